Background: an optimization exercise with open tools, aiming at small area. Do not read the settings as production practice. The RTL was checked by simulation tests, not by an equivalence proof against the original design. Order is by start time. A run may have started before the one above it ended, and the first run may already hold edits. Some runs may be left out. An edit can pass the tests and still lose a function that they never use. No activity file was given, so power comes from the tool's default toggle rates. The flow treats the clock pin as an ideal source, which a real chip does not have.

==> design.v <==
package tiger_defines;
  localparam int REGNUM_W     = 5;
  localparam int NUM_REGS_DEF = 32;
  localparam int DATA_W       = 32;
  typedef enum logic {
    RF_CLEAR = 1'b0,
    RF_RUN   = 1'b1
  } rf_state_t;
endpackage
module tiger_regbank #(
  parameter int DEPTH    = tiger_defines::NUM_REGS_DEF,
  parameter int AW       = tiger_defines::REGNUM_W,
  parameter int DW       = tiger_defines::DATA_W,
  parameter int NR       = 2,
  parameter bit ZERO_REG = 1'b0
) (
  input  logic                   clk,
  input  logic                   we,
  input  logic [AW-1:0]          waddr,
  input  logic [DW-1:0]          wdata,
  input  logic [NR-1:0][AW-1:0]  raddr,
  output logic [NR-1:0][DW-1:0]  rdata
);
  logic [DW-1:0] mem [DEPTH];
  always_ff @(posedge clk) begin
    if (we && !(ZERO_REG && waddr == '0)) begin
      mem[waddr] <= wdata;
    end
  end
  always_comb begin
    rdata = '0;
    for (int i = 0; i < NR; i++) begin
      if (ZERO_REG && raddr[i] == '0) rdata[i] = '0;
      else                            rdata[i] = mem[raddr[i]];
    end
  end
endmodule
module tiger_regfile #(
  parameter int                NUM_REGS    = tiger_defines::NUM_REGS_DEF,
  parameter logic [tiger_defines::DATA_W-1:0] CLEAR_VALUE = 32'h0
) (
  input  logic                clk,
  input  logic                reset,
  input  logic                stall,
  input  logic [tiger_defines::REGNUM_W-1:0] readRegNumA,
  input  logic [tiger_defines::REGNUM_W-1:0] readRegNumB,
  input  logic [tiger_defines::REGNUM_W-1:0] readCopNum,
  input  logic                writeRegEn,
  input  logic                writeRegEnCop,
  input  logic [tiger_defines::REGNUM_W-1:0] writeRegNum,
  input  logic [tiger_defines::DATA_W-1:0]   writeRegData,
  output logic [tiger_defines::DATA_W-1:0]   regDataA,
  output logic [tiger_defines::DATA_W-1:0]   regDataB,
  output logic [tiger_defines::DATA_W-1:0]   copData,
  output logic                initBusy
);
  tiger_defines::rf_state_t           state, state_nxt;
  logic [tiger_defines::REGNUM_W-1:0] clear_idx;
  logic                clearing;
  logic                gpr_we, cop_we;
  logic [tiger_defines::REGNUM_W-1:0] bank_waddr;
  logic [tiger_defines::DATA_W-1:0]   bank_wdata;
  logic [1:0][tiger_defines::DATA_W-1:0] gpr_rd;
  logic [0:0][tiger_defines::DATA_W-1:0] cop_rd;
  logic [tiger_defines::DATA_W-1:0]      rd_a, rd_b, rd_c;
  assign clearing = (state == tiger_defines::RF_CLEAR);
  assign initBusy = clearing;
  always_comb begin
    state_nxt = state;
    if (clearing && clear_idx == tiger_defines::REGNUM_W'(NUM_REGS - 1)) begin
      state_nxt = tiger_defines::RF_RUN;
    end
  end
  always_comb begin
    gpr_we     = 1'b0;
    cop_we     = 1'b0;
    bank_waddr = writeRegNum;
    bank_wdata = writeRegData;
    if (clearing) begin
      gpr_we     = 1'b1;
      cop_we     = 1'b1;
      bank_waddr = clear_idx;
      bank_wdata = CLEAR_VALUE;
    end else if (!reset) begin
      gpr_we = writeRegEn;
      cop_we = writeRegEnCop;
    end
  end
  tiger_regbank #(
    .DEPTH(NUM_REGS), .AW(tiger_defines::REGNUM_W), .DW(tiger_defines::DATA_W), .NR(2), .ZERO_REG(1'b1)
  ) u_gpr (
    .clk   (clk),
    .we    (gpr_we),
    .waddr (bank_waddr),
    .wdata (bank_wdata),
    .raddr ({readRegNumB, readRegNumA}),
    .rdata (gpr_rd)
  );
  tiger_regbank #(
    .DEPTH(NUM_REGS), .AW(tiger_defines::REGNUM_W), .DW(tiger_defines::DATA_W), .NR(1), .ZERO_REG(1'b0)
  ) u_cop (
    .clk   (clk),
    .we    (cop_we),
    .waddr (bank_waddr),
    .wdata (bank_wdata),
    .raddr (readCopNum),
    .rdata (cop_rd)
  );
  assign rd_a = gpr_rd[0];
  assign rd_b = gpr_rd[1];
  assign rd_c = cop_rd[0];
  always_ff @(posedge clk) begin
    if (reset) begin
      state     <= tiger_defines::RF_CLEAR;
      clear_idx <= '0;
      regDataA  <= '0;
      regDataB  <= '0;
      copData   <= '0;
    end else begin
      state <= state_nxt;
      if (clearing) begin
        clear_idx <= clear_idx + 1'b1;
        regDataA  <= '0;
        regDataB  <= '0;
        copData   <= '0;
      end else if (!stall) begin
        regDataA <= rd_a;
        regDataB <= rd_b;
        copData  <= rd_c;
      end
    end
  end
endmodule
==> run.sh <==
#!/bin/bash
# synth_recipe.tcl (not shown) runs the flow's synth.tcl, then flattens the netlist and writes it again
# the make line also repeats each setting of config.mk as NAME=value (left out here)
make -C /OpenROAD-flow-scripts/flow DESIGN_CONFIG=/design/flow/config.mk WORK_HOME=/design/flow/orfs CLKGATE_MAP_FILE= SYNTH_SCRIPT=/design/flow/synth_recipe.tcl finish
==> config.mk <==
export PLATFORM = sky130hd
export DESIGN_NAME = tiger_regfile
export DESIGN_NICKNAME = tiger_regfile
export VERILOG_FILES = /design/flow/design.v
export SDC_FILE = /design/flow/constraint.sdc
export NUM_CORES = 4
export LEC_CHECK = 0
export CAP_MARGIN = 20
export CORE_MARGIN = 2
export CORE_UTILIZATION = 40
export SLEW_MARGIN = 20
==> constraint.sdc <==
create_clock -name core_clock -period 5.0 [get_ports {clk}]
set_input_delay 1.0000 -clock core_clock [delete_from_list [all_inputs] [get_ports {clk}]]
set_output_delay 1.0000 -clock core_clock [all_outputs]
set_load 0.01 [all_outputs]
==> impl_metrics.tcl, run 1 <==
set metrics [dict create \
    synth.most_common_cell "edfxtp_1" \
    clockRootBuffer "clkbuf_16" \
    netlist_area_mm2 0.0896 \
    routed-via-count 47000 \
    fmax_ghz 0.294 \
    final_antenna_net_count 0 \
    worstPathArrival_ns 2.40 \
    power.share.clock 0.430 \
    min_from "regDataB[20]" \
    grt_pass1_wl_mm 368 \
    synth_top_area_cell "edfxtp_1" \
    finalHoldViolCount 0 \
    timing.rr.start "state" \
    yosys-top-cells-area "edfxtp_1, mux4_2, dfxtp_1" \
    p_switching_mw 8.34 \
    cts_hold_buf 0 \
    ys.flop_type "edfxtp_1" \
    cts_tree "built" \
    drv_cap 0 \
    die_h_um 477 \
    rrSetupSlack_ns 1.78 \
    wl_mm 260 \
    drc_errors 0 \
    die-width_um 477 \
    critPathCaptureType "primary output" \
    tns_ns 0 \
    clk_pin_slew_worst_paths_ns 0.06 \
    place_area_mm2 0.0963 \
    ir_drop_v 0.000398 \
    crit_required_ns 4.00 \
    ys_seq_area_frac 0.709 \
    cts_made_buffers 216 \
    clock-skew-final_ns 0.0787 \
    worstSetupStartpointType "flip-flop" \
    viasPerCell 6.11 \
    async_flop_share 0 \
    synth_seq_cells 2150 \
    htreeDepth 4 \
    first_iter_violations 5867 \
    critPathMaxStageDelay_ns 0.71 \
    die-area_mm2 0.228 \
    io_buffer_count 153 \
    insertion_delay_ns 0.92 \
    powerDensity_mw_per_mm2 368 \
    p_leak_nw 32.1 \
    slew_viol_final 0 \
    wl_per_cell_um 33.9 \
    clkSinkCount 2150 \
    period_share 0.681 \
    layout_min_cycle_time_ns 3.40 \
    stdcell_count 7690 \
    path_max_fanout 33 \
    synth_edf_count 2048 \
    cts.repair.resized 0 \
    yosys-top-cells-count "edfxtp_1, mux4_2, mux2i_1" \
    clk_path_buf_depth 3 \
    stdcell_area_mm2 0.104 \
    hold_end "regDataB[20]" \
    setup_viol 0 \
    path_delay_family "buffers and inverters" \
    drtPass1Iterations 6 \
    crit_type "reg -> out" \
    worst_slew_pin_slew_ns 1.15 \
    grt_max_degree 80 \
    io_pins 154 \
    rsz0062_at_grt "false" \
    r2r_cells 4 \
    netlist_instances 4207 \
    grt_overflow 0 \
    crit_chain "inv_1 > clkdlybuf4s50_1" \
    track_usage 0.227 \
    gp_congestion 0.812 \
    hold_path_depth 2 \
    slew_headroom 0.233 \
    start_util 0.403 \
    nets 4582 \
    area_delta_synth_final_pct 15.6 \
    p_int_mw 29.8 \
    cp_num_buf_inv 2 \
    core_area_mm2 0.223 \
    avgSynthCellArea_um2 21.3 \
    synth_cell_type_count 49 \
    hp-class "reg -> reg" \
    cts_setup_buffers 0 \
    drive_gt1_frac 0.321 \
    seqPwrFrac 0.515 \
    rr_endpoint "u_gpr.mem[17][27]" \
    p_sw_frac 0.219 \
    combPwrFrac 0.055 \
    status "timing/DRC/antenna clean" \
    dp_hpwl_mm 149 \
    critPathSlowestCell "dfxtp_2" \
    synth_top_area_frac 0.687 \
    antenna_found_initial 14 \
    grt_pass1_vias 47400 \
    yosys_warnings 3 \
    dp_cells 7280 \
    num_rows 173 \
]
registers in the layout, summed over array words and instances (netlist names):
| signal | cells |
|---|---|
| u_cop.mem | 1024 |
| state | 1 |
| u_gpr.mem | 1024 |
| copData | 32 |
| regDataA | 32 |
| regDataB | 32 |
| clear_idx | 5 |
tightest hold or removal path, stage by stage, from the launching register on:
cell,delay (ns)
dfxtp_1,0.32
nand2_1,0.05
o31ai_1,0.05
worst max path at each step:
stage | slack [ns] | cells past startpoint | endpoint | from
after floorplan | 1.28 | 6 | u_gpr.mem[1][0] | reset
after global placement | 1.23 | 5 | u_gpr.mem[19][20] | writeRegNum[3]
after detailed placement | 1.23 | 5 | u_gpr.mem[19][20] | writeRegNum[3]
after CTS | 0.98 | 2 | initBusy | state
after global routing | 1.44 | 2 | initBusy | state
final | 1.60 | 2 | initBusy | state
metrics by stage:
stage / setup WS (ns) / hold slack, ns / util / power [mW]
global placement: 1.23 / 0.441 / 0.433 / 22.1
global route: 1.44 / 0.485 / 0.465 / 39.2
finish: 1.60 / 0.448 / 0.465 / 38.1
CTS: 0.980 / 0.454 / 0.465 / 38.4
detailed placement: 1.23 / 0.440 / 0.433 / 22.2
floorplan: 1.28 / 0.474 / - / 21.4
layer usage:
metal / part of all wire / track usage / up-vias
li1: - / - / 18700
met1: 0.40 / 0.316 / 25600
met2: 0.49 / 0.367 / 2255
met3: 0.075 / 0.0349 / 399
met4: 0.034 / 0.0728 / 0
met5: 0 / 0 / -
final cells by class:
class | count | area (um2)
clock inverters | 112 | 1420
well taps | 2975 | 3720
diodes | 6 | 15.0
repair buffers | 361 | 3780
flip-flops and latches | 2150 | 63500
multi-input cells | 1788 | 25300
clock buffers | 292 | 5810
fillers | 18500 | 119000
inverters | 6 | 22.5
power groups by stage:
stage / Combinational (mW) / Sequential, mW / Clock (mW)
6_report: 2.09 / 19.7 / 16.4
5_1_grt: 2.19 / 19.7 / 17.3
4_1_cts: 2.11 / 19.7 / 16.6
3_5_place_dp: 2.11 / 20.0 / 0
3_3_place_gp: 2.11 / 20.0 / 0
2_1_floorplan: 1.37 / 20.0 / 0
cells in the final DEF (no fill, tap or decap), drive strengths merged, types with 33 or more instances in the layout:
cell	count
nor2	73
nor2b	39
nand3	41
o22ai	52
a211oi	64
mux2i	198
dfxtp	102
edfxtp	2048
o221ai	33
mux4	735
mux2	140
buf	219
a2111oi	52
nand2b	45
nand2	78
clkinv	83
a22oi	33
a22o	52
and2	33
clkbuf	292
clkdlybuf4s50	142
cell families after synthesis:
| kind of cell | count (synthesis) | share of synthesized area |
|---|---|---|
| AND/OR/NAND/NOR | 326 | 0.0181 |
| multiplexers | 1073 | 0.225 |
| flip-flops | 2150 | 0.709 |
| AO/OA/AOI/OAI | 353 | 0.0309 |
| XOR/XNOR | 2 | 0.000196 |
| adder cells (fa/ha/maj) | 2 | 0.000279 |
| other | 1 | 0.0000419 |
| buffers and inverters | 300 | 0.0167 |
==> run 2, diff against run 1 <==
==> design.v (replaced) <==
package tiger_defines;
  localparam int REGNUM_W     = 5;
  localparam int NUM_REGS_DEF = 32;
  localparam int DATA_W       = 32;
  typedef enum logic {
    RF_CLEAR = 1'b0,
    RF_RUN   = 1'b1
  } rf_state_t;
endpackage
module tiger_rowin_bit (
  input  logic we,
  input  logic keep,
  input  logic wdata,
  input  logic q,
  output logic d
);
  assign d = (q & keep) | (wdata & we);
endmodule
module tiger_rowin #(
  parameter int DW = tiger_defines::DATA_W
) (
  input  logic          we,
  input  logic          keep,
  input  logic [DW-1:0] wdata,
  input  logic [DW-1:0] q,
  output logic [DW-1:0] d
);
  for (genvar i = 0; i < DW; i++) begin : g_bit
    tiger_rowin_bit u_bit (.we(we), .keep(keep), .wdata(wdata[i]), .q(q[i]), .d(d[i]));
  end
endmodule
module tiger_row #(
  parameter int DW = tiger_defines::DATA_W
) (
  input  logic          clk,
  input  logic          we,
  input  logic          keep,
  input  logic [DW-1:0] wdata,
  output logic [DW-1:0] q
);
  logic [DW-1:0] d;
  tiger_rowin #(.DW(DW)) u_in (.we(we), .keep(keep), .wdata(wdata), .q(q), .d(d));
  always_ff @(posedge clk) q <= d;
endmodule
module tiger_aoi3_bit #(
  parameter int K = 3
) (
  input  logic [K-1:0] sel,
  input  logic [K-1:0] data,
  output logic         yn
);
  assign yn = ~|(sel & data);
endmodule
module tiger_aoi3 #(
  parameter int K  = 3,
  parameter int DW = tiger_defines::DATA_W
) (
  input  logic [K-1:0]         sel,
  input  logic [K-1:0][DW-1:0] data,
  output logic [DW-1:0]        yn
);
  for (genvar b = 0; b < DW; b++) begin : g_bit
    logic [K-1:0] d;
    for (genvar i = 0; i < K; i++) begin : g_in
      assign d[i] = data[i][b];
    end
    tiger_aoi3_bit #(.K(K)) u_bit (.sel(sel), .data(d), .yn(yn[b]));
  end
endmodule
module tiger_nandn #(
  parameter int G  = 11,
  parameter int DW = tiger_defines::DATA_W
) (
  input  logic [G-1:0][DW-1:0] gn,
  output logic [DW-1:0]        y
);
  always_comb begin
    y = '1;
    for (int i = 0; i < G; i++) y &= gn[i];
    y = ~y;
  end
endmodule
module tiger_rdmux #(
  parameter int N  = 32,
  parameter int DW = tiger_defines::DATA_W
) (
  input  logic [N-1:0]         sel,
  input  logic [N-1:0][DW-1:0] data,
  output logic [DW-1:0]        y
);
  localparam int G = (N + 2) / 3;
  logic [G-1:0][DW-1:0] gn;
  for (genvar g = 0; g < G; g++) begin : g_grp
    localparam int K = (3 * g + 3 <= N) ? 3 : N - 3 * g;
    tiger_aoi3 #(.K(K), .DW(DW)) u_aoi (
      .sel(sel[3*g +: K]), .data(data[3*g +: K]), .yn(gn[g])
    );
  end
  tiger_nandn #(.G(G), .DW(DW)) u_or (.gn(gn), .y(y));
endmodule
module tiger_regfile #(
  parameter int NUM_REGS = tiger_defines::NUM_REGS_DEF
) (
  input  logic                clk,
  input  logic                reset,
  input  logic                stall,
  input  logic [tiger_defines::REGNUM_W-1:0] readRegNumA,
  input  logic [tiger_defines::REGNUM_W-1:0] readRegNumB,
  input  logic [tiger_defines::REGNUM_W-1:0] readCopNum,
  input  logic                writeRegEn,
  input  logic                writeRegEnCop,
  input  logic [tiger_defines::REGNUM_W-1:0] writeRegNum,
  input  logic [tiger_defines::DATA_W-1:0]   writeRegData,
  output logic [tiger_defines::DATA_W-1:0]   regDataA,
  output logic [tiger_defines::DATA_W-1:0]   regDataB,
  output logic [tiger_defines::DATA_W-1:0]   copData,
  output logic                initBusy
);
  localparam int DW = tiger_defines::DATA_W;
  localparam int AW = tiger_defines::REGNUM_W;
  tiger_defines::rf_state_t state;
  logic [AW-1:0]  clear_idx;
  logic           clearing;
  assign clearing = (state == tiger_defines::RF_CLEAR);
  assign initBusy = clearing;
  always_ff @(posedge clk) begin
    if (reset) begin
      state     <= tiger_defines::RF_CLEAR;
      clear_idx <= '0;
    end else if (clearing) begin
      clear_idx <= clear_idx + 1'b1;
      if (clear_idx == AW'(NUM_REGS - 1)) state <= tiger_defines::RF_RUN;
    end
  end
  logic [NUM_REGS-1:0] gpr_we, cop_we;
  logic [DW-1:0]       bank_wdata;
  assign bank_wdata = writeRegData & {DW{~clearing}};
  always_comb begin
    for (int r = 0; r < NUM_REGS; r++) begin
      gpr_we[r] = clearing | (!reset && writeRegEn    && writeRegNum == AW'(r));
      cop_we[r] = clearing | (!reset && writeRegEnCop && writeRegNum == AW'(r));
    end
  end
  logic [NUM_REGS-1:0][DW-1:0] gpr_q, cop_q;
  assign gpr_q[0] = '0;
  for (genvar r = 1; r < NUM_REGS; r++) begin : g_gpr
    tiger_row #(.DW(DW)) u_row (
      .clk(clk), .we(gpr_we[r]), .keep(~gpr_we[r]), .wdata(bank_wdata), .q(gpr_q[r])
    );
  end
  for (genvar r = 0; r < NUM_REGS; r++) begin : g_cop
    tiger_row #(.DW(DW)) u_row (
      .clk(clk), .we(cop_we[r]), .keep(~cop_we[r]), .wdata(bank_wdata), .q(cop_q[r])
    );
  end
  logic zero, load, hold;
  assign zero = reset | clearing;
  assign load = !zero && !stall;
  assign hold = !zero && stall;
  logic [NUM_REGS-1:0] sel_a, sel_b, sel_c;
  always_comb begin
    for (int r = 0; r < NUM_REGS; r++) begin
      sel_a[r] = load && readRegNumA == AW'(r);
      sel_b[r] = load && readRegNumB == AW'(r);
      sel_c[r] = load && readCopNum  == AW'(r);
    end
    sel_a[0] = hold;    
    sel_b[0] = hold;
  end
  logic [DW-1:0] nxt_a, nxt_b, nxt_c;
  tiger_rdmux #(.N(NUM_REGS), .DW(DW)) u_mux_a (
    .sel(sel_a), .data({gpr_q[NUM_REGS-1:1], regDataA}), .y(nxt_a)
  );
  tiger_rdmux #(.N(NUM_REGS), .DW(DW)) u_mux_b (
    .sel(sel_b), .data({gpr_q[NUM_REGS-1:1], regDataB}), .y(nxt_b)
  );
  tiger_rdmux #(.N(NUM_REGS + 1), .DW(DW)) u_mux_c (
    .sel({sel_c, hold}), .data({cop_q, copData}), .y(nxt_c)
  );
  always_ff @(posedge clk) begin
    regDataA <= nxt_a;
    regDataB <= nxt_b;
    copData  <= nxt_c;
  end
endmodule
--- a/config.mk
+++ b/config.mk
@@ -9,3 +9,4 @@
 export CORE_MARGIN = 2
 export CORE_UTILIZATION = 40
 export SLEW_MARGIN = 20
+export SYNTH_HIERARCHICAL = 1
==> run 2 against run 1 <==
Compared with the run above:
- global-route usage grew 12 points
- highest routed layer is now met5
- register-to-register slack lost 0.46 ns
- wire length grew 33%
- fmax shrank 12%
- sequential share of layout area shrank 15 points
==> impl_metrics.tcl, run 2 <==
set metrics [dict create \
    top_regs "g_cop.u_row.q: 1024 flops, g_gpr.u_row.q: 992 flops" \
    ys.flop_type "dfxtp_1" \
    yosys-top-cells-count "dfxtp_1, a22o_1, a222oi_1" \
    tns_ns 0 \
    ys_seq_area_frac 0.564 \
    fmax_ghz 0.260 \
    synth_top_area_frac 0.564 \
    viasPerCell 7.52 \
    wl_mm 348 \
    cts_made_buffers 208 \
    worstSetupStartpointType "input pin" \
    first_iter_violations 13100 \
    clock-skew-final_ns 0.0414 \
    final_antenna_net_count 0 \
    synth_seq_cells 2118 \
    hp-class "reg -> reg" \
    num_rows 159 \
    top_register "g_cop.u_row.q" \
    netlist_area_mm2 0.0751 \
    die-area_mm2 0.191 \
    wl_per_cell_um 37.4 \
    cts_tree "built" \
    stdcell_area_mm2 0.0909 \
    drv_cap 0 \
    setup_viol 0 \
    period_share 0.770 \
    start_util 0.401 \
    place_area_mm2 0.0837 \
    critPathCaptureType "flip-flop" \
    min_from "g_cop[23].u_row.q[3]" \
    slew_viol_final 0 \
    clockRootBuffer "clkbuf_16" \
    clkSinkCount 2118 \
    crit_required_ns 5.81 \
    grt_overflow 0 \
    core_area_mm2 0.187 \
    rrSetupSlack_ns 1.32 \
    gp_congestion 0.951 \
    drc_errors 0 \
    netlist_instances 5965 \
    critPathMaxStageDelay_ns 0.98 \
    hold_end "g_cop[23].u_row.q[3]" \
    yosys-top-cells-area "dfxtp_1, a22o_1, a222oi_1" \
    io_pins 154 \
    grt_pass1_vias 66500 \
    slew_headroom 0.175 \
    grt_max_degree 65 \
    worstPathArrival_ns 4.66 \
    rr_endpoint "regDataA[5]" \
    timing.rr.start "state" \
    routed-via-count 69800 \
    clk_pin_slew_worst_paths_ns 0.06 \
    stdcell_count 9282 \
    clk_path_buf_depth 3 \
    drive_gt1_frac 0.135 \
    die-width_um 437 \
    rsz0062_at_grt "false" \
    avgSynthCellArea_um2 12.6 \
    synth_edf_count 0 \
    synth.most_common_cell "dfxtp_1" \
    nets 6655 \
    dp_hpwl_mm 202 \
    dp_cells 8881 \
    synth_cell_type_count 34 \
    worst_slew_pin_slew_ns 1.23 \
    track_usage 0.345 \
    drtPass1Iterations 14 \
    layout_common_cells "dfxtp_1, a22o_1, a222oi_1, buf_4, clkbuf_16" \
    r2r_cells 6 \
    async_flop_share 0 \
    cts.repair.resized 0 \
    htreeDepth 4 \
    finalHoldViolCount 0 \
    hold_slack_ns 0.483 \
    cts_hold_buf 0 \
    status "timing/DRC/antenna clean" \
    cts_setup_buffers 0 \
    hold_path_depth 1 \
    crit_chain "clkdlybuf4s50_1 > nor3b_1 > nand3_1 > nor2_4 > a222oi_1 > nand4_1 > or3_1" \
    antenna_found_initial 48 \
    yosys_warnings 9 \
    insertion_delay_ns 0.87 \
    io_buffer_count 153 \
    area_delta_synth_final_pct 21.0 \
    critPathSlowestCell "nor2_4" \
    crit_type "in -> reg" \
    path_max_fanout 30 \
    largest_reg_flops 1024 \
    final_common_cell "dfxtp_1" \
    die_h_um 437 \
    grt_pass1_wl_mm 490 \
    synth_top_area_cell "dfxtp_1" \
    layout_min_cycle_time_ns 3.85 \
]
[run 2: changes by cell type after synthesis, moves of 196 or more]
cell / previous run / this run
nand4_1: 0 / 196
mux2i_1: 198 / 2
edfxtp_1: 2048 / 0
dfxtp_1: 102 / 2118
a22o_1: 52 / 2016
mux4_2: 735 / 0
a222oi_1: 0 / 992
[run 2: area by class of cell]
cell class	count	area, um2
well taps	2495	3120
clock inverters	65	851
flip-flops and latches	2118	42400
clock buffers	313	6300
repair buffers	463	4440
multi-input cells	3800	33700
diodes	23	57.6
fillers	16700	96300
inverters	5	18.8
[run 2: worst max-delay path by stage]
stage / startpoint / to / cells past startpoint
final: reset / regDataA[5] / 7
after global routing: reset / copData[0] / 9
after CTS: state / initBusy / 3
after detailed placement: reset / copData[1] / 10
after global placement: reset / copData[16] / 7
after floorplan: reset / g_cop[15].u_row.q[0] / 4
[run 2: kinds of logic (layout without fill, tap and decap cells)]
group                      count (synthesis)  after routing  share of synthesized area
muxes                                      2              2                   0.000266
DFF                                     2118           2118                      0.564
xor gates and xnor gates                   3              3                   0.000350
adders and majority gates                  2              2                   0.000333
and+or+nand+nor                          599            599                     0.0441
other                                      0             23                          0
buffers and inverters                     47            846                    0.00280
AOI/OAI and AO/OA                       3194           3194                      0.388
[run 2: per-layer routing]
metal  track usage  up-vias  routed length (um)
met1         0.426    34900              127000
met4         0.273       18               31200
met5             0        -                 114
li1              -    28400                   -
met2         0.519     5330              150000
met3        0.0793     1150               39700
[run 2: critical path, delay by kind of cell]
family / cells / cell delay, ns
AND/OR/NAND/NOR: 5 / 2.73
buffers and inverters: 1 / 0.67
AO/OA/AOI/OAI: 1 / 0.23
[run 2: per-stage QoR]
stage	worst slack (ns)	util
finish	1.15	0.486
global placement	0.441	0.447
floorplan	0.319	-
global route	1.11	0.485
detailed placement	0.436	0.447
CTS	1.29	0.485
[run 2: per-module statistics from Yosys, one instance, submodules excluded, excerpt]
module	area, um2	copies in the design	cells
tiger_rowin_bit	8.76	2016	1
tiger_regfile	4110	1	493
Power of run 2 is not shown: the default activity estimate is doubtful for this run.
==> run 3, diff against run 2 <==
--- a/config.mk
+++ b/config.mk
@@ -8,5 +8,7 @@
 export CAP_MARGIN = 20
 export CORE_MARGIN = 2
 export CORE_UTILIZATION = 40
+export CTS_CLUSTER_DIAMETER = 150
+export CTS_CLUSTER_SIZE = 26
 export SLEW_MARGIN = 20
 export SYNTH_HIERARCHICAL = 1
==> run 3 against run 2 <==
Compared with the run above:
- design area shrank 5.2%
- still clean on timing, DRC and antenna
- area after synthesis unchanged
- register-to-register slack about the same
- first-iteration DRC count increased by 2.4%
- critical endpoint unchanged
- synthesized cell count unchanged
- sequential share of layout area increased by 2.5 points
- largest cell class unchanged
- clock skew is 0.0046 ns lower
==> impl_metrics.tcl, run 3 <==
set metrics [dict create \
    status "timing/DRC/antenna clean" \
    area_delta_synth_final_pct 14.7 \
    worstSetupStartpointType "input pin" \
    final_antenna_net_count 0 \
    drv_cap 0 \
    grt_overflow 0 \
    netlist_instances 5965 \
    wl_per_cell_um 38.2 \
    hp-class "reg -> reg" \
    dp_cells 8881 \
    synth.most_common_cell "dfxtp_1" \
    die-width_um 437 \
    async_flop_share 0 \
    r2r_cells 6 \
    io_buffer_count 153 \
    grt_max_degree 65 \
    final_core_util 0.460 \
    min_from "g_cop[15].u_row.q[26]" \
    netlist_area_mm2 0.0751 \
    clk_pin_slew_worst_paths_ns 0.10 \
    clockRootBuffer "clkbuf_16" \
    rrSetupSlack_ns 1.32 \
    synth_cell_type_count 34 \
    cts_made_buffers 91 \
    seq_area_mm2 0.0424 \
    htreeDepth 3 \
    io_pins 154 \
    start_util 0.401 \
    track_usage 0.342 \
    finalHoldViolCount 0 \
    critPathCaptureType "flip-flop" \
    tns_ns 0 \
    worstPathArrival_ns 4.65 \
    die-area_mm2 0.191 \
    antenna_found_initial 57 \
    fillCellCount 17000 \
    cp-endpoint "regDataA[5]" \
    timing.rr.start "state" \
    synth_top_area_cell "dfxtp_1" \
    die_h_um 437 \
    crit_required_ns 5.73 \
    yosys-top-cells-area "dfxtp_1, a22o_1, a222oi_1" \
    yosys_warnings 9 \
    viasPerCell 7.65 \
    fmax_ghz 0.255 \
    hold_slack_ns 0.491 \
    largest_reg_flops 1024 \
    path_max_fanout 30 \
    layout_common_cells "dfxtp_1, a22o_1, a222oi_1, buf_4, nand4_1" \
    gp_congestion 0.951 \
    insertion_delay_ns 0.81 \
    routed-via-count 68900 \
    cts.repair.resized 0 \
    core_area_mm2 0.187 \
    crit_type "in -> reg" \
    cts_tree "built" \
    period_share 0.784 \
    drtPass1Iterations 13 \
    final_common_cell "dfxtp_1" \
    grt_pass1_vias 65000 \
    crit_path_start "reset" \
    first_iter_violations 13500 \
    layout_min_cycle_time_ns 3.92 \
    num_rows 159 \
    rr_endpoint "regDataA[5]" \
    clkSinkCount 2118 \
    setup_viol 0 \
    cts_hold_buf 0 \
    clk_path_buf_depth 3 \
    dp_hpwl_mm 202 \
    wl_mm 344 \
    drc_errors 0 \
    clock-skew-final_ns 0.0367 \
    worst_slew_pin_slew_ns 1.27 \
    slew_headroom 0.154 \
    nets 6538 \
    rsz0062_at_grt "false" \
    stdcell_count 9006 \
    avgSynthCellArea_um2 12.6 \
    top_regs "g_cop.u_row.q: 1024 flops, g_gpr.u_row.q: 992 flops" \
    ys_seq_area_frac 0.564 \
    ys.flop_type "dfxtp_1" \
    yosys-top-cells-count "dfxtp_1, a22o_1, a222oi_1" \
    synth_top_area_frac 0.564 \
    slew_viol_final 0 \
    top_register "g_cop.u_row.q" \
    multi_input_area_mm2 0.0337 \
    grt_pass1_wl_mm 485 \
    synth_edf_count 0 \
    synth_seq_cells 2118 \
    cts_setup_buffers 0 \
    drive_gt1_frac 0.104 \
]
run 3: how the worst min path moves through the flow:
stage                                 end  slack, ns  depth (start not counted)
floorplan            g_cop[11].u_row.q[0]       0.45                          1
global placement    g_cop[11].u_row.q[15]       0.46                          1
detailed placement    g_cop[2].u_row.q[2]       0.47                          1
CTS                  g_cop[7].u_row.q[15]       0.49                          1
global route          g_cop[0].u_row.q[7]       0.50                          1
finish              g_cop[15].u_row.q[26]       0.49                          1
run 3: kinds of logic after synthesis:
family / synth area share
flops: 0.564
compound gates: 0.388
buf+inv: 0.00280
simple gates: 0.0441
mux: 0.000266
xor+xnor: 0.000350
fa+ha+maj: 0.000333
run 3: critical path, cell delays in order:
cell,delay [ns]
clkdlybuf4s50_1,0.67
nor3b_1,0.51
nand3_1,0.42
nor2_4,0.99
a222oi_1,0.23
nand4_1,0.60
or3_1,0.20
run 3: layout make-up:
type / count / share of cell area
Antenna cell: 25 / 0.000726
Clock buffer: 94 / 0.0270
Clock inverter: 6 / 0.00142
Inverter: 5 / 0.000218
Multi-Input combinational cell: 3800 / 0.391
Sequential cell: 2118 / 0.492
Tap cell: 2495 / 0.0362
Timing Repair Buffer: 463 / 0.0515
run 3: Yosys stat by module, one instance, submodules excluded, a selection:
module,cells,copies in the design,flops+latches
tiger_rowin_bit,1,2016,0
tiger_regfile,493,1,102
run 3: per-layer routing:
layer	GRT usage	routed length, um
met2	0.510	148000
met1	0.424	125000
met5	0.00454	264
met4	0.272	31000
met3	0.0774	39800
run 3: metrics by stage:
stage	setup WS (ns)	instance area [um2]
after floorplan	0.319	75100
after global placement	0.441	83700
after detailed placement	0.436	83700
after CTS	1.28	86100
after global routing	1.07	86200
final	1.08	86200
Power of run 3 is not shown: the default activity estimate is doubtful for this run.
==> run 4, diff against run 3 <==
--- a/config.mk
+++ b/config.mk
@@ -5,10 +5,10 @@
 export SDC_FILE = /design/flow/constraint.sdc
 export NUM_CORES = 4
 export LEC_CHECK = 0
-export CAP_MARGIN = 20
+export CAP_MARGIN = 0
 export CORE_MARGIN = 2
-export CORE_UTILIZATION = 40
+export CORE_UTILIZATION = 65
 export CTS_CLUSTER_DIAMETER = 150
 export CTS_CLUSTER_SIZE = 26
-export SLEW_MARGIN = 20
+export SLEW_MARGIN = 0
 export SYNTH_HIERARCHICAL = 1
==> run 4 against run 3 <==
Compared with the run above:
- the layout now fails its checks (capacitance limit, slew limit)
- sequential cell count did not move
- wire length fell by 5.3%
- first-iteration DRC count rose by 27%
- synthesized cell count did not move
- clock skew rose by 0.00090 ns
- non-clock buffer count fell by 11
- fmax fell by 13%
- design area fell by 2.4%
- worst setup slack got worse by 0.57 ns
- critical path type unchanged
==> impl_metrics.tcl, run 4 <==
set metrics [dict create \
    status "complete, but fails checks" \
    check-failures "capacitance limit, slew limit" \
    netlist_instances 5965 \
    synth_top_area_cell "dfxtp_1" \
    viasPerCell 8.89 \
    worstPathArrival_ns 5.16 \
    critPathCaptureType "flip-flop" \
    htreeDepth 3 \
    async_flop_share 0 \
    die_h_um 344 \
    final_common_cell "dfxtp_1" \
    wl_per_cell_um 40.6 \
    drive_gt1_frac 0.102 \
    worstSetupStartpointType "input pin" \
    cts_tree "built" \
    drc_errors 0 \
    drv_cap 1 \
    die-area_mm2 0.118 \
    hp-class "reg -> reg" \
    synth.most_common_cell "dfxtp_1" \
    layout_min_cycle_time_ns 4.49 \
    top_register "g_cop.u_row.q" \
    yosys-top-cells-area "dfxtp_1, a22o_1, a222oi_1" \
    first_iter_violations 17100 \
    grt_pass1_vias 65600 \
    ys.flop_type "dfxtp_1" \
    critPathMaxStageDelay_ns 1.00 \
    clk_pin_slew_worst_paths_ns 0.10 \
    die-width_um 344 \
    cts_made_buffers 91 \
    crit_type "in -> reg" \
    setup_viol 0 \
    yosys-top-cells-count "dfxtp_1, a22o_1, a222oi_1" \
    cts.repair.resized 0 \
    final_antenna_net_count 0 \
    avgSynthCellArea_um2 12.6 \
    area_delta_synth_final_pct 12.0 \
    slew_headroom -0.00350 \
    io_pins 154 \
    grt_max_degree 68 \
    clockRootBuffer "clkbuf_16" \
    fmax_ghz 0.223 \
    synth_cell_type_count 34 \
    finalHoldViolCount 0 \
    largest_reg_flops 1024 \
    worst_slew_pin_slew_ns 1.50 \
    yosys_warnings 9 \
    cts_hold_buf 0 \
    gp_congestion 1.04 \
    period_share 0.898 \
    cts_setup_buffers 0 \
    clkSinkCount 2118 \
    synth_top_area_frac 0.564 \
    netlist_area_mm2 0.0751 \
    insertion_delay_ns 0.78 \
    layout_common_cells "dfxtp_1, a22o_1, a222oi_1, buf_4, nand4_1" \
    crit_chain "clkdlybuf4s50_1 > nor2b_1 > buf_4 > nand4_1 > nor2_2 > buf_4 > a222oi_1 > nand4_1 > or3_1" \
    clock-skew-final_ns 0.0376 \
    cp_num_buf_inv 3 \
    ys_seq_area_frac 0.564 \
    core_area_mm2 0.115 \
    synth_seq_cells 2118 \
    path_max_fanout 12 \
    track_usage 0.529 \
    critPathSlowestCell "nand4_1" \
    io_buffer_count 153 \
    wl_mm 326 \
    routed-via-count 71300 \
    clk_path_buf_depth 3 \
    path_delay_family "simple AND/OR/NAND/NOR gates" \
    start_util 0.656 \
    dp_hpwl_mm 190 \
    rsz0062_at_grt "false" \
    grt_pass1_wl_mm 463 \
    drtPass1Iterations 22 \
    crit_required_ns 5.67 \
    tns_ns 0 \
    grt_overflow 0 \
    synth_edf_count 0 \
    antenna_found_initial 55 \
    fillCellCount 8049 \
    num_rows 124 \
    nets 6527 \
    slew_viol_final 33 \
    top_regs "g_cop.u_row.q: 1024 flops, g_gpr.u_row.q: 992 flops" \
]
-- run 4: cell types whose count changed in the layout (fill, tap and decap cells not counted), sizes merged --
| cell | change |
|---|---|
| clkbuf | +1 |
| inv | -2 |
| diode | +8 |
| clkinv | +1 |
| buf | -11 |
-- run 4: logic make-up after synthesis --
family	share of synthesized area
xor gates and xnor gates	0.000350
AOI/OAI and AO/OA	0.388
buffers and inverters	0.00280
DFF	0.564
adders and majority gates	0.000333
and+or+nand+nor	0.0441
muxes	0.000266
-- run 4: cell type report --
cell class / count / area, um2 / area share
Antenna cell: 33 / 82.6 / 0.000981
Clock buffer: 95 / 2360 / 0.0280
Inverter: 5 / 18.8 / 0.000223
Clock inverter: 5 / 73.8 / 0.000877
Timing Repair Buffer: 452 / 3880 / 0.0461
Sequential cell: 2118 / 42400 / 0.504
Tap cell: 1512 / 1890 / 0.0225
Multi-Input combinational cell: 3800 / 33400 / 0.397
-- run 4: path summary, 6_finish.rpt --
path / to / slack [ns] / from / cells past startpoint
worst min register to register: g_cop[30].u_row.q[20] / 0.49 / g_cop[30].u_row.q[20] / 1
worst min-delay path: g_cop[30].u_row.q[20] / 0.49 / g_cop[30].u_row.q[20] / 1
worst max register to register: regDataA[9] / 1.04 / state / 7
worst max-delay path: regDataB[24] / 0.51 / reset / 9
-- run 4: through the flow --
step / instance area [um2] / setup WS [ns] / std cells / hold WS, ns / utilization
finish: 84100 / 0.510 / 8020 / 0.492 / 0.735
CTS: 84100 / 1.22 / 7987 / 0.492 / 0.734
detailed placement: 81600 / 0.478 / 7887 / 0.469 / 0.713
floorplan: 75100 / 0.319 / 5965 / 0.455 / -
global placement: 81600 / 0.439 / 7887 / 0.464 / 0.713
global route: 84100 / 0.487 / 7995 / 0.503 / 0.734
-- run 4: per-module statistics from Yosys, one instance, submodules excluded, excerpt --
module / cells inside / copies in the design / area (um2) / flops+latches
tiger_regfile: 493 / 1 / 4110 / 102
tiger_rowin_bit: 1 / 2016 / 8.76 / 0
-- run 4: per-layer routing --
metal / GRT usage / up-vias / part of all wire
met3: 0.215 / 1921 / 0.16
li1: - / 28000 / -
met4: 0.480 / 40 / 0.12
met2: 0.724 / 7237 / 0.39
met1: 0.632 / 34100 / 0.32
met5: 0 / - / 0.00082
Power of run 4 is not shown: the default activity estimate is doubtful for this run.
==> run 5, diff against run 4 <==
==> flow/run.sh (new file) <==
#!/bin/bash
# Standard ORFS layout (standard.sh, standard synthesis unchanged) with two changes:
#  - port buffers use the smallest buffer cell instead of the default choice;
#  - clock tree synthesis without dummy loads, with larger sink clusters.
set -euo pipefail
export BUFFER_PORTS_ARGS="-buffer_cell sky130_fd_sc_hd__buf_1"
export CTS_ARGS="-sink_clustering_enable -repair_clock_nets -dont_use_dummy_load -sink_clustering_size 26 -sink_clustering_max_diameter 150"
bash standard.sh > standard.log 2>&1
==> standard.sh (new file) <==
#!/bin/bash
# synth_recipe.tcl (not shown) runs the flow's synth.tcl, then flattens the netlist and writes it again
# the make line also repeats each setting of config.mk as NAME=value (left out here)
make -C /OpenROAD-flow-scripts/flow DESIGN_CONFIG=/design/flow/config.mk WORK_HOME=/design/flow/orfs CLKGATE_MAP_FILE= SYNTH_SCRIPT=/design/flow/synth_recipe.tcl "${@:-finish}"
removed: run.sh
==> run 5 against run 4 <==
Compared with the run above:
- critical path type unchanged
- worst setup slack improved by 0.54 ns
- non-clock buffer count fell by 36
- global-route usage fell by 1.5 points
- hold slack got worse by 0.0018 ns
- the layout still fails its checks (capacitance limit, slew limit)
==> impl_metrics.tcl, run 5 <==
set metrics [dict create \
    status "complete, but fails checks" \
    check-failures "capacitance limit, slew limit" \
    async_flop_share 0 \
    area_delta_synth_final_pct 10.2 \
    clk_path_buf_depth 3 \
    path_delay_family "simple AND/OR/NAND/NOR gates" \
    rrSetupSlack_ns 1.11 \
    ys.flop_type "dfxtp_1" \
    die-width_um 344 \
    track_usage 0.514 \
    grt_overflow 0 \
    critPathCaptureType "flip-flop" \
    grt_max_degree 138 \
    layout_min_cycle_time_ns 3.95 \
    crit_chain "buf_1 > nor3b_1 > nand3_1 > nor2_2 > buf_4 > buf_4 > a222oi_1 > nand4_1 > or3_1" \
    netlist_area_mm2 0.0751 \
    rsz0062_at_grt "false" \
    nets 6491 \
    cp_common_cell "buf_4" \
    synth.most_common_cell "dfxtp_1" \
    hold_end "g_cop[13].u_row.q[0]" \
    path_max_fanout 15 \
    clk_pin_slew_worst_paths_ns 0.10 \
    synth_top_area_frac 0.564 \
    critical_path_depth 9 \
    rr_endpoint "regDataA[19]" \
    synth_edf_count 0 \
    drive_gt1_frac 0.0955 \
    critPathSlowestCell "nor2_2" \
    netlist_instances 5965 \
    setup_viol 0 \
    slew_viol_final 33 \
    fmax_ghz 0.253 \
    cts_made_buffers 91 \
    ys_seq_area_frac 0.564 \
    grt_pass1_wl_mm 453 \
    finalHoldViolCount 0 \
    hold_path_depth 1 \
    yosys_warnings 9 \
    drc_errors 0 \
    antenna_found_initial 44 \
    clock-skew-final_ns 0.0451 \
    gp_congestion 1.05 \
    cts.repair.resized 0 \
    top_regs "g_cop.u_row.q: 1024 flops, g_gpr.u_row.q: 992 flops" \
    synth_top_area_cell "dfxtp_1" \
    start_util 0.656 \
    routed-via-count 70300 \
    largest_reg_flops 1024 \
    cts_tree "built" \
    wl_mm 319 \
    drv_cap 1 \
    viasPerCell 8.83 \
    grt_pass1_vias 65500 \
    insertion_delay_ns 0.75 \
    r2r_cells 8 \
    worst_slew_pin_slew_ns 1.55 \
    synth_cell_type_count 34 \
    timing.rr.start "state" \
    crit_required_ns 5.68 \
    wl_per_cell_um 40.0 \
    cp_num_buf_inv 3 \
    critPathMaxStageDelay_ns 0.84 \
    period_share 0.790 \
    num_rows 124 \
    synth_seq_cells 2118 \
    top_register "g_cop.u_row.q" \
    die_h_um 344 \
    first_iter_violations 16500 \
    worstSetupStartpointType "input pin" \
    die-area_mm2 0.118 \
    yosys-top-cells-area "dfxtp_1, a22o_1, a222oi_1" \
    dp_hpwl_mm 182 \
    worstPathArrival_ns 4.63 \
    cts_hold_buf 0 \
    final_antenna_net_count 0 \
    io_buffer_count 153 \
    core_area_mm2 0.115 \
    avgSynthCellArea_um2 12.6 \
    cts_setup_buffers 0 \
    drtPass1Iterations 22 \
    crit_type "in -> reg" \
    final_common_cell "dfxtp_1" \
    io_pins 154 \
    tns_ns 0 \
    hp-class "reg -> reg" \
    layout_common_cells "dfxtp_1, a22o_1, a222oi_1, buf_4, nand4_1" \
    slew_headroom -0.0364 \
    min_from "g_cop[13].u_row.q[0]" \
    clockRootBuffer "clkbuf_16" \
    clkSinkCount 2118 \
    htreeDepth 3 \
    yosys-top-cells-count "dfxtp_1, a22o_1, a222oi_1" \
]
[run 5: cell type report]
| type | count | area, um2 |
|---|---|---|
| flip-flops and latches | 2118 | 42400 |
| multi-input cells | 3800 | 33500 |
| fillers | 8232 | 31700 |
| repair buffers | 416 | 2690 |
| clock buffers | 91 | 2280 |
| well taps | 1512 | 1890 |
| diodes | 21 | 52.6 |
| inverters | 5 | 18.8 |
[run 5: worst max-delay path by stage]
stage,startpoint,endpoint,slack [ns]
2_1_floorplan,reset,g_cop[15].u_row.q[0],0.32
3_3_place_gp,reset,copData[20],0.80
3_5_place_dp,reset,copData[20],0.76
4_1_cts,reset,copData[20],1.53
5_1_grt,reset,regDataA[19],1.16
6_report,reset,regDataA[19],1.05
[run 5: cells by family after synthesis]
group / count (synthesis) / share of synthesized area
AOI/OAI and AO/OA: 3194 / 0.388
DFF: 2118 / 0.564
and+or+nand+nor: 599 / 0.0441
buffers and inverters: 47 / 0.00280
xor gates and xnor gates: 3 / 0.000350
muxes: 2 / 0.000266
adders and majority gates: 2 / 0.000333
[run 5: routing by layer]
layer	up-vias	routed length (um)	GRT usage
met5	-	260	0.000401
met2	6694	127000	0.714
met3	1632	51400	0.204
met4	42	34700	0.451
met1	34100	105000	0.615
li1	27900	-	-
[run 5: modules after synthesis (local to each module, per instance), excerpt]
module           area [um2]  copies in the design  flip-flops and latches  cells
tiger_regfile          4110                     1                     102    493
tiger_rowin_bit        8.76                  2016                       0      1
[run 5: worst reg2reg max path: cells and delay by family, from the launching register on]
family                 cells  cell delay, ns
and+or+nand+nor            5            2.45
buffers and inverters      2            0.64
DFF                        1            0.62
AOI/OAI and AO/OA          1            0.12
[run 5: per-stage QoR]
stage / util / worst slack, ns / hold slack, ns / cell area, um2 / std cells
2_1_floorplan: - / 0.319 / 0.455 / 75100 / 5965
3_3_place_gp: 0.703 / 0.799 / 0.464 / 80500 / 7851
3_5_place_dp: 0.703 / 0.765 / 0.469 / 80500 / 7851
4_1_cts: 0.723 / 1.53 / 0.485 / 82800 / 7942
5_1_grt: 0.723 / 1.16 / 0.495 / 82800 / 7949
6_report: 0.724 / 1.05 / 0.490 / 82800 / 7963
Power of run 5 is not shown: the default activity estimate is doubtful for this run.
==> run 6, diff against run 5 <==
--- a/design.v
+++ b/design.v
@@ -7,27 +7,14 @@
     RF_RUN   = 1'b1
   } rf_state_t;
 endpackage
-module tiger_rowin_bit (
+module tiger_cell (
+  input  logic clk,
   input  logic we,
   input  logic keep,
   input  logic wdata,
-  input  logic q,
-  output logic d
+  output logic q
 );
-  assign d = (q & keep) | (wdata & we);
-endmodule
-module tiger_rowin #(
-  parameter int DW = tiger_defines::DATA_W
-) (
-  input  logic          we,
-  input  logic          keep,
-  input  logic [DW-1:0] wdata,
-  input  logic [DW-1:0] q,
-  output logic [DW-1:0] d
-);
-  for (genvar i = 0; i < DW; i++) begin : g_bit
-    tiger_rowin_bit u_bit (.we(we), .keep(keep), .wdata(wdata[i]), .q(q[i]), .d(d[i]));
-  end
+  always_ff @(posedge clk) q <= ~((q | we) & (wdata | keep));
 endmodule
 module tiger_row #(
   parameter int DW = tiger_defines::DATA_W
@@ -38,9 +25,9 @@
   input  logic [DW-1:0] wdata,
   output logic [DW-1:0] q
 );
-  logic [DW-1:0] d;
-  tiger_rowin #(.DW(DW)) u_in (.we(we), .keep(keep), .wdata(wdata), .q(q), .d(d));
-  always_ff @(posedge clk) q <= d;
+  for (genvar i = 0; i < DW; i++) begin : g_bit
+    tiger_cell u_cell (.clk(clk), .we(we), .keep(keep), .wdata(wdata[i]), .q(q[i]));
+  end
 endmodule
 module tiger_aoi3_bit #(
   parameter int K = 3
@@ -67,17 +54,29 @@
     tiger_aoi3_bit #(.K(K)) u_bit (.sel(sel), .data(d), .yn(yn[b]));
   end
 endmodule
+module tiger_nandn_bit #(
+  parameter int G = 11
+) (
+  input  logic [G-1:0] gn,
+  input  logic         inv,
+  output logic         y
+);
+  assign y = ~&gn ^ inv;
+endmodule
 module tiger_nandn #(
   parameter int G  = 11,
   parameter int DW = tiger_defines::DATA_W
 ) (
   input  logic [G-1:0][DW-1:0] gn,
+  input  logic                 inv,
   output logic [DW-1:0]        y
 );
-  always_comb begin
-    y = '1;
-    for (int i = 0; i < G; i++) y &= gn[i];
-    y = ~y;
+  for (genvar b = 0; b < DW; b++) begin : g_bit
+    logic [G-1:0] g;
+    for (genvar i = 0; i < G; i++) begin : g_in
+      assign g[i] = gn[i][b];
+    end
+    tiger_nandn_bit #(.G(G)) u_bit (.gn(g), .inv(inv), .y(y[b]));
   end
 endmodule
 module tiger_rdmux #(
@@ -86,17 +85,20 @@
 ) (
   input  logic [N-1:0]         sel,
   input  logic [N-1:0][DW-1:0] data,
+  input  logic                 inv,
   output logic [DW-1:0]        y
 );
-  localparam int G = (N + 2) / 3;
+  localparam int G3 = N / 3;
+  localparam int G  = G3 + N % 3;
   logic [G-1:0][DW-1:0] gn;
   for (genvar g = 0; g < G; g++) begin : g_grp
-    localparam int K = (3 * g + 3 <= N) ? 3 : N - 3 * g;
+    localparam int K  = (g < G3) ? 3 : 1;
+    localparam int LO = (g < G3) ? 3 * g : 3 * G3 + (g - G3);
     tiger_aoi3 #(.K(K), .DW(DW)) u_aoi (
-      .sel(sel[3*g +: K]), .data(data[3*g +: K]), .yn(gn[g])
+      .sel(sel[LO +: K]), .data(data[LO +: K]), .yn(gn[g])
     );
   end
-  tiger_nandn #(.G(G), .DW(DW)) u_or (.gn(gn), .y(y));
+  tiger_nandn #(.G(G), .DW(DW)) u_or (.gn(gn), .inv(inv), .y(y));
 endmodule
 module tiger_regfile #(
   parameter int NUM_REGS = tiger_defines::NUM_REGS_DEF
@@ -123,6 +125,11 @@
   logic           clearing;
   assign clearing = (state == tiger_defines::RF_CLEAR);
   assign initBusy = clearing;
+  logic phase;
+  always_ff @(posedge clk) begin
+    if (reset) phase <= 1'b0;
+    else       phase <= ~phase;
+  end
   always_ff @(posedge clk) begin
     if (reset) begin
       state     <= tiger_defines::RF_CLEAR;
@@ -134,7 +141,7 @@
   end
   logic [NUM_REGS-1:0] gpr_we, cop_we;
   logic [DW-1:0]       bank_wdata;
-  assign bank_wdata = writeRegData & {DW{~clearing}};
+  assign bank_wdata = (writeRegData & {DW{~clearing}}) ^ {DW{phase}};
   always_comb begin
     for (int r = 0; r < NUM_REGS; r++) begin
       gpr_we[r] = clearing | (!reset && writeRegEn    && writeRegNum == AW'(r));
@@ -153,10 +160,13 @@
       .clk(clk), .we(cop_we[r]), .keep(~cop_we[r]), .wdata(bank_wdata), .q(cop_q[r])
     );
   end
-  logic zero, load, hold;
-  assign zero = reset | clearing;
-  assign load = !zero && !stall;
-  assign hold = !zero && stall;
+  logic zero, load, hold, inv_a, inv_b, inv_c;
+  assign zero   = reset | clearing;
+  assign load   = !zero && !stall;
+  assign hold   = !zero && stall;
+  assign inv_a  = load && phase && readRegNumA != '0;
+  assign inv_b  = load && phase && readRegNumB != '0;
+  assign inv_c  = load && phase;
   logic [NUM_REGS-1:0] sel_a, sel_b, sel_c;
   always_comb begin
     for (int r = 0; r < NUM_REGS; r++) begin
@@ -169,13 +179,13 @@
   end
   logic [DW-1:0] nxt_a, nxt_b, nxt_c;
   tiger_rdmux #(.N(NUM_REGS), .DW(DW)) u_mux_a (
-    .sel(sel_a), .data({gpr_q[NUM_REGS-1:1], regDataA}), .y(nxt_a)
+    .sel(sel_a), .data({gpr_q[NUM_REGS-1:1], regDataA}), .inv(inv_a), .y(nxt_a)
   );
   tiger_rdmux #(.N(NUM_REGS), .DW(DW)) u_mux_b (
-    .sel(sel_b), .data({gpr_q[NUM_REGS-1:1], regDataB}), .y(nxt_b)
+    .sel(sel_b), .data({gpr_q[NUM_REGS-1:1], regDataB}), .inv(inv_b), .y(nxt_b)
   );
   tiger_rdmux #(.N(NUM_REGS + 1), .DW(DW)) u_mux_c (
-    .sel({sel_c, hold}), .data({cop_q, copData}), .y(nxt_c)
+    .sel({sel_c, hold}), .data({cop_q, copData}), .inv(inv_c), .y(nxt_c)
   );
   always_ff @(posedge clk) begin
     regDataA <= nxt_a;
==> run.sh (new file) <==
#!/bin/bash
# synth_recipe.tcl (not shown) runs the flow's synth.tcl, then flattens the netlist and writes it again
# the make line also repeats each setting of config.mk as NAME=value (left out here)
make -C /OpenROAD-flow-scripts/flow DESIGN_CONFIG=/design/flow/config.mk WORK_HOME=/design/flow/orfs CLKGATE_MAP_FILE= SYNTH_SCRIPT=/design/flow/synth_recipe.tcl finish
--- a/config.mk
+++ b/config.mk
@@ -5,10 +5,10 @@
 export SDC_FILE = /design/flow/constraint.sdc
 export NUM_CORES = 4
 export LEC_CHECK = 0
-export CAP_MARGIN = 0
+export CAP_MARGIN = 20
 export CORE_MARGIN = 2
-export CORE_UTILIZATION = 65
+export CORE_UTILIZATION = 40
 export CTS_CLUSTER_DIAMETER = 150
 export CTS_CLUSTER_SIZE = 26
-export SLEW_MARGIN = 0
+export SLEW_MARGIN = 20
 export SYNTH_HIERARCHICAL = 1
removed: flow/run.sh
removed: standard.sh
==> run 6 against run 5 <==
Compared with the run above:
- the run now finishes clean
- cell count rose by 14%
- global-route usage fell by 16 points
- design area fell by 0.55%
- wire length rose by 4.8%
- critical path type unchanged
- largest cell class unchanged
==> impl_metrics.tcl, run 6 <==
set metrics [dict create \
    clock-skew-final_ns 0.0273 \
    dp_hpwl_mm 194 \
    yosys-top-cells-count "dfxtp_1, o22ai_1, a222oi_1" \
    path_delay_family "simple AND/OR/NAND/NOR gates" \
    io_pins 154 \
    htreeDepth 3 \
    grt_overflow 0 \
    clkSinkCount 2119 \
    wl_mm 334 \
    top_regs "g_cop.u_row.g_bit.u_cell.q: 1024 flops, g_gpr.u_row.g_bit.u_cell.q: 992 flops" \
    drc_errors 0 \
    clk_path_buf_depth 3 \
    grt_pass1_wl_mm 472 \
    clockRootBuffer "clkbuf_16" \
    tns_ns 0 \
    fillCellCount 16400 \
    gp_congestion 0.904 \
    final_antenna_net_count 0 \
    critPathMaxStageDelay_ns 0.85 \
    synth_edf_count 0 \
    insertion_delay_ns 0.79 \
    drtPass1Iterations 12 \
    avgSynthCellArea_um2 11.6 \
    synth.most_common_cell "dfxtp_1" \
    synth_top_area_cell "dfxtp_1" \
    powerDensity_mw_per_mm2 353 \
    yosys-top-cells-area "dfxtp_1, o22ai_1, a222oi_1" \
    yosys_warnings 8 \
    cts.repair.resized 0 \
    path_max_fanout 26 \
    cp_num_buf_inv 3 \
    finalHoldViolCount 0 \
    cts_setup_buffers 0 \
    cts_made_buffers 91 \
    num_rows 155 \
    cts_tree "built" \
    largest_reg_flops 1024 \
    nets 6762 \
    dp_cells 8965 \
    setup_viol 0 \
    synth_seq_cells 2119 \
    worst_slew_pin_slew_ns 1.23 \
    stdcell_count 9074 \
    drv_cap 0 \
    netlist_area_mm2 0.0714 \
    status "timing/DRC/antenna clean" \
    async_flop_share 0 \
    viasPerCell 7.76 \
    critPathSlowestCell "nand4_1" \
    area_delta_synth_final_pct 15.4 \
    hp-class "reg -> reg" \
    ir_drop_v 0.000301 \
    cts_hold_buf 0 \
    routed-via-count 70400 \
    antenna_found_initial 19 \
    layout_common_cells "dfxtp_1, o22ai_1, a222oi_1, buf_4, nand4_1" \
    drive_gt1_frac 0.111 \
    first_iter_violations 14000 \
    layout_min_cycle_time_ns 4.06 \
    core_area_mm2 0.178 \
    period_share 0.813 \
    grt_max_degree 65 \
    crit_type "in -> reg" \
    rsz0062_at_grt "false" \
    netlist_instances 6164 \
    ys_seq_area_frac 0.594 \
    fmax_ghz 0.246 \
    die-width_um 426 \
    start_util 0.401 \
    final_common_cell "dfxtp_1" \
    clk_pin_slew_worst_paths_ns 0.11 \
    die_h_um 426 \
    cp_common_cell "buf_4" \
    die-area_mm2 0.182 \
    p_leak_nw 28.1 \
    critPathCaptureType "flip-flop" \
    track_usage 0.350 \
    slew_headroom 0.177 \
    wl_per_cell_um 36.8 \
    synth_cell_type_count 33 \
    worstPathArrival_ns 4.71 \
    crit_required_ns 5.65 \
    synth_top_area_frac 0.594 \
    crit_chain "clkdlybuf4s50_1 > buf_4 > nor4b_2 > nand2b_1 > nor2_2 > buf_4 > a222oi_1 > nand4_1 > nor3_2 > xnor2_1" \
    slew_viol_final 0 \
    ys.flop_type "dfxtp_1" \
    io_buffer_count 153 \
    worstSetupStartpointType "input pin" \
    grt_pass1_vias 65200 \
    top_register "g_cop.u_row.g_bit.u_cell.q" \
]
run 6: cell types whose count changed after synthesis, moves of 33 or more:
cell | previous run | this run
nor3_2 | 0 | 96
nand3_1 | 114 | 44
nand4_1 | 196 | 257
xnor2_1 | 1 | 129
a22o_1 | 2016 | 0
or3_1 | 96 | 0
and2_1 | 33 | 0
nand2_1 | 21 | 178
o22ai_1 | 0 | 2016
a22oi_2 | 64 | 0
run 6: power breakdown:
part | switching, mW | internal, mW
Combinational | 0.866 | 0.476
Sequential | 0.798 | 18.1
Clock | 5.46 | 3.36
run 6: worst register-to-register path, stage by stage, from the launching register on:
cell	delay (ns)
dfxtp_4	0.70
nor4b_2	0.82
nand3b_1	0.41
nor2_2	0.20
buf_4	0.35
buf_4	0.25
a222oi_1	0.11
buf_4	0.17
nand4_1	0.34
nor3_2	0.10
xnor2_1	0.14
run 6: final cells by class:
type                            instances  area (um2)  area share
Antenna cell                            9        22.5    0.000273
Clock buffer                           93        2310      0.0280
Clock inverter                          7         128     0.00155
Inverter                                5        18.8    0.000228
Multi-Input combinational cell       3995       29900       0.363
Sequential cell                      2119       42400       0.515
Tap cell                             2355        2950      0.0358
Timing Repair Buffer                  491        4640      0.0564
run 6: final timing paths:
kind / start / end / slack, ns / cells past startpoint
worst max-delay path: reset / regDataB[18] / 0.94 / 10
worst min-delay path: g_cop[0].u_row.g_bit[27].u_cell.q / g_cop[0].u_row.g_bit[27].u_cell.q / 0.45 / 1
worst max register to register: state / copData[27] / 1.26 / 10
worst min register to register: g_cop[0].u_row.g_bit[27].u_cell.q / g_cop[0].u_row.g_bit[27].u_cell.q / 0.45 / 1
run 6: stage by stage:
stage / hold slack [ns] / util / worst slack (ns) / cell area, um2 / power, mW
after detailed placement: 0.436 / 0.449 / 0.363 / 79900 / 20.5
after CTS: 0.449 / 0.463 / 1.19 / 82400 / 29.0
after global routing: 0.456 / 0.463 / 0.945 / 82400 / 29.9
final: 0.448 / 0.463 / 0.937 / 82400 / 29.1
after floorplan: 0.421 / - / 0.0109 / 71400 / 19.9
after global placement: 0.428 / 0.449 / 0.387 / 79900 / 20.4
run 6: metal layers:
layer,part of all wire,routed length [um],track usage,up-vias
li1,-,-,-,28800
met1,0.35,118000,0.430,34800
met2,0.43,143000,0.525,5611
met3,0.12,38400,0.0701,1227
met4,0.10,34000,0.297,8
met5,0.000099,33,0,-
run 6: cells by family after synthesis:
| logic type | Yosys count | share of synthesized area |
|---|---|---|
| xor+xnor | 131 | 0.0161 |
| flops | 2119 | 0.594 |
| compound gates | 3132 | 0.327 |
| mux | 2 | 0.000280 |
| simple gates | 728 | 0.0592 |
| fa+ha+maj | 2 | 0.000350 |
| buf+inv | 50 | 0.00321 |
run 6: Yosys stat by module, one instance, submodules excluded, a selection:
module | cells inside | flip-flops and latches
tiger_regfile | 532 | 103
tiger_cell | 2 | 1
==> run 7, diff against run 6 <==
==> flow/run.sh (new file) <==
#!/bin/bash
# Standard ORFS layout (standard.sh, standard synthesis unchanged) with two changes:
#  - port buffers use the smallest buffer cell instead of the default choice;
#  - clock tree synthesis without dummy loads, with larger sink clusters.
set -euo pipefail
export BUFFER_PORTS_ARGS="-buffer_cell sky130_fd_sc_hd__buf_1"
export CTS_ARGS="-sink_clustering_enable -repair_clock_nets -dont_use_dummy_load -sink_clustering_size 26 -sink_clustering_max_diameter 150"
bash standard.sh > standard.log 2>&1
==> standard.sh (new file) <==
#!/bin/bash
# synth_recipe.tcl (not shown) runs the flow's synth.tcl, then flattens the netlist and writes it again
# the make line also repeats each setting of config.mk as NAME=value (left out here)
make -C /OpenROAD-flow-scripts/flow DESIGN_CONFIG=/design/flow/config.mk WORK_HOME=/design/flow/orfs CLKGATE_MAP_FILE= SYNTH_SCRIPT=/design/flow/synth_recipe.tcl "${@:-finish}"
--- a/config.mk
+++ b/config.mk
@@ -7,7 +7,7 @@
 export LEC_CHECK = 0
 export CAP_MARGIN = 20
 export CORE_MARGIN = 2
-export CORE_UTILIZATION = 40
+export CORE_UTILIZATION = 50
 export CTS_CLUSTER_DIAMETER = 150
 export CTS_CLUSTER_SIZE = 26
 export SLEW_MARGIN = 20
removed: run.sh
==> run 7 against run 6 <==
Compared with the run above:
- register-to-register slack gained 0.04 ns
- still clean
- first-iteration DRC count grew 8.7%
- count of clock-buffer cells in the layout shrank 2
- sequential share of layout area grew 1.5 points
- clock skew grew 0.044 ns
- cell count shrank 5.7%
- area after synthesis is the same
==> impl_metrics.tcl, run 7 <==
set metrics [dict create \
    status "timing/DRC/antenna clean" \
    top_regs "g_cop.u_row.g_bit.u_cell.q: 1024 flops, g_gpr.u_row.g_bit.u_cell.q: 992 flops" \
    routed-via-count 69500 \
    synth-compound-area-share 0.327 \
    die-area_mm2 0.146 \
    synth_edf_count 0 \
    drive_gt1_frac 0.103 \
    drv_cap 0 \
    core_area_mm2 0.142 \
    io_buffer_count 153 \
    final_core_util 0.565 \
    worstSetupStartpointType "input pin" \
    num_rows 138 \
    top_register "g_cop.u_row.g_bit.u_cell.q" \
    layout_setup_ws_ns 0.887 \
    ys_seq_area_frac 0.594 \
    cts_setup_buffers 0 \
    slew_viol_final 0 \
    first_iter_violations 15200 \
    synth_fa_ha_area_frac 0.000351 \
    path_max_fanout 32 \
    htreeDepth 3 \
    pre_cts_slack_ns 0.315 \
    final_antenna_net_count 0 \
    yosys-top-cells-count "dfxtp_1, o22ai_1, a222oi_1" \
    slew_headroom 0.120 \
    netlist_instances 6164 \
    yosys-top-cells-area "dfxtp_1, o22ai_1, a222oi_1" \
    cts_hold_buf 0 \
    synth_cell_type_count 33 \
    powerDensity_mw_per_mm2 359 \
    rsz0062_at_grt "false" \
    layout_common_cells "dfxtp_1, o22ai_1, a222oi_1, buf_4, nand4_1" \
    synth_seq_cells 2119 \
    grt_overflow 0 \
    yosys_warnings 8 \
    period_share 0.823 \
    fmax_ghz 0.243 \
    clk_path_buf_depth 3 \
    die-width_um 382 \
    track_usage 0.428 \
    crit_required_ns 5.61 \
    synth_xor_area_frac 0.0161 \
    cts.repair.resized 0 \
    synth_top_area_cell "dfxtp_1" \
    finalHoldViolCount 0 \
    start_util 0.504 \
    synth_simple_gate_area_frac 0.0592 \
    async_flop_share 0 \
    cts_tree "built" \
    dp_hpwl_mm 187 \
    critPathCaptureType "flip-flop" \
    worstPathArrival_ns 4.72 \
    muxShareOfSynthArea 0.000280 \
    grt_max_degree 120 \
    clock-skew-final_ns 0.0716 \
    avgSynthCellArea_um2 11.6 \
    wl_mm 328 \
    stdcell_area_mm2 0.0800 \
    setup_viol 0 \
    tns_ns 0 \
    grt_pass1_wl_mm 464 \
    cts_made_buffers 91 \
    p_leak_nw 27.4 \
    ir_drop_v 0.000356 \
    netlist_area_mm2 0.0714 \
    drtPass1Iterations 12 \
    ys.flop_type "dfxtp_1" \
    stdcell_count 8554 \
    area_delta_synth_final_pct 12.1 \
    final_common_cell "dfxtp_1" \
    layout_min_cycle_time_ns 4.11 \
    hp-class "reg -> reg" \
    viasPerCell 8.12 \
    clkSinkCount 2119 \
    worst_slew_pin_slew_ns 1.32 \
    drc_errors 0 \
    largest_reg_flops 1024 \
    dp_cells 8451 \
    grt_pass1_vias 65100 \
    clockRootBuffer "clkbuf_16" \
    gp_congestion 1.07 \
    clk_pin_slew_worst_paths_ns 0.10 \
    crit_type "in -> reg" \
    wl_per_cell_um 38.3 \
    nets 6715 \
    antenna_found_initial 7 \
    synth_comb_area_leader "compound AO/OA/AOI/OAI gates" \
    place_area_mm2 0.0777 \
    io_pins 154 \
    die_h_um 382 \
    synth.most_common_cell "dfxtp_1" \
    insertion_delay_ns 0.77 \
    synth_top_area_frac 0.594 \
]
==> run 7: cell types whose count changed in the layout (fill, tap and decap cells not counted), moves of 2 or more <==
cell / before / now
nor2_4: 27 / 40
buf_1: 0 / 153
buf_16: 0 / 2
o21a_1: 50 / 58
o21ai_4: 33 / 31
clkdlybuf4s50_1: 153 / 0
clkinv_8: 3 / 0
o21a_2: 9 / 1
inv_16: 2 / 0
buf_4: 292 / 274
nor2_2: 61 / 48
o21ai_2: 30 / 32
buf_12: 46 / 15
==> run 7: cell type report <==
cell class                      instances  area (um2)
Clock buffer                           91        2280
Tap cell                             1890        2360
Sequential cell                      2119       42400
Fill cell                           12300       61600
Multi-Input combinational cell       3995       29900
Antenna cell                           10        25.0
Inverter                                5        18.8
Timing Repair Buffer                  444        2990
==> run 7: logic make-up after synthesis <==
group / after synthesis
compound gates: 3132
mux: 2
fa+ha+maj: 2
simple gates: 728
buf+inv: 50
xor+xnor: 131
flops: 2119
==> run 7: worst max-delay path, stage by stage <==
cell and delay [ns]:
buf_1 0.74, and4bb_2 0.35, nand2_1 0.36, nor2_2 0.04, buf_4 0.25, a222oi_1 0.74, nand4_1 0.72, nor3_2 0.38
xnor2_1 0.10
==> run 7: path summary, 6_finish.rpt <==
check / start / endpoint / slack [ns] / depth (start not counted)
worst min-delay path: g_cop[20].u_row.g_bit[17].u_cell.q / g_cop[20].u_row.g_bit[17].u_cell.q / 0.45 / 1
worst max register to register: state / copData[29] / 1.30 / 8
worst min register to register: g_cop[20].u_row.g_bit[17].u_cell.q / g_cop[20].u_row.g_bit[17].u_cell.q / 0.45 / 1
worst max-delay path: reset / copData[29] / 0.89 / 9
==> run 7: routing by layer <==
| layer | track usage | vias up | part of all wire |
|---|---|---|---|
| met5 | 0 | - | 0.00057 |
| met4 | 0.370 | 6 | 0.10 |
| met3 | 0.0966 | 1167 | 0.11 |
| met2 | 0.641 | 5288 | 0.43 |
| met1 | 0.520 | 34400 | 0.35 |
| li1 | - | 28600 | - |
==> run 7: power breakdown <==
| part | switching (mW) | internal, mW | total [mW] |
|---|---|---|---|
| combinational | 0.857 | 0.446 | 1.30 |
| clock | 5.29 | 3.27 | 8.56 |
| sequential | 0.792 | 18.1 | 18.9 |
| total | 6.94 | 21.8 | 28.7 |
==> run 7: metrics by stage <==
step,power (mW),hold WS [ns]
final,28.7,0.448
after global routing,29.5,0.459
after CTS,28.7,0.445
after detailed placement,20.5,0.436
after global placement,20.4,0.428
after floorplan,19.9,0.421
==> run 7: modules after synthesis, one instance, submodules excluded, excerpt <==
module | flip-flops and latches | cells | times used | area (um2)
tiger_regfile | 103 | 532 | 1 | 4450
tiger_cell | 1 | 2 | 2016 | 26.3
==> run 8, diff against run 7 <==
==> run.sh (new file) <==
#!/bin/bash
# synth_recipe.tcl (not shown) runs the flow's synth.tcl, then flattens the netlist and writes it again
# the make line also repeats each setting of config.mk as NAME=value (left out here)
make -C /OpenROAD-flow-scripts/flow DESIGN_CONFIG=/design/flow/config.mk WORK_HOME=/design/flow/orfs CLKGATE_MAP_FILE= SYNTH_SCRIPT=/design/flow/synth_recipe.tcl finish
removed: flow/run.sh
removed: standard.sh
==> run 8 against run 7 <==
Compared with the run above:
- still clean
- synthesized cell count is the same
- register-to-register slack got worse by 0.04 ns
- clock skew is 0.040 ns lower
- combinational power grew 5%
- design area grew 1.7%
- first-iteration DRC count decreased by 12%
- via count is 0.12% higher
- utilization grew 0.98 points
- worst setup slack worse by 0.10 ns
- highest routed layer unchanged
==> impl_metrics.tcl, run 8 <==
set metrics [dict create \
    status "timing/DRC/antenna clean" \
    die_h_um 382 \
    finalHoldViolCount 0 \
    tns_ns 0 \
    crit_required_ns 5.65 \
    stdcell_count 8580 \
    yosys_warnings 8 \
    num_rows 138 \
    powerDensity_mw_per_mm2 356 \
    setup_viol 0 \
    clk_pin_slew_worst_paths_ns 0.10 \
    avgSynthCellArea_um2 11.6 \
    nets 6738 \
    io_pins 154 \
    layout_common_cells "dfxtp_1, o22ai_1, a222oi_1, buf_4, nand4_1" \
    netlist_area_mm2 0.0714 \
    gp_congestion 0.971 \
    routed-via-count 69500 \
    worst_slew_pin_slew_ns 1.21 \
    ir_drop_v 0.000330 \
    synth_top_area_frac 0.594 \
    synth_cell_type_count 33 \
    grt_overflow 0 \
    layout_setup_ws_ns 0.786 \
    first_iter_violations 13400 \
    drc_errors 0 \
    final_antenna_net_count 0 \
    pre_cts_slack_ns 0.240 \
    hold_end "g_cop[18].u_row.g_bit[20].u_cell.q" \
    yosys-top-cells-area "dfxtp_1, o22ai_1, a222oi_1" \
    rrSetupSlack_ns 1.26 \
    ys_seq_area_frac 0.594 \
    track_usage 0.424 \
    wl_per_cell_um 37.8 \
    die-area_mm2 0.146 \
    insertion_delay_ns 0.79 \
    clockRootBuffer "clkbuf_16" \
    path_max_fanout 28 \
    clock-skew-final_ns 0.0319 \
    clkSinkCount 2119 \
    htreeDepth 3 \
    worstPathArrival_ns 4.86 \
    fillCellCount 12200 \
    antenna_found_initial 8 \
    synth_seq_cells 2119 \
    min_from "g_cop[18].u_row.g_bit[20].u_cell.q" \
    grt_max_degree 152 \
    cts_setup_buffers 0 \
    cts_made_buffers 91 \
    worstSetupStartpointType "input pin" \
    final_common_cell "dfxtp_1" \
    cts_hold_buf 0 \
    drtPass1Iterations 17 \
    cts_tree "built" \
    grt_pass1_wl_mm 460 \
    grt_pass1_vias 64100 \
    crit_type "in -> reg" \
    drv_cap 0 \
    r2r_cells 9 \
    hold_path_depth 1 \
    core_area_mm2 0.142 \
    area_delta_synth_final_pct 14.0 \
    die-width_um 382 \
    dp_cells 8476 \
    top_register "g_cop.u_row.g_bit.u_cell.q" \
    clk_path_buf_depth 3 \
    fmax_ghz 0.237 \
    critPathSlowestCell "a222oi_1" \
    synth.most_common_cell "dfxtp_1" \
    p_leak_nw 27.9 \
    critPathMaxStageDelay_ns 0.79 \
    netlist_instances 6164 \
    crit_chain "clkdlybuf4s50_1 > nor4b_2 > buf_4 > nand3b_1 > nor2_2 > buf_12 > a222oi_1 > nand4_1 > nor3_2 > xnor2_1" \
    slew_headroom 0.190 \
    hold_slack_ns 0.446 \
    rr_endpoint "copData[27]" \
    drive_gt1_frac 0.107 \
    layout_min_cycle_time_ns 4.21 \
    largest_reg_flops 1024 \
    yosys-top-cells-count "dfxtp_1, o22ai_1, a222oi_1" \
    ys.flop_type "dfxtp_1" \
    seq_area_mm2 0.0424 \
    synth_edf_count 0 \
    hp-class "reg -> reg" \
    top_regs "g_cop.u_row.g_bit.u_cell.q: 1024 flops, g_gpr.u_row.g_bit.u_cell.q: 992 flops" \
    rsz0062_at_grt "false" \
    wl_mm 325 \
    synth_top_area_cell "dfxtp_1" \
    timing.rr.start "state" \
    async_flop_share 0 \
    viasPerCell 8.11 \
    multi_input_area_mm2 0.0299 \
    start_util 0.504 \
    io_buffer_count 153 \
    cts.repair.resized 0 \
    slew_viol_final 0 \
    period_share 0.843 \
    critPathCaptureType "flip-flop" \
    dp_hpwl_mm 189 \
]
[run 8: worst max path at each step]
stage           from      endpoint
6_report       reset   copData[27]
5_1_grt        reset   copData[27]
4_1_cts        reset  regDataA[26]
3_5_place_dp   reset  regDataA[26]
3_3_place_gp   reset  regDataA[26]
2_1_floorplan  reset    copData[0]
[run 8: power breakdown]
part | internal [mW] | switching [mW]
clock | 3.36 | 5.39
sequential | 18.1 | 0.775
combinational | 0.480 | 0.880
total | 21.9 | 7.05
[run 8: metal layers]
metal	track usage	vias up	share of wire
met5	0	-	0.00067
met4	0.393	6	0.11
met3	0.0762	1241	0.11
met2	0.632	5258	0.43
met1	0.519	34400	0.35
li1	-	28700	-
[run 8: worst max-delay path: cells and delay by family]
kind / cells / cell delay, ns
AO/OA/AOI/OAI: 1 / 0.79
XOR/XNOR: 1 / 0.09
AND/OR/NAND/NOR: 5 / 1.75
buffers and inverters: 3 / 1.18
[run 8: through the flow]
stage	area [um2]	total power [mW]	util
after floorplan	71400	19.9	-
after global placement	79000	20.4	0.558
after detailed placement	79000	20.5	0.558
after CTS	81400	28.9	0.575
after global routing	81400	29.8	0.575
final	81400	29.0	0.575
[run 8: cell families after synthesis]
| group | share of synthesized area |
|---|---|
| mux | 0.000280 |
| simple gates | 0.0592 |
| flops | 0.594 |
| xor+xnor | 0.0161 |
| buf+inv | 0.00321 |
| fa+ha+maj | 0.000350 |
| compound gates | 0.327 |
[run 8: cell type report]
cell class / instances / share of cell area
repair buffers: 467 / 0.0525
clock inverters: 7 / 0.00161
diodes: 4 / 0.000123
multi-input cells: 3995 / 0.367
inverters: 5 / 0.000231
flip-flops and latches: 2119 / 0.521
clock buffers: 93 / 0.0283
well taps: 1890 / 0.0290
[run 8: modules after synthesis, one instance, submodules excluded, excerpt]
module	area, um2	times used	cells inside
tiger_regfile	4450	1	532
tiger_cell	26.3	2016	2
==> run 9, diff against run 8 <==
==> flow/run.sh (new file) <==
#!/bin/bash
# Standard ORFS layout (standard.sh, standard synthesis unchanged) with two changes:
#  - port buffers use the smallest buffer cell instead of the default choice;
#  - clock tree synthesis without dummy loads, with larger sink clusters.
set -euo pipefail
export BUFFER_PORTS_ARGS="-buffer_cell sky130_fd_sc_hd__buf_1"
export CTS_ARGS="-sink_clustering_enable -repair_clock_nets -dont_use_dummy_load -sink_clustering_size 26 -sink_clustering_max_diameter 150"
bash standard.sh > standard.log 2>&1
==> standard.sh (new file) <==
#!/bin/bash
# synth_recipe.tcl (not shown) runs the flow's synth.tcl, then flattens the netlist and writes it again
# the make line also repeats each setting of config.mk as NAME=value (left out here)
make -C /OpenROAD-flow-scripts/flow DESIGN_CONFIG=/design/flow/config.mk WORK_HOME=/design/flow/orfs CLKGATE_MAP_FILE= SYNTH_SCRIPT=/design/flow/synth_recipe.tcl "${@:-finish}"
--- a/config.mk
+++ b/config.mk
@@ -7,7 +7,7 @@
 export LEC_CHECK = 0
 export CAP_MARGIN = 20
 export CORE_MARGIN = 2
-export CORE_UTILIZATION = 50
+export CORE_UTILIZATION = 58
 export CTS_CLUSTER_DIAMETER = 150
 export CTS_CLUSTER_SIZE = 26
 export SLEW_MARGIN = 20
removed: run.sh
==> run 9 against run 8 <==
Compared with the run above:
- critical path depth is 1 lower
- synthesized cell count stayed put
- sequential share of layout area is 1.1 points higher
- highest routed layer unchanged
- largest cell class unchanged
- sequential power hardly changed
- still clean
- clock skew is 0.031 ns higher
- utilization is 7.8 points higher
- first-iteration DRC count is 16% higher
- cell count is 3.2% lower
- clock power is 2.6% lower
- non-clock buffer count is 5 lower
- critical path type is now reg -> reg
- worst setup slack better by 0.20 ns
==> impl_metrics.tcl, run 9 <==
set metrics [dict create \
    finalHoldViolCount 0 \
    cts_tree "built" \
    critPathCaptureType "flip-flop" \
    insertion_delay_ns 0.77 \
    clk_pin_slew_worst_paths_ns 0.10 \
    setup_viol 0 \
    clkSinkCount 2119 \
    layout_setup_ws_ns 0.991 \
    antenna_found_initial 8 \
    hp-class "reg -> reg" \
    netlist_area_mm2 0.0714 \
    stdcell_count 8303 \
    synth_seq_cells 2119 \
    final_antenna_net_count 0 \
    worstSetupStartpointType "flip-flop" \
    crit_type "reg -> reg" \
    cts.repair.resized 0 \
    io_buffer_count 153 \
    path_max_fanout 38 \
    largest_reg_flops 1024 \
    p_leak_nw 27.5 \
    synth_cell_type_count 33 \
    tns_ns 0 \
    cts_made_buffers 91 \
    top_register "g_cop.u_row.g_bit.u_cell.q" \
    core_area_mm2 0.122 \
    ir_drop_v 0.000385 \
    cts_hold_buf 0 \
    grt_max_degree 131 \
    drc_errors 0 \
    synth_top_area_cell "dfxtp_1" \
    p_total_mw 28.7 \
    layout_min_cycle_time_ns 4.01 \
    track_usage 0.483 \
    dp_cells 8203 \
    drtPass1Iterations 14 \
    first_iter_violations 15500 \
    slew_viol_final 0 \
    multi_input_area_mm2 0.0298 \
    gp_congestion 1.04 \
    pre_cts_slack_ns 0.743 \
    start_util 0.585 \
    area_delta_synth_final_pct 11.6 \
    die-area_mm2 0.126 \
    wl_mm 319 \
    final_common_cell "dfxtp_1" \
    io_pins 154 \
    viasPerCell 8.52 \
    netlist_instances 6164 \
    die_h_um 355 \
    grt_overflow 0 \
    worst_slew_pin_slew_ns 1.21 \
    fmax_ghz 0.249 \
    top_regs "g_cop.u_row.g_bit.u_cell.q: 1024 flops, g_gpr.u_row.g_bit.u_cell.q: 992 flops" \
    htreeDepth 3 \
    drive_gt1_frac 0.105 \
    drv_cap 0 \
    rsz0062_at_grt "false" \
    powerDensity_mw_per_mm2 360 \
    layout_common_cells "dfxtp_1, o22ai_1, a222oi_1, buf_4, nand4_1" \
    crit_required_ns 5.61 \
    clockRootBuffer "clkbuf_16" \
    period_share 0.802 \
    synth_top_area_frac 0.594 \
    clk_path_buf_depth 3 \
    slew_headroom 0.189 \
    synth_edf_count 0 \
    yosys_warnings 8 \
    ys.flop_type "dfxtp_1" \
    ys_seq_area_frac 0.594 \
    nets 6733 \
    grt_pass1_wl_mm 455 \
    num_rows 128 \
    status "timing/DRC/antenna clean" \
    final_core_util 0.653 \
    seq_area_mm2 0.0424 \
    worstPathArrival_ns 4.62 \
    fillCellCount 9938 \
    cts_setup_buffers 0 \
    wl_per_cell_um 38.4 \
    die-width_um 355 \
    dp_hpwl_mm 183 \
    clock-skew-final_ns 0.0628 \
    avgSynthCellArea_um2 11.6 \
    synth.most_common_cell "dfxtp_1" \
    yosys-top-cells-count "dfxtp_1, o22ai_1, a222oi_1" \
    yosys-top-cells-area "dfxtp_1, o22ai_1, a222oi_1" \
    grt_pass1_vias 66100 \
    routed-via-count 70700 \
    async_flop_share 0 \
]
-- run 9: path summary, 6_finish.rpt --
path	endpoint	startpoint	cells past startpoint	slack [ns]
worst max register to register	copData[26]	state	9	0.99
worst max-delay path	copData[26]	state	9	0.99
worst min register to register	g_cop[5].u_row.g_bit[6].u_cell.q	g_cop[5].u_row.g_bit[6].u_cell.q	1	0.45
worst min-delay path	g_cop[5].u_row.g_bit[6].u_cell.q	g_cop[5].u_row.g_bit[6].u_cell.q	1	0.45
-- run 9: cell families (layout without fill, tap and decap cells) --
| group | Yosys count | in the layout | share of synthesized area |
|---|---|---|---|
| AO/OA/AOI/OAI | 3132 | 3132 | 0.327 |
| flip-flops | 2119 | 2119 | 0.594 |
| AND/OR/NAND/NOR | 728 | 728 | 0.0592 |
| XOR/XNOR | 131 | 131 | 0.0161 |
| buffers and inverters | 50 | 558 | 0.00321 |
| adder cells (fa/ha/maj) | 2 | 2 | 0.000350 |
| multiplexers | 2 | 2 | 0.000280 |
| other | 0 | 6 | 0 |
-- run 9: layer usage --
layer  part of all wire  GRT usage  vias up  routed length (um)
met5           0.000041          0        -                  13
met4               0.12      0.464        2               37900
met3               0.14      0.118     1644               43100
met2               0.41      0.697     6285              131000
met1               0.34      0.588    34200              107000
li1                   -          -    28600                   -
-- run 9: area by class of cell --
cell class | instances | area share
diodes | 6 | 0.000188
clock buffers | 91 | 0.0286
inverters | 5 | 0.000235
multi-input cells | 3995 | 0.374
flip-flops and latches | 2119 | 0.532
well taps | 1625 | 0.0255
repair buffers | 462 | 0.0387
-- run 9: metrics by stage --
stage               hold slack, ns  instance area (um2)
floorplan                    0.421                71400
global placement             0.428                77300
detailed placement           0.436                77300
CTS                          0.447                79600
global route                 0.459                79700
finish                       0.446                79700
-- run 9: where the power goes --
group          internal [mW]  switching [mW]  total [mW]
clock network           3.27            5.25        8.52
logic                  0.447           0.860        1.31
registers               18.1           0.810        18.9
total                   21.8            6.92        28.7
-- run 9: per-module statistics from Yosys (local to each module, per instance), a selection --
| module | area, um2 | times used | flops+latches | cells |
|---|---|---|---|---|
| tiger_cell | 26.3 | 2016 | 1 | 2 |
| tiger_regfile | 4450 | 1 | 103 | 532 |
-- run 9: critical path: stages, from the launching register on --
cell,delay [ns]
dfxtp_4,0.68
nor4b_2,0.53
buf_4,0.23
nand3b_1,0.21
nor2_2,0.93
buf_4,0.36
a222oi_1,0.13
nand4_1,0.55
nor3_2,0.11
xnor2_1,0.15
==> run 10, diff against run 9 <==
==> flow/run.sh (replaced) <==
#!/bin/bash
# Standard ORFS layout (standard.sh, standard synthesis unchanged) with two changes:
#  - port buffers use the smallest buffer cell instead of the default choice;
#  - clock tree synthesis without dummy loads, with larger sink clusters.
set -euo pipefail
export BUFFER_PORTS_ARGS="-buffer_cell sky130_fd_sc_hd__buf_1"
export CTS_ARGS="-sink_clustering_enable -repair_clock_nets -dont_use_dummy_load -sink_clustering_size 30 -sink_clustering_max_diameter 150"
bash standard.sh > standard.log 2>&1
--- a/config.mk
+++ b/config.mk
@@ -7,8 +7,8 @@
 export LEC_CHECK = 0
 export CAP_MARGIN = 20
 export CORE_MARGIN = 2
-export CORE_UTILIZATION = 58
+export CORE_UTILIZATION = 50
 export CTS_CLUSTER_DIAMETER = 150
-export CTS_CLUSTER_SIZE = 26
+export CTS_CLUSTER_SIZE = 30
 export SLEW_MARGIN = 20
 export SYNTH_HIERARCHICAL = 1
==> run 10 against run 9 <==
Compared with the run above:
- clock power is 5.0% lower
- cell count is 2.9% higher
- area after synthesis stayed put
- wire length is 2.7% higher
- combinational power hardly changed
- power is 1.6% lower
- synthesized cell count stayed put
- hold slack hardly changed
- first-iteration DRC count is 5.5% lower
==> impl_metrics.tcl, run 10 <==
set metrics [dict create \
    yosys_warnings 8 \
    clk_path_buf_depth 3 \
    stdcell_area_mm2 0.0798 \
    largest_reg_flops 1024 \
    cts_made_buffers 80 \
    num_rows 138 \
    grt_max_degree 120 \
    fmax_ghz 0.242 \
    synth_seq_cells 2119 \
    worstSetupStartpointType "input pin" \
    multi_input_area_mm2 0.0299 \
    die_h_um 382 \
    hp-class "reg -> reg" \
    final_antenna_net_count 0 \
    clock-skew-final_ns 0.0498 \
    first_iter_violations 14700 \
    grt_pass1_vias 64800 \
    period_share 0.826 \
    layout_setup_ws_ns 0.868 \
    die-area_mm2 0.146 \
    avgSynthCellArea_um2 11.6 \
    io_pins 154 \
    cts_setup_buffers 0 \
    p_int_mw 21.4 \
    routed-via-count 69600 \
    fillCellCount 12300 \
    top_register "g_cop.u_row.g_bit.u_cell.q" \
    cts_tree "built" \
    ir_drop_v 0.000384 \
    async_flop_share 0 \
    grt_use_met3 0.102 \
    path_max_fanout 25 \
    synth_edf_count 0 \
    p_switching_mw 6.83 \
    gp_congestion 1.07 \
    nets 6705 \
    timing.rr.start "state" \
    die-width_um 382 \
    min_from "g_cop[6].u_row.g_bit[2].u_cell.q" \
    combPwrFrac 0.046 \
    r2r_cells 8 \
    clkSinkCount 2119 \
    area_delta_synth_final_pct 11.7 \
    hold_path_depth 1 \
    top_regs "g_cop.u_row.g_bit.u_cell.q: 1024 flops, g_gpr.u_row.g_bit.u_cell.q: 992 flops" \
    crit_required_ns 5.63 \
    insertion_delay_ns 0.76 \
    ys.flop_type "dfxtp_1" \
    pre_cts_slack_ns 0.315 \
    slew_headroom 0.107 \
    layout_min_cycle_time_ns 4.13 \
    rrSetupSlack_ns 1.33 \
    grtUsageMet1 0.518 \
    slew_viol_final 0 \
    place_area_mm2 0.0777 \
    setup_viol 0 \
    cts_hold_buf 0 \
    clk_pin_slew_worst_paths_ns 0.11 \
    cts.repair.resized 0 \
    seq_area_mm2 0.0424 \
    yosys-top-cells-count "dfxtp_1, o22ai_1, a222oi_1" \
    wl_per_cell_um 38.3 \
    ys_seq_area_frac 0.594 \
    io_buffer_count 153 \
    crit_type "in -> reg" \
    synth.most_common_cell "dfxtp_1" \
    netlist_instances 6164 \
    core_area_mm2 0.142 \
    finalHoldViolCount 0 \
    dp_hpwl_mm 187 \
    layout_common_cells "dfxtp_1, o22ai_1, a222oi_1, buf_4, nand4_1" \
    start_util 0.504 \
    yosys-top-cells-area "dfxtp_1, o22ai_1, a222oi_1" \
    rsz0062_at_grt "false" \
    antenna_found_initial 10 \
    htreeDepth 3 \
    grt_pass1_wl_mm 462 \
    power.share.clock 0.286 \
    wl_mm 327 \
    grt_overflow 0 \
    seqPwrFrac 0.668 \
    netlist_area_mm2 0.0714 \
    synth_top_area_cell "dfxtp_1" \
    drtPass1Iterations 13 \
    final_common_cell "dfxtp_1" \
    drc_errors 0 \
    synth_top_area_frac 0.594 \
    top_usage_layer "met2" \
    p_leak_nw 27.2 \
    crit_path_start "reset" \
    worstPathArrival_ns 4.76 \
    powerDensity_mw_per_mm2 354 \
    critPathCaptureType "flip-flop" \
    drv_cap 0 \
    clockRootBuffer "clkbuf_16" \
    p_sw_frac 0.242 \
    viasPerCell 8.15 \
    track_usage 0.428 \
    drive_gt1_frac 0.101 \
    worst_slew_pin_slew_ns 1.34 \
    final_core_util 0.563 \
    tns_ns 0 \
    synth_cell_type_count 33 \
    met2_usage 0.636 \
    status "timing/DRC/antenna clean" \
]
[run 10: cell counts after synthesis]
No cell type changed its count.
[run 10: kinds of logic after synthesis]
| logic type | Yosys count | share of synthesized area |
|---|---|---|
| buffers and inverters | 50 | 0.00321 |
| multiplexers | 2 | 0.000280 |
| AND/OR/NAND/NOR | 728 | 0.0592 |
| XOR/XNOR | 131 | 0.0161 |
| AO/OA/AOI/OAI | 3132 | 0.327 |
| flip-flops | 2119 | 0.594 |
| adder cells (fa/ha/maj) | 2 | 0.000350 |
[run 10: power by group through the flow]
stage / Combinational (mW) / Clock (mW) / Sequential (mW)
finish: 1.31 / 8.09 / 18.9
global route: 1.39 / 8.65 / 19.0
CTS: 1.26 / 8.10 / 18.8
floorplan: 0.904 / 0 / 19.0
detailed placement: 1.26 / 0 / 19.2
global placement: 1.20 / 0 / 19.2
[run 10: final timing paths]
kind                                       to
max                               copData[22]
min          g_cop[6].u_row.g_bit[2].u_cell.q
max reg2reg                       copData[29]
min reg2reg  g_cop[6].u_row.g_bit[2].u_cell.q
[run 10: layout make-up]
type	instances	area share
tap	1890	0.0296
inverter	5	0.000235
sequential	2119	0.532
antenna	10	0.000314
timing repair buffer	445	0.0378
multi-input combinational	3995	0.375
clock buffer	80	0.0251
[run 10: worst max-delay path: stages]
cell,delay [ns]
buf_1,0.78
and4bb_2,0.35
nand2_1,0.36
nor2_2,0.17
buf_4,0.29
a222oi_1,0.68
nand4_1,0.60
nor3_2,0.40
xnor2_1,0.09
[run 10: stage by stage]
stage / power [mW] / instances / hold WS, ns
floorplan: 19.9 / 6164 / 0.421
global placement: 20.4 / 8451 / 0.428
detailed placement: 20.5 / 8451 / 0.436
CTS: 28.2 / 8531 / 0.448
global route: 29.1 / 8536 / 0.461
finish: 28.3 / 8544 / 0.446
[run 10: modules after synthesis, one instance, submodules excluded, a selection]
module         flops+latches  cells inside  area [um2]
tiger_regfile            103           532        4450
tiger_cell                 1             2        26.3
[run 10: layer usage]
layer | wire, um | up-vias | part of all wire
li1 | - | 28600 | -
met1 | 115000 | 34400 | 0.35
met2 | 140000 | 5447 | 0.43
met3 | 38700 | 1213 | 0.12
met4 | 34000 | 4 | 0.10
met5 | 174 | - | 0.00053

==> afterwards: timing with drivers on the ports <==
The flow's constraints put no driver on any port. The routed layouts listed below were extracted and timed again, unchanged, in two steps.
Step 1, drivers: a clkbuf_16 drives clk and a buf_2 each remaining input, both assumed.
Step 2 moves the port delays by t, midway between the first and last clock arrival at a register: inputs arrive t later, outputs are due t later. That takes back most of the time a late clock gives input paths.
Three values: ideal ports, drivers, drivers and shift; two values: the first two.
run | shift t [ns] | setup slack, ns | worst setup path after step 2
run 1 | 0.958 | 1.596 / 1.514 / 1.089 | input to register
run 2 | 0.938 | 1.152 / 1.194 / 0.256 | input to register
run 3 | 0.873 | 1.079 / 1.123 / 0.251 | input to register
run 4 | 0.844 | 0.510 / 0.551 / -0.293 | input to register
run 5 | 0.811 | 1.052 / 1.109 / 0.302 | input to register
run 6 | 0.868 | 0.937 / 0.924 / 0.056 | input to register
run 7 | 0.816 | 0.887 / 0.936 / 0.121 | input to register
run 8 | 0.847 | 0.786 / 0.838 / -0.009 | input to register
run 9 | 0.818 | 0.991 / 0.991 / 0.341 | input to register
run 10 | 0.816 | 0.868 / 0.915 / 0.099 | input to register
For run 2, which loses most, drivers alone change the setup slack by +0.042 ns; drivers and shift together by -0.896 ns.
